Background: an optimization exercise with open tools, aiming at small area. Do not read the settings as production practice.
RTL that was checked went through simulation tests only; none was proved equivalent to the original.
Order is by start time. A run may have started before the one above it ended, and the first run may already hold edits.
Not every run is shown, and edits may drop behaviour that the tests do not exercise.
No functional check of the RTL was part of run 1.
Power figures rest on the tool's default switching activity, not on a simulated workload.

--- flow/run.sh ---
#!/bin/bash
# synth_recipe.tcl (not shown) runs the flow's synth.tcl, then flattens the netlist and writes it again
# the make line also repeats each setting of config.mk as NAME=value (left out here)
make -C /OpenROAD-flow-scripts/flow DESIGN_CONFIG=/design/flow/config.mk WORK_HOME=/design/flow/orfs CLKGATE_MAP_FILE= SYNTH_SCRIPT=/design/flow/synth_recipe.tcl finish
--- flow/config.mk ---
export PLATFORM = sky130hd
export DESIGN_NAME = cms_trace_gate
export DESIGN_NICKNAME = cms_trace_gate
export VERILOG_FILES = /design/flow/design.v
export SDC_FILE = /design/flow/constraint.sdc
export NUM_CORES = 4
export LEC_CHECK = 0
export CAP_MARGIN = 20
export CORE_MARGIN = 2
export CORE_UTILIZATION = 40
export SLEW_MARGIN = 20
--- flow/constraint.sdc ---
create_clock -name core_clock -period 6.0 [get_ports {clk}]
set_input_delay 1.2000 -clock core_clock [delete_from_list [all_inputs] [get_ports {clk}]]
set_output_delay 1.2000 -clock core_clock [all_outputs]
set_load 0.01 [all_outputs]
--- flow/design.v ---
package cms_trace_gate_pkg;
  typedef enum logic [3:0] {
    ADDR_CTRL       = 4'd0,
    ADDR_DECIM      = 4'd1,
    ADDR_INDEX      = 4'd2,
    ADDR_RANGE_LO   = 4'd3,
    ADDR_RANGE_HI   = 4'd4,
    ADDR_RANGE_EN   = 4'd5,
    ADDR_TRIG_START = 4'd6,
    ADDR_TRIG_END   = 4'd7,
    ADDR_TRIG_EN    = 4'd8
  } cms_gate_addr_t;
  typedef enum logic [1:0] {
    ST_IDLE    = 2'd0,
    ST_ARMED   = 2'd1,
    ST_TRACING = 2'd2,
    ST_STOPPED = 2'd3
  } cms_gate_state_t;
  localparam int CTRL_ARM  = 0;
  localparam int CTRL_CONT = 1;
  localparam int CTRL_CLR  = 2;
  localparam int TRIG_EN_START = 0;
  localparam int TRIG_EN_END   = 1;
endpackage
module cms_window_match #(
  parameter int XLEN         = 64,
  parameter int NUM_RANGES   = 4,
  parameter int NUM_TRIGGERS = 2
) (
  input  logic [XLEN-1:0]                   pc,
  input  logic [NUM_RANGES-1:0][XLEN-1:0]   lo,
  input  logic [NUM_RANGES-1:0][XLEN-1:0]   hi,
  input  logic [NUM_RANGES-1:0]             range_en,
  input  logic [NUM_TRIGGERS-1:0][XLEN-1:0] start_addr,
  input  logic [NUM_TRIGGERS-1:0][XLEN-1:0] end_addr,
  input  logic [NUM_TRIGGERS-1:0]           start_en,
  input  logic [NUM_TRIGGERS-1:0]           end_en,
  output logic [NUM_RANGES-1:0]             range_hit,
  output logic [NUM_TRIGGERS-1:0]           start_hit,
  output logic [NUM_TRIGGERS-1:0]           end_hit
);
  always_comb begin
    range_hit = '0;
    for (int i = 0; i < NUM_RANGES; i++) begin
      range_hit[i] = range_en[i]
                   & (pc >= lo[i])
                   & (pc <= hi[i]);
    end
  end
  always_comb begin
    start_hit = '0;
    end_hit   = '0;
    for (int i = 0; i < NUM_TRIGGERS; i++) begin
      start_hit[i] = start_en[i] & (pc == start_addr[i]);
      end_hit[i]   = end_en[i] & (pc == end_addr[i]);
    end
  end
endmodule
module edge_detector (
  input  logic clk,
  input  logic rst_n,
  input  logic d,
  output logic rise
);
  logic d_q;
  always_ff @(posedge clk) begin
    if (!rst_n) begin
      d_q <= 1'b0;
    end else begin
      d_q <= d;
    end
  end
  assign rise = d & ~d_q;
endmodule
module cms_trace_gate
#(
  parameter int XLEN         = 64,
  parameter int INSTR_WIDTH  = 32,
  parameter int NUM_RANGES   = 4,
  parameter int NUM_TRIGGERS = 2,
  parameter int TS_WIDTH     = 16,
  parameter int DECIM_WIDTH  = 8,
  parameter int DROP_WIDTH   = 16,
  parameter int CTRL_WRITE_ENABLE_POSEDGE_TRIGGERED = 1
) (
  input  logic                   clk,
  input  logic                   rst_n,
  input  logic [XLEN-1:0]        pc,
  input  logic [INSTR_WIDTH-1:0] instr,
  input  logic                   pc_valid,
  input  logic                   en,
  input  logic [3:0]             ctrl_addr,
  input  logic [XLEN-1:0]        ctrl_wdata,
  input  logic                   ctrl_write_enable,
  output logic                   out_valid,
  input  logic                   out_ready,
  output logic [XLEN-1:0]        out_pc,
  output logic [INSTR_WIDTH-1:0] out_instr,
  output logic [TS_WIDTH-1:0]    out_delta,
  output logic [DROP_WIDTH-1:0]  dropped_count,
  output logic [1:0]             gate_state
);
  cms_trace_gate_pkg::cms_gate_state_t state;
  cms_trace_gate_pkg::cms_gate_state_t state_n;
  logic                             cont_q;
  logic [DECIM_WIDTH-1:0]           decim_q;
  logic [3:0]                       index_q;
  logic [NUM_RANGES-1:0][XLEN-1:0]  lo_q;
  logic [NUM_RANGES-1:0][XLEN-1:0]  hi_q;
  logic [NUM_RANGES-1:0]            ren_q;
  logic [NUM_TRIGGERS-1:0][XLEN-1:0] tstart_q;
  logic [NUM_TRIGGERS-1:0][XLEN-1:0] tend_q;
  logic [NUM_TRIGGERS-1:0]          sen_q;
  logic [NUM_TRIGGERS-1:0]          een_q;
  logic [DECIM_WIDTH-1:0] dec_cnt;
  logic [DECIM_WIDTH-1:0] cnt_eff;
  logic [DECIM_WIDTH-1:0] cnt_n;
  logic [TS_WIDTH-1:0]    ts_q;
  logic [TS_WIDTH-1:0]    last_q;
  logic                    wr;
  logic                    ctrl_wr;
  logic                    arm;
  logic                    disarm;
  logic [NUM_RANGES-1:0]   range_hit;
  logic [NUM_TRIGGERS-1:0] start_hit;
  logic [NUM_TRIGGERS-1:0] end_hit;
  logic                    start_any;
  logic                    end_any;
  logic                    window_ok;
  logic                    trig_fire;
  logic                    qual;
  logic                    capture;
  logic                    load;
  logic                    drop;
  if (CTRL_WRITE_ENABLE_POSEDGE_TRIGGERED != 0) begin : g_edge
    edge_detector u_we (
      .clk   (clk),
      .rst_n (rst_n),
      .d     (ctrl_write_enable),
      .rise  (wr)
    );
  end else begin : g_level
    assign wr = ctrl_write_enable;
  end
  assign ctrl_wr = wr & (ctrl_addr == cms_trace_gate_pkg::ADDR_CTRL);
  assign arm     = ctrl_wdata[cms_trace_gate_pkg::CTRL_ARM];
  assign disarm  = ctrl_wr & ~arm;
  cms_window_match #(
    .XLEN         (XLEN),
    .NUM_RANGES   (NUM_RANGES),
    .NUM_TRIGGERS (NUM_TRIGGERS)
  ) u_match (
    .pc         (pc),
    .lo         (lo_q),
    .hi         (hi_q),
    .range_en   (ren_q),
    .start_addr (tstart_q),
    .end_addr   (tend_q),
    .start_en   (sen_q),
    .end_en     (een_q),
    .range_hit  (range_hit),
    .start_hit  (start_hit),
    .end_hit    (end_hit)
  );
  assign start_any = |start_hit;
  assign end_any   = |end_hit;
  assign window_ok = (ren_q == '0) | (|range_hit);
  assign trig_fire = (state == cms_trace_gate_pkg::ST_ARMED)
                   & ((sen_q == '0) | (pc_valid & start_any));
  always_comb begin
    state_n = state;
    unique case (state)
      cms_trace_gate_pkg::ST_IDLE: ;
      cms_trace_gate_pkg::ST_ARMED: begin
        if (trig_fire) begin
          state_n = (pc_valid & end_any) ? cms_trace_gate_pkg::ST_STOPPED : cms_trace_gate_pkg::ST_TRACING;
        end
      end
      cms_trace_gate_pkg::ST_TRACING: begin
        if (pc_valid & end_any) state_n = cms_trace_gate_pkg::ST_STOPPED;
      end
      cms_trace_gate_pkg::ST_STOPPED: begin
        if (cont_q) state_n = cms_trace_gate_pkg::ST_ARMED;
      end
      default: state_n = cms_trace_gate_pkg::ST_IDLE;
    endcase
    if (ctrl_wr) begin
      if (!arm) begin
        state_n = cms_trace_gate_pkg::ST_IDLE;
      end else if (state == cms_trace_gate_pkg::ST_IDLE || state == cms_trace_gate_pkg::ST_STOPPED) begin
        state_n = cms_trace_gate_pkg::ST_ARMED;
      end
    end
  end
  always_comb begin
    qual = en & pc_valid & window_ok & ~disarm
         & ((state == cms_trace_gate_pkg::ST_TRACING) | ((state == cms_trace_gate_pkg::ST_ARMED) & start_any));
    cnt_eff = trig_fire ? '0 : dec_cnt;
    capture = qual & (cnt_eff == decim_q);
    cnt_n   = cnt_eff;
    if (qual) cnt_n = capture ? '0 : cnt_eff + 1'b1;
    load = capture & (~out_valid | out_ready);
    drop = capture & ~load;
  end
  always_ff @(posedge clk) begin
    if (!rst_n) begin
      state   <= cms_trace_gate_pkg::ST_IDLE;
      dec_cnt <= '0;
      ts_q    <= '0;
    end else begin
      state   <= state_n;
      dec_cnt <= cnt_n;
      ts_q    <= ts_q + 1'b1;
    end
  end
  always_ff @(posedge clk) begin
    if (!rst_n) begin
      out_valid     <= 1'b0;
      out_pc        <= '0;
      out_instr     <= '0;
      out_delta     <= '0;
      last_q        <= '0;
      dropped_count <= '0;
    end else begin
      if (load) begin
        out_valid <= 1'b1;
        out_pc    <= pc;
        out_instr <= instr;
        out_delta <= ts_q - last_q;
        last_q    <= ts_q;
      end else if (out_ready) begin
        out_valid <= 1'b0;
      end
      if (ctrl_wr && ctrl_wdata[cms_trace_gate_pkg::CTRL_CLR]) begin
        dropped_count <= '0;
      end else if (drop && dropped_count != '1) begin
        dropped_count <= dropped_count + 1'b1;
      end
    end
  end
  always_ff @(posedge clk) begin
    if (!rst_n) begin
      cont_q   <= 1'b0;
      decim_q  <= '0;
      index_q  <= '0;
      lo_q     <= '0;
      hi_q     <= '1;
      ren_q    <= '0;
      tstart_q <= '0;
      tend_q   <= '0;
      sen_q    <= '0;
      een_q    <= '0;
    end else if (wr) begin
      case (ctrl_addr)
        cms_trace_gate_pkg::ADDR_CTRL:  cont_q  <= ctrl_wdata[cms_trace_gate_pkg::CTRL_CONT];
        cms_trace_gate_pkg::ADDR_DECIM: decim_q <= ctrl_wdata[DECIM_WIDTH-1:0];
        cms_trace_gate_pkg::ADDR_INDEX: index_q <= ctrl_wdata[3:0];
        cms_trace_gate_pkg::ADDR_RANGE_LO: begin
          for (int i = 0; i < NUM_RANGES; i++)
            if (index_q == 4'(i)) lo_q[i] <= ctrl_wdata;
        end
        cms_trace_gate_pkg::ADDR_RANGE_HI: begin
          for (int i = 0; i < NUM_RANGES; i++)
            if (index_q == 4'(i)) hi_q[i] <= ctrl_wdata;
        end
        cms_trace_gate_pkg::ADDR_RANGE_EN: begin
          for (int i = 0; i < NUM_RANGES; i++)
            if (index_q == 4'(i)) ren_q[i] <= ctrl_wdata[0];
        end
        cms_trace_gate_pkg::ADDR_TRIG_START: begin
          for (int i = 0; i < NUM_TRIGGERS; i++)
            if (index_q == 4'(i)) tstart_q[i] <= ctrl_wdata;
        end
        cms_trace_gate_pkg::ADDR_TRIG_END: begin
          for (int i = 0; i < NUM_TRIGGERS; i++)
            if (index_q == 4'(i)) tend_q[i] <= ctrl_wdata;
        end
        cms_trace_gate_pkg::ADDR_TRIG_EN: begin
          for (int i = 0; i < NUM_TRIGGERS; i++) begin
            if (index_q == 4'(i)) begin
              sen_q[i] <= ctrl_wdata[cms_trace_gate_pkg::TRIG_EN_START];
              een_q[i] <= ctrl_wdata[cms_trace_gate_pkg::TRIG_EN_END];
            end
          end
        end
        default: ;
      endcase
    end
  end
  assign gate_state = state;
endmodule
==> results.sh, run 1 <==
export IMPL_outcome="finished clean"
export IMPL_tightest_slew_ns=1.24
export IMPL_cts_buffers=108
export IMPL_drive_gt1_share_pct=6.54
export IMPL_r2r_start="lo_q[101]$_SDFFE_PN0P_"
export IMPL_die_area_mm2=0.129
export IMPL_critPathSlowestCell="o41ai_1"
export IMPL_dp_hpwl_um=126000
export IMPL_p_leak_nw=23.5
export IMPL_path_delay_family="compound AO/OA/AOI/OAI gates"
export IMPL_ant_nets=0
export IMPL_synth_area_mm2=0.0504
export IMPL_cts_resized=0
export IMPL_worst_clock_skew_ns=0.0311
export IMPL_path_cells="clkdlybuf4s50_1 -> buf_4 -> ha_1 -> a21o_1 -> a21o_1 -> a221oi_1 -> nor2_1 -> o41ai_1 -> o211ai_1 -> a21boi_0 -> or4b_1 -> buf_12 -> nand4_4 -> buf_12 -> nand3_1 -> o21ai_0"
export IMPL_whs_endpoint="lo_q[62]$_SDFFE_PN0P_"
export IMPL_critical_path_class="primary input to flip-flop"
export IMPL_worstReg2RegEnd="out_instr[18]$_SDFFE_PN0P_"
export IMPL_grt_pass1_wl_um=268000
export IMPL_grt_pass1_vias=42800
export IMPL_final_cells=8305
export IMPL_relSlewSlack_pct=16.3
export IMPL_syn_to_final_growth_pct=17.5
export IMPL_dpl_instance_area_mm2=0.0554
export IMPL_final_common_cell="nand2_1"
export IMPL_postCtsHoldBufs=0
export IMPL_io_buffers=300
export IMPL_cts_root_buf="clkbuf_16"
export IMPL_cp_required_ns=6.62
export IMPL_viasPerCell=5.50
export IMPL_cts_tree="built"
export IMPL_vdd_drop_max_v=0.000263
export IMPL_reg2regPathDepth=15
export IMPL_setup_viol=0
export IMPL_fp_dieH_um=359
export IMPL_critPathArrivalTime_ns=6.38
export IMPL_hp_start="lo_q[62]$_SDFFE_PN0P_"
export IMPL_ys_seq_area_share_pct=38.1
export IMPL_ys_seq_elements=961
export IMPL_syn_avg_cell_area_um2=7.88
export IMPL_drv_cap=0
export IMPL_tns_ns=0
export IMPL_nets=7269
export IMPL_cts_setup_buffers=0
export IMPL_max_freq_mhz=174
export IMPL_h_tree_depth=3
export IMPL_dp_slack_ns=-0.308
export IMPL_cts_clk_slew_worst_paths_ns=0.06
export IMPL_period_share_pct=96.0
export IMPL_timing_final_ws_setup_ns=0.239
export IMPL_final_cell_mix="nand2_1, dfxtp_1, a21oi_1"
export IMPL_cp_end_kind="flip-flop"
export IMPL_async_flop_share_pct=0
export IMPL_synth_edf_count=0
export IMPL_cp_max_fo=75
export IMPL_io_pins=301
export IMPL_grt_overflow_total=0
export IMPL_crit_path_start_kind="primary input"
export IMPL_stdcell_area_mm2=0.0593
export IMPL_cts_sinks=961
export IMPL_routed_via_count=45700
export IMPL_drt_pass1_iterations=7
export IMPL_avgRoutedWirePerCell_um=21.5
export IMPL_finalHoldViolations=0
export IMPL_synth_distinct_cells=80
export IMPL_antenna_found_initial=7
export IMPL_yosys_warnings=3
export IMPL_slowest_delay_ns=1.07
export IMPL_synth_net_count=7106
export IMPL_drc_errors=0
export IMPL_rsz0062_at_grt="false"
export IMPL_drv_slew=0
export IMPL_initial_core_util_pct=40.2
export IMPL_r2r_slack_ns=1.29
export IMPL_place_congestion=0.947
export IMPL_wirelength_um=178000
export IMPL_fillCellCount=12200
export IMPL_hold_path_class="flip-flop to flip-flop"
export IMPL_fin_crit_ns=5.76
export IMPL_grt_max_degree=219
export IMPL_cp_buffers_inverters=4
export IMPL_synth_cells=6401
export IMPL_coreArea_mm2=0.125
export IMPL_final_util_pct=47.3
export IMPL_track_usage_pct=26.8
export IMPL_ys_flop_type="dfxtp_1"
export IMPL_die_w_um=359
export IMPL_hold_depth=2
export IMPL_drtIter0Drc=4154
export IMPL_clock_latency_ns=0.70
export IMPL_rows=130
export IMPL_power_density_mw_per_mm2=253
export IMPL_clockBufferDepth=3
export IMPL_placed_cells=8104
-- synth_stat cells, types with 50 or more instances --
library cell / number / area (um^2)
xor2_1: 102 / 893
o211ai_1: 268 / 2010
xnor2_1: 131 / 1150
dfxtp_1: 961 / 19200
nand2_1: 1531 / 5750
o21ai_0: 159 / 796
inv_1: 588 / 2210
nand3_1: 226 / 1130
nor4_1: 50 / 313
nor2_1: 97 / 364
clkbuf_1: 376 / 1410
nand4_1: 132 / 826
ha_1: 534 / 6680
a21oi_1: 743 / 3720
-- registers in the layout, summed over array words and instances, names as in the netlist --
register,count
decim_q,8
een_q,2
out_valid,1
sen_q,2
ren_q,4
cont_q,1
hi_q,256
index_q,4
out_instr,32
tend_q,128
dec_cnt,8
lo_q,256
state,2
g_edge.u_we.d_q,1
out_pc,64
tstart_q,128
dropped_count,16
last_q,16
out_delta,16
ts_q,16
-- how the worst max path moves through the flow --
stage | from | to | slack, ns | cells after the start
finish | pc[37] | out_instr[18]$_SDFFE_PN0P_ | 0.24 | 16
global route | pc[37] | out_instr[9]$_SDFFE_PN0P_ | 0.30 | 16
CTS | pc[37] | out_pc[18]$_SDFFE_PN0P_ | 0.44 | 16
detailed placement | pc[37] | last_q[0]$_SDFFE_PN0P_ | -0.31 | 16
global placement | pc[37] | last_q[0]$_SDFFE_PN0P_ | -0.30 | 16
floorplan | pc[0] | out_delta[2]$_SDFFE_PN0P_ | 1.85 | 17
-- metal layers --
layer | track usage [%] | share of wire [%] | vias to the layer above | wire, um
met3 | 3.78 | 6.9 | 331 | 12200
met5 | 0 | 0.021 | - | 37
met2 | 43.3 | 45 | 1547 | 80200
li1 | - | - | 22000 | -
met4 | 11.3 | 4.3 | 6 | 7730
met1 | 35.9 | 44 | 21800 | 78200
-- worst min-delay path, stage by stage, from the launching register on --
cell     delay, ns
dfxtp_1       0.31
nand2_1       0.05
a21oi_1       0.05
-- cells by family (layout without fill, tap and decap cells) --
family                   after synthesis  count (layout)  share of synthesized area [%]
AND/OR/NAND/NOR                     2204            2204                           18.9
adder cells (fa/ha/maj)              535             535                           13.3
buffers and inverters               1013            1265                           7.84
other                                  0               2                              0
multiplexers                          12              12                          0.238
AO/OA/AOI/OAI                       1443            1443                           17.6
flip-flops                           961             961                           38.1
XOR/XNOR                             233             233                           4.05
-- cell type report --
class / count / area, um^2 / share of cell area [%]
inverters: 589 / 2220 / 3.74
repair buffers: 477 / 4560 / 7.70
flip-flops and latches: 961 / 19200 / 32.5
multi-input cells: 4427 / 27300 / 46.1
diodes: 2 / 5.00 / 0.00845
clock inverters: 41 / 579 / 0.978
clock buffers: 158 / 3270 / 5.53
well taps: 1650 / 2060 / 3.48
-- report_power, final --
group / internal (W) / total, W / switching, W
combinational: 0.000463 / 0.00137 / 0.000905
clock: 0.00433 / 0.00718 / 0.00285
sequential: 0.00643 / 0.00645 / 0.0000275
total: 0.0112 / 0.0150 / 0.00379
-- stage by stage --
step / power [W] / hold slack, ns
5_1_grt: 0.0154 / 0.470
3_3_place_gp: 0.00792 / 0.441
3_5_place_dp: 0.00794 / 0.446
2_1_floorplan: 0.00726 / 0.426
4_1_cts: 0.0151 / 0.454
6_report: 0.0150 / 0.453
==> inputs of run 2 (changes only) <==
--- a/flow/design.v
+++ b/flow/design.v
@@ -25,11 +25,13 @@
 module cms_window_match #(
   parameter int XLEN         = 64,
   parameter int NUM_RANGES   = 4,
-  parameter int NUM_TRIGGERS = 2
+  parameter int NUM_TRIGGERS = 2,
+  parameter int COMP_STYLE   = 2,
+  parameter int BLK          = 8
 ) (
   input  logic [XLEN-1:0]                   pc,
-  input  logic [NUM_RANGES-1:0][XLEN-1:0]   lo,
-  input  logic [NUM_RANGES-1:0][XLEN-1:0]   hi,
+  input  logic [NUM_RANGES-1:0][XLEN-1:0]   nlo,
+  input  logic [NUM_RANGES-1:0][XLEN-1:0]   nhi,
   input  logic [NUM_RANGES-1:0]             range_en,
   input  logic [NUM_TRIGGERS-1:0][XLEN-1:0] start_addr,
   input  logic [NUM_TRIGGERS-1:0][XLEN-1:0] end_addr,
@@ -39,12 +41,44 @@
   output logic [NUM_TRIGGERS-1:0]           start_hit,
   output logic [NUM_TRIGGERS-1:0]           end_hit
 );
+  localparam int NB = (XLEN + BLK - 1) / BLK;
+  function automatic logic carry(input logic [XLEN-1:0] a,
+                                 input logic [XLEN-1:0] b,
+                                 input logic cin);
+    logic c;
+    logic [NB-1:0] g;
+    logic [NB-1:0] t;
+    logic [XLEN:0] s;
+    if (COMP_STYLE == 0) begin
+      s = {1'b0, a} + {1'b0, b} + {{XLEN{1'b0}}, cin};
+      c = s[XLEN];
+    end else if (COMP_STYLE == 1) begin
+      c = cin;
+      for (int i = 0; i < XLEN; i++)
+        c = (a[i] & b[i]) | (c & (a[i] | b[i]));
+    end else begin
+      for (int k = 0; k < NB; k++) begin
+        g[k] = 1'b0;
+        t[k] = 1'b1;
+        for (int j = 0; j < BLK; j++) begin
+          if (k * BLK + j < XLEN) begin
+            g[k] = (a[k*BLK+j] & b[k*BLK+j]) | (g[k] & (a[k*BLK+j] | b[k*BLK+j]));
+            t[k] = t[k] & (a[k*BLK+j] | b[k*BLK+j]);
+          end
+        end
+      end
+      c = cin;
+      for (int k = 0; k < NB; k++)
+        c = g[k] | (t[k] & c);
+    end
+    carry = c;
+  endfunction
   always_comb begin
     range_hit = '0;
     for (int i = 0; i < NUM_RANGES; i++) begin
       range_hit[i] = range_en[i]
-                   & (pc >= lo[i])
-                   & (pc <= hi[i]);
+                   & carry(pc, nlo[i], 1'b1)
+                   & ~carry(pc, nhi[i], 1'b0);
     end
   end
   always_comb begin
@@ -105,8 +139,8 @@
   logic                             cont_q;
   logic [DECIM_WIDTH-1:0]           decim_q;
   logic [3:0]                       index_q;
-  logic [NUM_RANGES-1:0][XLEN-1:0]  lo_q;
-  logic [NUM_RANGES-1:0][XLEN-1:0]  hi_q;
+  logic [NUM_RANGES-1:0][XLEN-1:0]  nlo_q;
+  logic [NUM_RANGES-1:0][XLEN-1:0]  nhi_q;
   logic [NUM_RANGES-1:0]            ren_q;
   logic [NUM_TRIGGERS-1:0][XLEN-1:0] tstart_q;
   logic [NUM_TRIGGERS-1:0][XLEN-1:0] tend_q;
@@ -115,8 +149,7 @@
   logic [DECIM_WIDTH-1:0] dec_cnt;
   logic [DECIM_WIDTH-1:0] cnt_eff;
   logic [DECIM_WIDTH-1:0] cnt_n;
-  logic [TS_WIDTH-1:0]    ts_q;
-  logic [TS_WIDTH-1:0]    last_q;
+  logic [TS_WIDTH-1:0]    since_q;
   logic                    wr;
   logic                    ctrl_wr;
   logic                    arm;
@@ -151,8 +184,8 @@
     .NUM_TRIGGERS (NUM_TRIGGERS)
   ) u_match (
     .pc         (pc),
-    .lo         (lo_q),
-    .hi         (hi_q),
+    .nlo        (nlo_q),
+    .nhi        (nhi_q),
     .range_en   (ren_q),
     .start_addr (tstart_q),
     .end_addr   (tend_q),
@@ -206,28 +239,20 @@
     if (!rst_n) begin
       state   <= cms_trace_gate_pkg::ST_IDLE;
       dec_cnt <= '0;
-      ts_q    <= '0;
+      since_q <= '0;
     end else begin
       state   <= state_n;
       dec_cnt <= cnt_n;
-      ts_q    <= ts_q + 1'b1;
+      since_q <= load ? TS_WIDTH'(1) : since_q + 1'b1;
     end
   end
   always_ff @(posedge clk) begin
     if (!rst_n) begin
       out_valid     <= 1'b0;
-      out_pc        <= '0;
-      out_instr     <= '0;
-      out_delta     <= '0;
-      last_q        <= '0;
       dropped_count <= '0;
     end else begin
       if (load) begin
         out_valid <= 1'b1;
-        out_pc    <= pc;
-        out_instr <= instr;
-        out_delta <= ts_q - last_q;
-        last_q    <= ts_q;
       end else if (out_ready) begin
         out_valid <= 1'b0;
       end
@@ -238,53 +263,53 @@
       end
     end
   end
+  logic out_le;
+  assign out_le = load | ~rst_n;
   always_ff @(posedge clk) begin
-    if (!rst_n) begin
-      cont_q   <= 1'b0;
-      decim_q  <= '0;
-      index_q  <= '0;
-      lo_q     <= '0;
-      hi_q     <= '1;
-      ren_q    <= '0;
-      tstart_q <= '0;
-      tend_q   <= '0;
-      sen_q    <= '0;
-      een_q    <= '0;
-    end else if (wr) begin
-      case (ctrl_addr)
-        cms_trace_gate_pkg::ADDR_CTRL:  cont_q  <= ctrl_wdata[cms_trace_gate_pkg::CTRL_CONT];
-        cms_trace_gate_pkg::ADDR_DECIM: decim_q <= ctrl_wdata[DECIM_WIDTH-1:0];
-        cms_trace_gate_pkg::ADDR_INDEX: index_q <= ctrl_wdata[3:0];
-        cms_trace_gate_pkg::ADDR_RANGE_LO: begin
-          for (int i = 0; i < NUM_RANGES; i++)
-            if (index_q == 4'(i)) lo_q[i] <= ctrl_wdata;
-        end
-        cms_trace_gate_pkg::ADDR_RANGE_HI: begin
-          for (int i = 0; i < NUM_RANGES; i++)
-            if (index_q == 4'(i)) hi_q[i] <= ctrl_wdata;
-        end
-        cms_trace_gate_pkg::ADDR_RANGE_EN: begin
-          for (int i = 0; i < NUM_RANGES; i++)
-            if (index_q == 4'(i)) ren_q[i] <= ctrl_wdata[0];
-        end
-        cms_trace_gate_pkg::ADDR_TRIG_START: begin
-          for (int i = 0; i < NUM_TRIGGERS; i++)
-            if (index_q == 4'(i)) tstart_q[i] <= ctrl_wdata;
-        end
-        cms_trace_gate_pkg::ADDR_TRIG_END: begin
-          for (int i = 0; i < NUM_TRIGGERS; i++)
-            if (index_q == 4'(i)) tend_q[i] <= ctrl_wdata;
-        end
-        cms_trace_gate_pkg::ADDR_TRIG_EN: begin
-          for (int i = 0; i < NUM_TRIGGERS; i++) begin
-            if (index_q == 4'(i)) begin
-              sen_q[i] <= ctrl_wdata[cms_trace_gate_pkg::TRIG_EN_START];
-              een_q[i] <= ctrl_wdata[cms_trace_gate_pkg::TRIG_EN_END];
-            end
-          end
-        end
-        default: ;
-      endcase
+    if (out_le) begin
+      out_pc    <= pc & {XLEN{rst_n}};
+      out_instr <= instr & {INSTR_WIDTH{rst_n}};
+      out_delta <= since_q & {TS_WIDTH{rst_n}};
+    end
+  end
+  logic [XLEN-1:0] wd_z;    
+  logic [XLEN-1:0] wd_nz;   
+  assign wd_z  = ctrl_wdata & {XLEN{rst_n}};
+  assign wd_nz = ~ctrl_wdata & {XLEN{rst_n}};
+  logic a_ctrl, a_decim, a_index, a_lo, a_hi, a_ren, a_ts, a_te, a_ten;
+  assign a_ctrl  = ~rst_n | (wr & (ctrl_addr == cms_trace_gate_pkg::ADDR_CTRL));
+  assign a_decim = ~rst_n | (wr & (ctrl_addr == cms_trace_gate_pkg::ADDR_DECIM));
+  assign a_index = ~rst_n | (wr & (ctrl_addr == cms_trace_gate_pkg::ADDR_INDEX));
+  assign a_lo    = wr & (ctrl_addr == cms_trace_gate_pkg::ADDR_RANGE_LO);
+  assign a_hi    = wr & (ctrl_addr == cms_trace_gate_pkg::ADDR_RANGE_HI);
+  assign a_ren   = wr & (ctrl_addr == cms_trace_gate_pkg::ADDR_RANGE_EN);
+  assign a_ts    = wr & (ctrl_addr == cms_trace_gate_pkg::ADDR_TRIG_START);
+  assign a_te    = wr & (ctrl_addr == cms_trace_gate_pkg::ADDR_TRIG_END);
+  assign a_ten   = wr & (ctrl_addr == cms_trace_gate_pkg::ADDR_TRIG_EN);
+  always_ff @(posedge clk) begin
+    if (a_ctrl)  cont_q  <= wd_z[cms_trace_gate_pkg::CTRL_CONT];
+    if (a_decim) decim_q <= wd_z[DECIM_WIDTH-1:0];
+    if (a_index) index_q <= wd_z[3:0];
+  end
+  for (genvar i = 0; i < NUM_RANGES; i++) begin : g_range
+    logic sel;
+    assign sel = index_q == 4'(i);
+    always_ff @(posedge clk) begin
+      if (~rst_n | (a_lo & sel))  nlo_q[i] <= ~wd_z;
+      if (~rst_n | (a_hi & sel))  nhi_q[i] <= wd_nz;
+      if (~rst_n | (a_ren & sel)) ren_q[i] <= wd_z[0];
+    end
+  end
+  for (genvar i = 0; i < NUM_TRIGGERS; i++) begin : g_trig
+    logic sel;
+    assign sel = index_q == 4'(i);
+    always_ff @(posedge clk) begin
+      if (~rst_n | (a_ts & sel))  tstart_q[i] <= wd_z;
+      if (~rst_n | (a_te & sel))  tend_q[i]   <= wd_z;
+      if (~rst_n | (a_ten & sel)) begin
+        sen_q[i] <= wd_z[cms_trace_gate_pkg::TRIG_EN_START];
+        een_q[i] <= wd_z[cms_trace_gate_pkg::TRIG_EN_END];
+      end
     end
   end
   assign gate_state = state;
==> results.sh, run 2 <==
export IMPL_yosys_warnings=3
export IMPL_synth_edf_count=901
export IMPL_syn_avg_cell_area_um2=12.7
export IMPL_drv_slew=0
export IMPL_clockBufferDepth=3
export IMPL_crit_path_start_kind="primary input"
export IMPL_dp_hpwl_um=111000
export IMPL_ys_seq_area_share_pct=66.9
export IMPL_stdcell_area_mm2=0.0507
export IMPL_busiest_layer="met2"
export IMPL_cts_resized=0
export IMPL_rows=118
export IMPL_synth_top_area_share_pct=64.7
export IMPL_cts_root_buf="clkbuf_16"
export IMPL_die_w_um=327
export IMPL_grt_pass1_wl_um=208000
export IMPL_synth_area_mm2=0.0418
export IMPL_grt_max_degree=122
export IMPL_synthTopCellsByCount="edfxtp_1, nor2_1, nand2_1"
export IMPL_cts_tree="built"
export IMPL_place_congestion=1.06
export IMPL_setup_viol=0
export IMPL_drc_errors=0
export IMPL_postCtsHoldBufs=0
export IMPL_rsz0062_at_grt="false"
export IMPL_cts_setup_buffers=0
export IMPL_ys_seq_elements=945
export IMPL_final_cell_mix="edfxtp_1, nor2_1, clkdlybuf4s50_1"
export IMPL_met3_usage_pct=6.18
export IMPL_io_pins=301
export IMPL_critPathArrivalTime_ns=5.89
export IMPL_reg_top3="nhi_q: 256 flops, nlo_q: 256 flops"
export IMPL_avgRoutedWirePerCell_um=28.5
export IMPL_antenna_found_initial=3
export IMPL_vdd_drop_max_v=0.000222
export IMPL_worst_clock_skew_ns=0.0322
export IMPL_cp_end_kind="flip-flop"
export IMPL_wirelength_um=148000
export IMPL_drive_gt1_share_pct=10.2
export IMPL_fin_crit_ns=5.51
export IMPL_io_buffers=300
export IMPL_viasPerCell=5.94
export IMPL_dpl_instance_area_mm2=0.0475
export IMPL_grt_overflow_total=0
export IMPL_critical_path_class="primary input to flip-flop"
export IMPL_nets=3901
export IMPL_synth_cells=3300
export IMPL_yosysMostFrequentCell="edfxtp_1"
export IMPL_die_area_mm2=0.107
export IMPL_yosys_area_top_type="edfxtp_1"
export IMPL_power_w=0.0159
export IMPL_routed_via_count=30800
export IMPL_synth_distinct_cells=89
export IMPL_cp_max_fo=13
export IMPL_period_share_pct=91.8
export IMPL_outcome="finished clean"
export IMPL_cts_buffers=101
export IMPL_synth_net_count=3477
export IMPL_fillCellCount=9210
export IMPL_ys_flop_type="edfxtp_1"
export IMPL_h_tree_depth=3
export IMPL_tightest_slew_ns=1.16
export IMPL_async_flop_share_pct=0
export IMPL_grt_pass1_vias=28800
export IMPL_hold_path_class="flip-flop to flip-flop"
export IMPL_drt_pass1_iterations=7
export IMPL_grtUsageMet1_pct=38.5
export IMPL_finalHoldViolations=0
export IMPL_coreArea_mm2=0.104
export IMPL_power_density_mw_per_mm2=313
export IMPL_cts_sinks=945
export IMPL_final_util_pct=49.0
export IMPL_fp_dieH_um=327
export IMPL_relSlewSlack_pct=21.7
export IMPL_drtIter0Drc=4458
export IMPL_grt_met2_usage_pct=40.2
export IMPL_p_leak_nw=17.9
export IMPL_drv_cap=0
export IMPL_initial_core_util_pct=40.3
export IMPL_ant_nets=0
export IMPL_hold_ws_ns=0.492
export IMPL_synth_area_leaders="edfxtp_1, nor2_1, xnor2_1"
export IMPL_cp_required_ns=6.38
export IMPL_cts_clk_slew_worst_paths_ns=0.06
export IMPL_final_common_cell="edfxtp_1"
export IMPL_syn_to_final_growth_pct=21.4
export IMPL_max_freq_mhz=182
export IMPL_track_usage_pct=27.0
export IMPL_clock_latency_ns=0.69
## run 2: cell families after synthesis
family          share of synthesized area, %
simple gates                            11.8
flops                                   66.9
compound gates                          13.1
buf+inv                                 3.05
xor+xnor                                4.34
fa+ha+maj                              0.760
mux                                   0.0719
## run 2: routing by layer
metal  up-vias  routed length, um  share of wire [%]
met3       257              16300                 11
met2      1764              64700                 44
met5         -                 17              0.012
met1     15300              60900                 41
li1      13500                  -                  -
met4         2               5760                3.9
## run 2: power by group
group          switching [W]  internal, W
Combinational        0.00119     0.000655
Sequential          0.000208      0.00766
Clock                0.00263      0.00356
Total                0.00403       0.0119
## run 2: worst paths after layout
check                                 from                       endpoint  slack (ns)  cells after the start
max                                 pc[26]        out_delta[10]$_DFFE_PP_        0.49                     14
min          dropped_count[5]$_SDFFE_PP0P_  dropped_count[5]$_SDFFE_PP0P_        0.49                      2
min reg2reg  dropped_count[5]$_SDFFE_PP0P_  dropped_count[5]$_SDFFE_PP0P_        0.49                      2
max reg2reg            nhi_q[26]$_DFFE_PP_        out_delta[10]$_DFFE_PP_        1.47                     13
## run 2: layout make-up
class | instances | area, um^2 | area share, %
well taps | 1380 | 1730 | 3.40
clock inverters | 58 | 531 | 1.05
inverters | 124 | 467 | 0.920
multi-input cells | 2048 | 12700 | 25.1
flip-flops and latches | 945 | 27900 | 55.1
diodes | 1 | 2.50 | 0.00493
clock buffers | 128 | 2700 | 5.32
repair buffers | 504 | 4650 | 9.16
## run 2: through the flow
step | setup slack, ns | cells | TNS, ns
6_report | 0.494 | 5188 | 0
5_1_grt | 0.417 | 5187 | 0
4_1_cts | 0.498 | 5187 | 0
3_5_place_dp | -0.232 | 5001 | -24.78
3_3_place_gp | -0.263 | 5001 | -24.22
2_1_floorplan | -0.843 | 3300 | -429.78
## run 2: critical path, stage by stage
cell             delay, ns
clkdlybuf4s50_1       0.71
o22ai_1               0.38
o211ai_1              0.17
a222oi_1              0.35
o21ai_1               0.35
nor4_1                0.99
o211ai_1              0.15
buf_4                 0.20
o211a_1               0.15
o221ai_2              0.38
o21ai_2               0.13
o31ai_4               0.31
buf_12                0.20
buf_4                 0.20
==> inputs of run 3 (changes only) <==
--- a/flow/design.v
+++ b/flow/design.v
@@ -25,71 +25,59 @@
 module cms_window_match #(
   parameter int XLEN         = 64,
   parameter int NUM_RANGES   = 4,
-  parameter int NUM_TRIGGERS = 2,
-  parameter int COMP_STYLE   = 2,
-  parameter int BLK          = 8
+  parameter int NUM_TRIGGERS = 2
 ) (
   input  logic [XLEN-1:0]                   pc,
   input  logic [NUM_RANGES-1:0][XLEN-1:0]   nlo,
   input  logic [NUM_RANGES-1:0][XLEN-1:0]   nhi,
   input  logic [NUM_RANGES-1:0]             range_en,
-  input  logic [NUM_TRIGGERS-1:0][XLEN-1:0] start_addr,
-  input  logic [NUM_TRIGGERS-1:0][XLEN-1:0] end_addr,
+  input  logic [NUM_TRIGGERS-1:0][XLEN-1:0] nstart,
+  input  logic [NUM_TRIGGERS-1:0][XLEN-1:0] nend,
   input  logic [NUM_TRIGGERS-1:0]           start_en,
   input  logic [NUM_TRIGGERS-1:0]           end_en,
   output logic [NUM_RANGES-1:0]             range_hit,
   output logic [NUM_TRIGGERS-1:0]           start_hit,
   output logic [NUM_TRIGGERS-1:0]           end_hit
 );
-  localparam int NB = (XLEN + BLK - 1) / BLK;
-  function automatic logic carry(input logic [XLEN-1:0] a,
-                                 input logic [XLEN-1:0] b,
-                                 input logic cin);
-    logic c;
-    logic [NB-1:0] g;
-    logic [NB-1:0] t;
-    logic [XLEN:0] s;
-    if (COMP_STYLE == 0) begin
-      s = {1'b0, a} + {1'b0, b} + {{XLEN{1'b0}}, cin};
-      c = s[XLEN];
-    end else if (COMP_STYLE == 1) begin
-      c = cin;
-      for (int i = 0; i < XLEN; i++)
-        c = (a[i] & b[i]) | (c & (a[i] | b[i]));
-    end else begin
-      for (int k = 0; k < NB; k++) begin
-        g[k] = 1'b0;
-        t[k] = 1'b1;
-        for (int j = 0; j < BLK; j++) begin
-          if (k * BLK + j < XLEN) begin
-            g[k] = (a[k*BLK+j] & b[k*BLK+j]) | (g[k] & (a[k*BLK+j] | b[k*BLK+j]));
-            t[k] = t[k] & (a[k*BLK+j] | b[k*BLK+j]);
-          end
-        end
-      end
-      c = cin;
-      for (int k = 0; k < NB; k++)
-        c = g[k] | (t[k] & c);
-    end
-    carry = c;
-  endfunction
-  always_comb begin
-    range_hit = '0;
-    for (int i = 0; i < NUM_RANGES; i++) begin
-      range_hit[i] = range_en[i]
-                   & carry(pc, nlo[i], 1'b1)
-                   & ~carry(pc, nhi[i], 1'b0);
-    end
+  for (genvar i = 0; i < NUM_RANGES; i++) begin : g_range
+    logic ge_lo;
+    logic gt_hi;
+    cms_carry #(.W(XLEN), .CIN(1)) u_lo (.a(pc), .b(nlo[i]), .c(ge_lo));
+    cms_carry #(.W(XLEN), .CIN(0)) u_hi (.a(pc), .b(nhi[i]), .c(gt_hi));
+    assign range_hit[i] = range_en[i] & ge_lo & ~gt_hi;
+  end
+  for (genvar i = 0; i < NUM_TRIGGERS; i++) begin : g_trig
+    logic s_eq;
+    logic e_eq;
+    cms_eq #(.W(XLEN)) u_s (.a(pc), .nb(nstart[i]), .eq(s_eq));
+    cms_eq #(.W(XLEN)) u_e (.a(pc), .nb(nend[i]), .eq(e_eq));
+    assign start_hit[i] = start_en[i] & s_eq;
+    assign end_hit[i]   = end_en[i] & e_eq;
   end
+endmodule
+module cms_carry #(
+  parameter int W   = 64,
+  parameter int CIN = 0
+) (
+  input  logic [W-1:0] a,
+  input  logic [W-1:0] b,
+  output logic         c
+);
   always_comb begin
-    start_hit = '0;
-    end_hit   = '0;
-    for (int i = 0; i < NUM_TRIGGERS; i++) begin
-      start_hit[i] = start_en[i] & (pc == start_addr[i]);
-      end_hit[i]   = end_en[i] & (pc == end_addr[i]);
-    end
+    c = 1'(CIN);
+    for (int i = 0; i < W; i++)
+      c = (a[i] & b[i]) | (c & (a[i] | b[i]));
   end
 endmodule
+module cms_eq #(
+  parameter int W = 64
+) (
+  input  logic [W-1:0] a,
+  input  logic [W-1:0] nb,
+  output logic         eq
+);
+  assign eq = &(a ^ nb);
+endmodule
 module edge_detector (
   input  logic clk,
   input  logic rst_n,
@@ -138,12 +126,13 @@
   cms_trace_gate_pkg::cms_gate_state_t state_n;
   logic                             cont_q;
   logic [DECIM_WIDTH-1:0]           decim_q;
-  logic [3:0]                       index_q;
+  logic [1:0]                       index_q;
+  logic                             index_lt4_q;
   logic [NUM_RANGES-1:0][XLEN-1:0]  nlo_q;
   logic [NUM_RANGES-1:0][XLEN-1:0]  nhi_q;
   logic [NUM_RANGES-1:0]            ren_q;
-  logic [NUM_TRIGGERS-1:0][XLEN-1:0] tstart_q;
-  logic [NUM_TRIGGERS-1:0][XLEN-1:0] tend_q;
+  logic [NUM_TRIGGERS-1:0][XLEN-1:0] ntstart_q;
+  logic [NUM_TRIGGERS-1:0][XLEN-1:0] ntend_q;
   logic [NUM_TRIGGERS-1:0]          sen_q;
   logic [NUM_TRIGGERS-1:0]          een_q;
   logic [DECIM_WIDTH-1:0] dec_cnt;
@@ -187,8 +176,8 @@
     .nlo        (nlo_q),
     .nhi        (nhi_q),
     .range_en   (ren_q),
-    .start_addr (tstart_q),
-    .end_addr   (tend_q),
+    .nstart     (ntstart_q),
+    .nend       (ntend_q),
     .start_en   (sen_q),
     .end_en     (een_q),
     .range_hit  (range_hit),
@@ -273,8 +262,10 @@
     end
   end
   logic [XLEN-1:0] wd_z;    
+  logic [XLEN-1:0] wd_n1;   
   logic [XLEN-1:0] wd_nz;   
   assign wd_z  = ctrl_wdata & {XLEN{rst_n}};
+  assign wd_n1 = ~wd_z;
   assign wd_nz = ~ctrl_wdata & {XLEN{rst_n}};
   logic a_ctrl, a_decim, a_index, a_lo, a_hi, a_ren, a_ts, a_te, a_ten;
   assign a_ctrl  = ~rst_n | (wr & (ctrl_addr == cms_trace_gate_pkg::ADDR_CTRL));
@@ -289,23 +280,26 @@
   always_ff @(posedge clk) begin
     if (a_ctrl)  cont_q  <= wd_z[cms_trace_gate_pkg::CTRL_CONT];
     if (a_decim) decim_q <= wd_z[DECIM_WIDTH-1:0];
-    if (a_index) index_q <= wd_z[3:0];
+    if (a_index) begin
+      index_q     <= wd_z[1:0];
+      index_lt4_q <= (wd_z[3:2] == 2'b00);
+    end
   end
   for (genvar i = 0; i < NUM_RANGES; i++) begin : g_range
     logic sel;
-    assign sel = index_q == 4'(i);
+    assign sel = index_lt4_q & (index_q == 2'(i));
     always_ff @(posedge clk) begin
-      if (~rst_n | (a_lo & sel))  nlo_q[i] <= ~wd_z;
+      if (~rst_n | (a_lo & sel))  nlo_q[i] <= wd_n1;
       if (~rst_n | (a_hi & sel))  nhi_q[i] <= wd_nz;
       if (~rst_n | (a_ren & sel)) ren_q[i] <= wd_z[0];
     end
   end
   for (genvar i = 0; i < NUM_TRIGGERS; i++) begin : g_trig
     logic sel;
-    assign sel = index_q == 4'(i);
+    assign sel = index_lt4_q & (index_q == 2'(i));
     always_ff @(posedge clk) begin
-      if (~rst_n | (a_ts & sel))  tstart_q[i] <= wd_z;
-      if (~rst_n | (a_te & sel))  tend_q[i]   <= wd_z;
+      if (~rst_n | (a_ts & sel))  ntstart_q[i] <= wd_n1;
+      if (~rst_n | (a_te & sel))  ntend_q[i]   <= wd_n1;
       if (~rst_n | (a_ten & sel)) begin
         sen_q[i] <= wd_z[cms_trace_gate_pkg::TRIG_EN_START];
         een_q[i] <= wd_z[cms_trace_gate_pkg::TRIG_EN_END];
==> flow/flow/run.sh (new file) <==
#!/bin/bash
# Layout flow: the standard ORFS flow (standard.sh, unchanged synthesis)
# with the smallest plain buffer on the ports and a clock tree of clkbuf_8
# without dummy loads.
set -euo pipefail
cd "$(dirname "$0")/.."
export BUFFER_PORTS_ARGS="-buffer_cell sky130_fd_sc_hd__buf_1"
export CTS_ARGS="-sink_clustering_enable -repair_clock_nets -sink_clustering_size 18 -sink_clustering_max_diameter 70 -buf_list sky130_fd_sc_hd__clkbuf_8 -sink_clustering_buffer sky130_fd_sc_hd__clkbuf_8 -dont_use_dummy_load"
bash standard.sh > standard_flow.log 2>&1
==> flow/standard.sh (new file) <==
#!/bin/bash
# synth_recipe.tcl (not shown) runs the flow's synth.tcl, then flattens the netlist and writes it again
# the make line also repeats each setting of config.mk as NAME=value (left out here)
make -C /OpenROAD-flow-scripts/flow DESIGN_CONFIG=/design/flow/config.mk WORK_HOME=/design/flow/orfs CLKGATE_MAP_FILE= SYNTH_SCRIPT=/design/flow/synth_recipe.tcl "${@:-finish}"
--- a/flow/config.mk
+++ b/flow/config.mk
@@ -7,5 +7,5 @@
 export LEC_CHECK = 0
 export CAP_MARGIN = 20
 export CORE_MARGIN = 2
-export CORE_UTILIZATION = 40
+export CORE_UTILIZATION = 55
 export SLEW_MARGIN = 20
removed: flow/run.sh
==> results.sh, run 3 <==
export IMPL_synth_net_count=3328
export IMPL_cts_sinks=944
export IMPL_tightest_slew_ns=1.13
export IMPL_relSlewSlack_pct=24.5
export IMPL_power_density_mw_per_mm2=272
export IMPL_antenna_found_initial=7
export IMPL_path_common_cell="buf_4"
export IMPL_yosysMostFrequentCell="edfxtp_1"
export IMPL_path_cells="buf_1 -> buf_4 -> buf_4 -> o211ai_1 -> a21oi_1 -> a2111oi_0 -> nand3_1 -> nor4_2 -> nor4b_1 -> o32ai_1 -> a211oi_4 -> or3_1 -> o21ai_4 -> buf_12 -> buf_4"
export IMPL_critPathSlowestCell="a2111oi_0"
export IMPL_finalHoldViolations=0
export IMPL_yosys_warnings=4
export IMPL_cts_clk_slew_worst_paths_ns=0.11
export IMPL_routed_via_count=29600
export IMPL_r2r_start="nhi_q[254]$_DFFE_PP_"
export IMPL_stdcell_area_mm2=0.0451
export IMPL_rsz0062_at_grt="false"
export IMPL_final_common_cell="edfxtp_1"
export IMPL_hold_depth=2
export IMPL_coreArea_mm2=0.0743
export IMPL_track_usage_pct=33.9
export IMPL_drv_cap=0
export IMPL_grt_max_degree=205
export IMPL_synth_top_area_share_pct=65.7
export IMPL_drive_gt1_share_pct=7.87
export IMPL_cts_resized=0
export IMPL_cts_root_buf="clkbuf_8"
export IMPL_outcome="finished clean"
export IMPL_postCtsHoldBufs=0
export IMPL_drt_pass1_iterations=9
export IMPL_drc_errors=0
export IMPL_synth_edf_count=900
export IMPL_viasPerCell=6.66
export IMPL_synth_area_leaders="edfxtp_1, xnor2_1, o22ai_1"
export IMPL_cp_buffers_inverters=5
export IMPL_grt_pass1_vias=28300
export IMPL_die_w_um=278
export IMPL_io_buffers=300
export IMPL_dpl_instance_area_mm2=0.0442
export IMPL_critical_path_class="primary input to flip-flop"
export IMPL_final_cell_mix="edfxtp_1, buf_1, nand2_1"
export IMPL_whs_endpoint="dropped_count[15]$_SDFFE_PP0P_"
export IMPL_hp_start="dropped_count[15]$_SDFFE_PP0P_"
export IMPL_worstReg2RegEnd="out_delta[2]$_DFFE_PP_"
export IMPL_max_freq_mhz=174
export IMPL_wirelength_um=133000
export IMPL_ys_flop_type="edfxtp_1"
export IMPL_period_share_pct=95.6
export IMPL_slowest_delay_ns=0.87
export IMPL_io_pins=301
export IMPL_synth_cells=3151
export IMPL_crit_path_start_kind="primary input"
export IMPL_rows=100
export IMPL_initial_core_util_pct=55.4
export IMPL_ys_seq_area_share_pct=67.8
export IMPL_avgRoutedWirePerCell_um=29.8
export IMPL_cp_required_ns=6.42
export IMPL_reg2regPathDepth=12
export IMPL_ys_seq_elements=944
export IMPL_place_congestion=0.969
export IMPL_r2r_slack_ns=1.02
export IMPL_clock_latency_ns=0.77
export IMPL_cts_buffers=60
export IMPL_grt_pass1_wl_um=191000
export IMPL_yosys_area_top_type="edfxtp_1"
export IMPL_cp_end_kind="flip-flop"
export IMPL_cp_max_fo=12
export IMPL_die_area_mm2=0.0770
export IMPL_syn_to_final_growth_pct=9.47
export IMPL_h_tree_depth=2
export IMPL_vdd_drop_max_v=0.000218
export IMPL_worst_clock_skew_ns=0.0908
export IMPL_path_delay_family="simple AND/OR/NAND/NOR gates"
export IMPL_grt_overflow_total=0
export IMPL_synth_area_mm2=0.0412
export IMPL_setup_viol=0
export IMPL_clockBufferDepth=3
export IMPL_synth_distinct_cells=85
export IMPL_cts_tree="built"
export IMPL_dp_hpwl_um=98900
export IMPL_fp_dieH_um=278
export IMPL_synthTopCellsByCount="edfxtp_1, nand2_1, nor2_1"
export IMPL_ant_nets=0
export IMPL_async_flop_share_pct=0
export IMPL_reg_top3="nhi_q: 256 flops, nlo_q: 256 flops"
export IMPL_nets=3661
export IMPL_drv_slew=0
export IMPL_critPathArrivalTime_ns=6.15
export IMPL_dp_slack_ns=-0.403
export IMPL_syn_avg_cell_area_um2=13.1
export IMPL_p_leak_nw=14.5
export IMPL_drtIter0Drc=4129
export IMPL_power_w=0.0122
export IMPL_cts_setup_buffers=0
export IMPL_timing_final_ws_setup_ns=0.267
export IMPL_hold_path_class="flip-flop to flip-flop"
export IMPL_fin_crit_ns=5.73
run 3: layout make-up:
class,count,area [um^2]
Inverter,18,68.8
Antenna cell,2,5.00
Clock buffer,60,826
Fill cell,5965,29300
Tap cell,969,1210
Timing Repair Buffer,476,2570
Multi-Input combinational cell,1984,12500
Sequential cell,944,27900
run 3: stage by stage:
stage               cells  setup TNS [ns]  hold slack [ns]  util, %
detailed placement   4391          -46.48            0.491     59.5
global route         4453               0            0.541     60.6
finish               4453               0            0.503     60.6
floorplan            3151         -134.99            0.495        -
CTS                  4451               0            0.508     60.6
global placement     4390         -105.88            0.469     59.5
run 3: worst register-to-register path, delay by kind of cell, from the launching register on:
| kind | cells | cell delay (ns) |
|---|---|---|
| AO/OA/AOI/OAI | 6 | 1.91 |
| buffers and inverters | 2 | 0.37 |
| AND/OR/NAND/NOR | 4 | 1.98 |
| flip-flops | 1 | 0.43 |
run 3: logic make-up (layout without fill, tap and decap cells):
group / count (synthesis) / in the layout / share of synthesized area (%)
XOR/XNOR: 196 / 196 / 4.17
AND/OR/NAND/NOR: 991 / 991 / 11.8
multiplexers: 3 / 3 / 0.0730
buffers and inverters: 223 / 554 / 2.31
adder cells (fa/ha/maj): 10 / 10 / 0.286
other: 0 / 2 / 0
flip-flops: 944 / 944 / 67.8
AO/OA/AOI/OAI: 784 / 784 / 13.6
run 3: worst max-delay path by stage:
stage / start / endpoint / cells after the start
3_3_place_gp: pc[61] / out_pc[34]$_DFFE_PP_ / 15
2_1_floorplan: ctrl_write_enable / ntstart_q[0]$_DFFE_PP_ / 4
3_5_place_dp: pc[61] / out_instr[11]$_DFFE_PP_ / 15
5_1_grt: pc[21] / since_q[6]$_SDFF_PP0_ / 15
6_report: pc[61] / out_delta[2]$_DFFE_PP_ / 15
4_1_cts: pc[61] / out_delta[2]$_DFFE_PP_ / 15
run 3: per-layer routing:
layer	GRT usage, %	up-vias	wire [um]
met4	10.7	4	4620
li1	-	12900	-
met5	0	-	29
met2	53.6	1579	61400
met1	48.7	14900	54800
met3	5.15	184	12000
run 3: where the power goes:
| group | total, W | internal (W) | switching, W |
|---|---|---|---|
| Clock | 0.00286 | 0.000893 | 0.00197 |
| Combinational | 0.00155 | 0.000471 | 0.00108 |
| Sequential | 0.00783 | 0.00763 | 0.000200 |
| Total | 0.0122 | 0.00900 | 0.00325 |
==> inputs of run 4 (changes only) <==
--- a/flow/config.mk
+++ b/flow/config.mk
@@ -5,7 +5,9 @@
 export SDC_FILE = /design/flow/constraint.sdc
 export NUM_CORES = 4
 export LEC_CHECK = 0
-export CAP_MARGIN = 20
+export CAP_MARGIN = 0
 export CORE_MARGIN = 2
 export CORE_UTILIZATION = 55
-export SLEW_MARGIN = 20
+export GPL_TIMING_DRIVEN = 0
+export SETUP_SLACK_MARGIN = 0.3
+export SLEW_MARGIN = 0
==> results.sh, run 4 <==
export IMPL_dpl_instance_area_mm2=0.0442
export IMPL_io_pins=301
export IMPL_drt_pass1_iterations=8
export IMPL_ys_flop_type="edfxtp_1"
export IMPL_drv_slew=0
export IMPL_critPathArrivalTime_ns=6.17
export IMPL_power_frac_comb_pct=13.1
export IMPL_slowest_delay_ns=0.58
export IMPL_cp_required_ns=6.45
export IMPL_cts_buffers=59
export IMPL_h_tree_depth=2
export IMPL_wl_met1_um=55100
export IMPL_hold_ws_ns=0.520
export IMPL_power_w=0.0123
export IMPL_hp_start="dropped_count[13]$_SDFFE_PP0P_"
export IMPL_intPower_w=0.00899
export IMPL_timing_final_ws_setup_ns=0.272
export IMPL_synth_distinct_cells=85
export IMPL_syn_avg_cell_area_um2=13.1
export IMPL_crit_path_start_kind="primary input"
export IMPL_drtIter0Drc=4501
export IMPL_stdcell_area_mm2=0.0453
export IMPL_synthTopCellsByCount="edfxtp_1, nand2_1, nor2_1"
export IMPL_hold_path_class="flip-flop to flip-flop"
export IMPL_reg2regPathDepth=13
export IMPL_worst_clock_skew_ns=0.0523
export IMPL_nets=3692
export IMPL_vdd_drop_max_v=0.000201
export IMPL_dp_slack_ns=-2.05
export IMPL_swShare_pct=27.0
export IMPL_clockBufferDepth=3
export IMPL_fin_crit_ns=5.73
export IMPL_critPathSlowestCell="a211oi_2"
export IMPL_cp_buffers_inverters=7
export IMPL_wl_met3_um=14600
export IMPL_period_share_pct=95.5
export IMPL_track_usage_pct=35.8
export IMPL_yosysMostFrequentCell="edfxtp_1"
export IMPL_grt_max_degree=32
export IMPL_synth_area_mm2=0.0412
export IMPL_grt_pass1_wl_um=200000
export IMPL_cts_tree="built"
export IMPL_syn_to_final_growth_pct=10.1
export IMPL_path_delay_family="compound AO/OA/AOI/OAI gates"
export IMPL_whs_endpoint="dropped_count[13]$_SDFFE_PP0P_"
export IMPL_final_cell_mix="edfxtp_1, buf_1, nand2_1"
export IMPL_power_density_mw_per_mm2=272
export IMPL_place_congestion=0.967
export IMPL_worstReg2RegEnd="out_pc[36]$_DFFE_PP_"
export IMPL_finalHoldViolations=0
export IMPL_cts_root_buf="clkbuf_8"
export IMPL_seqPwrFrac_pct=63.6
export IMPL_antenna_found_initial=7
export IMPL_synth_top_area_share_pct=65.7
export IMPL_switching_power_w=0.00332
export IMPL_grt_pass1_vias=28600
export IMPL_drc_errors=0
export IMPL_tightest_slew_ns=1.44
export IMPL_initial_core_util_pct=55.4
export IMPL_clock_power_share_pct=23.4
export IMPL_final_common_cell="edfxtp_1"
export IMPL_wl_met2_um=65600
export IMPL_routed_via_count=30300
export IMPL_path_cells="buf_1 -> clkbuf_2 -> o22ai_1 -> nor3_1 -> o21ai_1 -> a211oi_2 -> o211ai_1 -> and4_1 -> o32ai_1 -> a211oi_4 -> buf_4 -> clkbuf_2 -> or3_4 -> o21ai_4 -> buf_16 -> buf_12 -> buf_12"
export IMPL_synth_edf_count=900
export IMPL_rows=100
export IMPL_async_flop_share_pct=0
export IMPL_ys_seq_elements=944
export IMPL_clock_latency_ns=0.76
export IMPL_relSlewSlack_pct=4.31
export IMPL_rsz0062_at_grt="false"
export IMPL_die_area_mm2=0.0770
export IMPL_final_util_pct=61.0
export IMPL_avgRoutedWirePerCell_um=31.1
export IMPL_r2r_start="ntstart_q[30]$_DFFE_PP_"
export IMPL_io_buffers=266
export IMPL_coreArea_mm2=0.0743
export IMPL_cp_end_kind="flip-flop"
export IMPL_yosys_warnings=4
export IMPL_die_w_um=278
export IMPL_drive_gt1_share_pct=7.63
export IMPL_synth_cells=3151
export IMPL_cts_clk_slew_worst_paths_ns=0.11
export IMPL_critical_path_class="primary input to flip-flop"
export IMPL_synth_area_leaders="edfxtp_1, xnor2_1, o22ai_1"
export IMPL_hold_depth=2
export IMPL_fillCellCount=6040
export IMPL_top_layer="met5"
export IMPL_dp_hpwl_um=108000
export IMPL_drv_cap=0
export IMPL_p_leak_nw=14.5
export IMPL_reg_top3="nhi_q: 256 flops, nlo_q: 256 flops"
export IMPL_grt_overflow_total=0
export IMPL_fp_dieH_um=278
export IMPL_cp_max_fo=31
export IMPL_synth_net_count=3328
export IMPL_setup_viol=0
export IMPL_viasPerCell=6.76
export IMPL_cts_sinks=944
export IMPL_r2r_slack_ns=0.87
export IMPL_max_freq_mhz=175
export IMPL_yosys_area_top_type="edfxtp_1"
export IMPL_outcome="finished clean"
export IMPL_ys_seq_area_share_pct=67.8
export IMPL_wirelength_um=140000
export IMPL_ant_nets=0
==> run 4: cell types whose count changed in the layout (fill, tap and decap cells not counted), moves of 7 or more <==
cell and change:
clkbuf_1 +70, buf_2 +82, buf_1 -12, buf_8 +7, clkbuf_2 +25, buf_4 -158
buf_12 +13
==> run 4: logic make-up after synthesis <==
group / count (synthesis) / synth area share, %
compound gates: 784 / 13.6
xor+xnor: 196 / 4.17
fa+ha+maj: 10 / 0.286
buf+inv: 223 / 2.31
flops: 944 / 67.8
mux: 3 / 0.0730
simple gates: 991 / 11.8
==> run 4: repair_timing <==
item | in CTS | in global routing
setup buffers | 1 | 2
hold buffers | 0 | 0
pin swaps | 2 | 4
hold endpoints to repair | 0 | 0
gates resized for setup | 38 | 37
gates cloned | 0 | 0
endpoints found under the setup margin | 153 | 56
==> run 4: worst min-delay path: cells and delay by family (launching register included) <==
family / cells / cell delay (ns)
AOI/OAI and AO/OA: 2 / 0.13
DFF: 1 / 0.35
==> run 4: layout make-up <==
type / count / area [um^2] / area share (%)
Multi-Input combinational cell: 1984 / 12700 / 28.0
Inverter: 18 / 67.6 / 0.149
Antenna cell: 5 / 12.5 / 0.0276
Timing Repair Buffer: 303 / 1690 / 3.72
Sequential cell: 944 / 27900 / 61.6
Clock buffer: 59 / 812 / 1.79
Tap cell: 969 / 1210 / 2.68
Buffer: 205 / 931 / 2.05
==> run 4: worst max-delay path by stage <==
stage,from,cells after the start,slack (ns),end
2_1_floorplan,ctrl_write_enable,4,-1.05,ntstart_q[0]$_DFFE_PP_
3_3_place_gp,ctrl_write_enable,5,-4.60,ntstart_q[30]$_DFFE_PP_
3_5_place_dp,pc[62],16,-2.05,out_pc[33]$_DFFE_PP_
4_1_cts,pc[62],16,0.36,out_pc[36]$_DFFE_PP_
5_1_grt,pc[62],17,0.29,out_pc[36]$_DFFE_PP_
6_report,pc[24],17,0.27,out_pc[36]$_DFFE_PP_
==> run 4: per-stage QoR <==
step | TNS [ns] | cells
floorplan | -134.99 | 3151
global placement | -1951.55 | 4386
detailed placement | -233.67 | 4420
CTS | 0 | 4480
global route | 0 | 4483
finish | 0 | 4487
==> run 4: metal layers <==
| metal | vias to the layer above | global-route usage (%) |
|---|---|---|
| met5 | - | 0 |
| met3 | 207 | 7.01 |
| met4 | 4 | 10.2 |
| met2 | 1881 | 57.6 |
| met1 | 15200 | 49.9 |
| li1 | 13000 | - |
==> run 4: power by group through the flow <==
stage / Sequential [W] / Combinational [W] / Clock (W)
3_5_place_dp: 0.00797 / 0.00154 / 0
3_3_place_gp: 0.00801 / 0.00145 / 0
5_1_grt: 0.00786 / 0.00169 / 0.00310
6_report: 0.00783 / 0.00161 / 0.00288
2_1_floorplan: 0.00797 / 0.000817 / 0
4_1_cts: 0.00782 / 0.00157 / 0.00289
==> inputs of run 5 (changes only) <==
==> flow/flow/run.sh (replaced) <==
#!/bin/bash
# Layout flow: the standard ORFS flow (standard.sh, unchanged synthesis)
# with buf_2 on the ports and a clock tree of clkbuf_8
# without dummy loads.
set -euo pipefail
cd "$(dirname "$0")/.."
export BUFFER_PORTS_ARGS="-buffer_cell sky130_fd_sc_hd__buf_2"
export CTS_ARGS="-sink_clustering_enable -repair_clock_nets -sink_clustering_size 16 -sink_clustering_max_diameter 70 -buf_list sky130_fd_sc_hd__clkbuf_8 -sink_clustering_buffer sky130_fd_sc_hd__clkbuf_8 -dont_use_dummy_load"
bash standard.sh > standard_flow.log 2>&1
==> flow/config.mk (replaced) <==
export PLATFORM = sky130hd
export DESIGN_NAME = cms_trace_gate
export DESIGN_NICKNAME = cms_trace_gate
export VERILOG_FILES = /design/flow/design.v
export SDC_FILE = /design/flow/constraint.sdc
export NUM_CORES = 4
export LEC_CHECK = 0
export CAP_MARGIN = 20
export CORE_MARGIN = 2
export CORE_UTILIZATION = 55
export SLEW_MARGIN = 20
==> results.sh, run 5 <==
export IMPL_slowest_delay_ns=0.86
export IMPL_worst_clock_skew_ns=0.0473
export IMPL_postCtsHoldBufs=0
export IMPL_final_cell_mix="edfxtp_1, buf_2, nand2_1"
export IMPL_synth_area_mm2=0.0412
export IMPL_power_density_mw_per_mm2=276
export IMPL_tightest_slew_ns=1.08
export IMPL_drive_gt1_share_pct=14.8
export IMPL_finalHoldViolations=0
export IMPL_avgRoutedWirePerCell_um=30.1
export IMPL_routed_via_count=29500
export IMPL_reg_top3="nhi_q: 256 flops, nlo_q: 256 flops"
export IMPL_ys_seq_elements=944
export IMPL_viasPerCell=6.71
export IMPL_wl_met3_um=12200
export IMPL_cts_tree="built"
export IMPL_rows=100
export IMPL_relSlewSlack_pct=27.5
export IMPL_nets=3594
export IMPL_grt_pass1_wl_um=190000
export IMPL_final_cells=4388
export IMPL_top_layer="met5"
export IMPL_drtIter0Drc=4093
export IMPL_drc_errors=0
export IMPL_syn_to_final_growth_pct=9.56
export IMPL_yosysMostFrequentCell="edfxtp_1"
export IMPL_cts_clk_slew_worst_paths_ns=0.10
export IMPL_synth_cells=3151
export IMPL_max_freq_mhz=181
export IMPL_yosys_warnings=4
export IMPL_synth_area_leaders="edfxtp_1, xnor2_1, o22ai_1"
export IMPL_critical_path_class="primary input to flip-flop"
export IMPL_ys_flop_type="edfxtp_1"
export IMPL_critPathSlowestCell="a2111oi_1"
export IMPL_placed_cells=4312
export IMPL_critPathArrivalTime_ns=6.11
export IMPL_outcome="finished clean"
export IMPL_grt_pass1_vias=27700
export IMPL_cp_max_fo=48
export IMPL_crit_path_start_kind="primary input"
export IMPL_drt_pass1_iterations=8
export IMPL_timing_final_ws_setup_ns=0.478
export IMPL_final_common_cell="edfxtp_1"
export IMPL_drv_cap=0
export IMPL_path_common_cell="buf_4"
export IMPL_fp_dieH_um=278
export IMPL_rsz0062_at_grt="false"
export IMPL_wl_met2_um=60500
export IMPL_hold_depth=2
export IMPL_dp_slack_ns=-0.0892
export IMPL_dp_hpwl_um=95600
export IMPL_cts_root_buf="clkbuf_8"
export IMPL_wirelength_um=132000
export IMPL_coreArea_mm2=0.0743
export IMPL_place_congestion=0.949
export IMPL_die_area_mm2=0.0770
export IMPL_ant_nets=0
export IMPL_reg2regPathDepth=13
export IMPL_synth_net_count=3328
export IMPL_p_leak_nw=15.1
export IMPL_fin_crit_ns=5.52
export IMPL_hold_path_class="flip-flop to flip-flop"
export IMPL_setup_viol=0
export IMPL_grt_overflow_total=0
export IMPL_yosys_area_top_type="edfxtp_1"
export IMPL_h_tree_depth=3
export IMPL_syn_avg_cell_area_um2=13.1
export IMPL_cts_resized=0
export IMPL_path_cells="buf_2 -> o22a_1 -> nor4b_2 -> nand4_1 -> a2111oi_1 -> nor4_1 -> buf_4 -> nor4b_1 -> o32ai_1 -> buf_4 -> a211oi_4 -> buf_12 -> buf_4 -> o211ai_1 -> a21oi_1"
export IMPL_cp_end_kind="flip-flop"
export IMPL_io_pins=301
export IMPL_die_w_um=278
export IMPL_vdd_drop_max_v=0.000209
export IMPL_cts_setup_buffers=0
export IMPL_cp_required_ns=6.59
export IMPL_ys_seq_area_share_pct=67.8
export IMPL_synth_top_area_share_pct=65.7
export IMPL_period_share_pct=92.0
export IMPL_cts_sinks=944
export IMPL_grt_max_degree=104
export IMPL_synth_distinct_cells=85
export IMPL_initial_core_util_pct=55.4
export IMPL_clockBufferDepth=3
export IMPL_wl_met1_um=54700
export IMPL_cts_buffers=70
export IMPL_synthTopCellsByCount="edfxtp_1, nand2_1, nor2_1"
export IMPL_async_flop_share_pct=0
export IMPL_synth_edf_count=900
export IMPL_drv_slew=0
export IMPL_clock_latency_ns=0.70
export IMPL_antenna_found_initial=8
export IMPL_io_buffers=300
export IMPL_track_usage_pct=33.7
run 5: cell counts after synthesis:
Identical to the previous run, type by type.
run 5: critical path: cells and delay by family:
kind / cells / cell delay [ns]
compound gates: 6 / 2.12
buf+inv: 5 / 1.40
simple gates: 4 / 1.36
run 5: worst paths after layout:
check,to,slack [ns],from
worst min-delay path,dropped_count[15]$_SDFFE_PP0P_,0.50,dropped_count[15]$_SDFFE_PP0P_
worst max register to register,out_pc[35]$_DFFE_PP_,1.17,nhi_q[87]$_DFFE_PP_
worst max-delay path,dec_cnt[6]$_SDFF_PN0_,0.48,pc[34]
worst min register to register,dropped_count[15]$_SDFFE_PP0P_,0.50,dropped_count[15]$_SDFFE_PP0P_
run 5: metrics by stage:
stage	setup TNS (ns)	power (W)	hold slack (ns)	utilization, %	cell area (um^2)
finish	0	0.0125	0.502	60.7	45100
global route	0	0.0128	0.537	60.7	45100
CTS	0	0.0125	0.511	60.6	45000
detailed placement	-3.25	0.00949	0.492	59.3	44100
global placement	-8.43	0.00945	0.470	59.2	44000
floorplan	-134.99	0.00878	0.495	-	41200
run 5: layout make-up:
class,instances,area [um^2]
fill,5937,29200
antenna,4,10.0
inverter,18,68.8
clock buffer,70,963
multi-input combinational,1984,12500
tap,969,1210
sequential,944,27900
timing repair buffer,399,2460
run 5: layer usage:
layer | vias up | track usage (%)
li1 | 12800 | -
met4 | 6 | 10.9
met3 | 208 | 5.32
met5 | - | 0
met1 | 14800 | 49.1
met2 | 1644 | 52.1
run 5: report_power, final:
part           leakage, nW  switching, W  internal, W
Sequential            8.95      0.000196      0.00763
Combinational         5.65       0.00107     0.000484
Clock                0.503       0.00202      0.00105
Total                 15.1       0.00329      0.00917
run 5: kinds of logic (layout without fill, tap and decap cells):
logic type               count (synthesis)  count (layout)  synth area share, %
XOR/XNOR                               196             196                 4.17
AO/OA/AOI/OAI                          784             784                 13.6
other                                    0               4                    0
adder cells (fa/ha/maj)                 10              10                0.286
flip-flops                             944             944                 67.8
buffers and inverters                  223             487                 2.31
multiplexers                             3               3               0.0730
AND/OR/NAND/NOR                        991             991                 11.8
==> inputs of run 6 (changes only) <==
==> flow/flow/run.sh (replaced) <==
#!/bin/bash
# Layout flow: the standard ORFS flow (standard.sh, unchanged synthesis)
# with buf_4 on the input ports, buf_1 on the output ports (added right after
# global placement) and a clock tree of clkbuf_8 without dummy loads.
set -euo pipefail
cd "$(dirname "$0")/.."
export BUFFER_PORTS_ARGS="-inputs -buffer_cell sky130_fd_sc_hd__buf_4"
export POST_GLOBAL_PLACE_TCL="$PWD/flow/out_buffers.tcl"
export CTS_ARGS="-sink_clustering_enable -repair_clock_nets -sink_clustering_size 16 -sink_clustering_max_diameter 70 -buf_list sky130_fd_sc_hd__clkbuf_8 -sink_clustering_buffer sky130_fd_sc_hd__clkbuf_8 -dont_use_dummy_load"
bash standard.sh > standard_flow.log 2>&1
==> flow/flow/out_buffers.tcl (new file) <==
# Buffer every output port with the smallest plain buffer.
buffer_ports -outputs -buffer_cell sky130_fd_sc_hd__buf_1
==> results.sh, run 6 <==
export IMPL_critPathArrivalTime_ns=6.16
export IMPL_path_cells="buf_4 -> o211ai_1 -> a21oi_1 -> a2111oi_0 -> nand3_1 -> nor4_1 -> nor4b_1 -> o32ai_1 -> a211oi_4 -> or3_1 -> o21ai_4 -> buf_12 -> buf_4"
export IMPL_rows=100
export IMPL_hold_path_class="flip-flop to flip-flop"
export IMPL_final_cells=4342
export IMPL_wirelength_um=134000
export IMPL_relSlewSlack_pct=22.0
export IMPL_p_leak_nw=14.6
export IMPL_finalHoldViolations=0
export IMPL_grt_overflow_total=0
export IMPL_final_common_cell="edfxtp_1"
export IMPL_synth_edf_count=900
export IMPL_worst_clock_skew_ns=0.0559
export IMPL_drive_gt1_share_pct=9.85
export IMPL_nets=3549
export IMPL_track_usage_pct=34.2
export IMPL_synth_distinct_cells=85
export IMPL_vdd_drop_max_v=0.000218
export IMPL_path_common_cell="buf_4"
export IMPL_dp_hpwl_um=96400
export IMPL_synth_cells=3151
export IMPL_cts_root_buf="clkbuf_8"
export IMPL_hold_ws_ns=0.533
export IMPL_postCtsHoldBufs=0
export IMPL_grt_pass1_vias=28100
export IMPL_cts_tree="built"
export IMPL_path_delay_family="compound AO/OA/AOI/OAI gates"
export IMPL_die_w_um=278
export IMPL_reg_top3="nhi_q: 256 flops, nlo_q: 256 flops"
export IMPL_initial_core_util_pct=55.4
export IMPL_crit_path_start_kind="primary input"
export IMPL_yosys_mux_area_fraction_pct=0.0729
export IMPL_yosys_warnings=4
export IMPL_synth_adder_area_share_pct=0.286
export IMPL_yosys_area_top_type="edfxtp_1"
export IMPL_cp_end_kind="flip-flop"
export IMPL_power_density_mw_per_mm2=276
export IMPL_rsz0062_at_grt="false"
export IMPL_worstReg2RegEnd="out_delta[0]$_DFFE_PP_"
export IMPL_clockBufferDepth=3
export IMPL_ys_flop_type="edfxtp_1"
export IMPL_hold_depth=2
export IMPL_antenna_found_initial=14
export IMPL_reg2regPathDepth=12
export IMPL_ys_seq_area_share_pct=67.8
export IMPL_r2r_slack_ns=0.60
export IMPL_grt_pass1_wl_um=192000
export IMPL_tns_ns=0
export IMPL_synth_comb_area_leader="compound AO/OA/AOI/OAI gates"
export IMPL_cts_resized=0
export IMPL_tightest_slew_ns=1.16
export IMPL_clock_latency_ns=0.72
export IMPL_drt_pass1_iterations=7
export IMPL_cp_required_ns=6.39
export IMPL_async_flop_share_pct=0
export IMPL_synth_simple_area_share_pct=11.8
export IMPL_cts_sinks=944
export IMPL_syn_avg_cell_area_um2=13.1
export IMPL_synthTopCellsByCount="edfxtp_1, nand2_1, nor2_1"
export IMPL_cp_max_fo=23
export IMPL_cts_buffers=69
export IMPL_die_area_mm2=0.0770
export IMPL_drv_cap=0
export IMPL_synth_net_count=3328
export IMPL_coreArea_mm2=0.0743
export IMPL_hp_start="dropped_count[10]$_SDFFE_PP0P_"
export IMPL_r2r_start="nhi_q[254]$_DFFE_PP_"
export IMPL_outcome="finished clean"
export IMPL_syn_to_final_growth_pct=9.29
export IMPL_critical_path_class="primary input to flip-flop"
export IMPL_yosysMostFrequentCell="edfxtp_1"
export IMPL_synth_compound_area_share_pct=13.6
export IMPL_avgRoutedWirePerCell_um=30.8
export IMPL_io_pins=301
export IMPL_synth_area_leaders="edfxtp_1, xnor2_1, o22ai_1"
export IMPL_critPathSlowestCell="a2111oi_0"
export IMPL_fillCellCount=5890
export IMPL_synth_area_mm2=0.0412
export IMPL_cts_clk_slew_worst_paths_ns=0.10
export IMPL_fp_dieH_um=278
export IMPL_stdcell_area_mm2=0.0450
export IMPL_whs_endpoint="dropped_count[10]$_SDFFE_PP0P_"
export IMPL_final_cell_mix="edfxtp_1, nand2_1, nor2_1"
export IMPL_synth_top_area_share_pct=65.7
export IMPL_drv_slew=0
export IMPL_ys_seq_elements=944
export IMPL_cp_buffers_inverters=3
export IMPL_h_tree_depth=3
export IMPL_placed_cells=4270
export IMPL_cts_setup_buffers=0
export IMPL_dpl_instance_area_mm2=0.0440
export IMPL_period_share_pct=96.1
export IMPL_fin_crit_ns=5.76
export IMPL_slowest_delay_ns=1.02
export IMPL_ant_nets=0
export IMPL_synthXorXnorAreaFrac_pct=4.17
export IMPL_drtIter0Drc=4362
export IMPL_timing_final_ws_setup_ns=0.235
export IMPL_dp_slack_ns=-0.263
export IMPL_drc_errors=0
export IMPL_viasPerCell=6.80
export IMPL_routed_via_count=29500
export IMPL_io_buffers=300
export IMPL_setup_viol=0
export IMPL_max_freq_mhz=173
export IMPL_grt_max_degree=98
## run 6: cell counts after synthesis
No cell type changed its count.
## run 6: kinds of logic (layout without fill, tap and decap cells)
family,count (synthesis),in the layout
AND/OR/NAND/NOR,991,991
flip-flops,944,944
AO/OA/AOI/OAI,784,784
buffers and inverters,223,442
XOR/XNOR,196,196
adder cells (fa/ha/maj),10,10
multiplexers,3,3
other,0,3
## run 6: power breakdown
group	internal (W)	switching (W)	total (W)
sequential	0.00763	0.000204	0.00784
combinational	0.000471	0.00106	0.00153
clock	0.00104	0.00201	0.00305
## run 6: worst min-delay path: cells and delay by family, from the launching register on
family | cells | cell delay (ns)
AO/OA/AOI/OAI | 2 | 0.14
flip-flops | 1 | 0.36
## run 6: cell type report
class,instances,area [um^2],share of cell area [%]
clock buffer,69,950,2.11
multi-input combinational,1984,12500,27.8
antenna,3,7.51,0.0167
sequential,944,27900,62.0
tap,969,1210,2.69
timing repair buffer,355,2350,5.23
inverter,18,68.8,0.153
## run 6: how the worst max path moves through the flow
stage                            from                       to  slack (ns)  depth (start not counted)
detailed placement             pc[62]  out_delta[12]$_DFFE_PP_       -0.26                         13
finish                         pc[62]   out_delta[0]$_DFFE_PP_        0.24                         13
CTS                            pc[62]   out_delta[0]$_DFFE_PP_        0.47                         13
global route                   pc[62]    since_q[2]$_SDFF_PP0_        0.27                         12
global placement               pc[44]     out_pc[33]$_DFFE_PP_       -0.23                         14
floorplan           ctrl_write_enable   ntstart_q[0]$_DFFE_PP_       -1.05                          4
## run 6: layer usage
metal / part of all wire, % / routed length (um) / track usage (%) / vias to the layer above
li1: - / - / - / 12700
met1: 41 / 54800 / 49.5 / 14900
met2: 46 / 61900 / 53.6 / 1668
met3: 9.6 / 12800 / 5.88 / 205
met4: 3.0 / 4000 / 10.2 / 14
met5: 0.071 / 95 / 0 / -
## run 6: through the flow
step	util (%)	total power [W]
final	60.5	0.0124
after floorplan	-	0.00878
after CTS	60.5	0.0124
after global placement	58.5	0.00941
after global routing	60.5	0.0128
after detailed placement	59.2	0.00948
==> inputs of run 7 (changes only) <==
==> flow/flow/run.sh (replaced) <==
#!/bin/bash
# Layout flow: the standard ORFS flow (standard.sh, unchanged synthesis)
# with buf_2 on the ports and a clock tree of clkbuf_8
# without dummy loads.
set -euo pipefail
cd "$(dirname "$0")/.."
export BUFFER_PORTS_ARGS="-buffer_cell sky130_fd_sc_hd__buf_2"
export CTS_ARGS="-sink_clustering_enable -repair_clock_nets -sink_clustering_size 16 -sink_clustering_max_diameter 70 -buf_list sky130_fd_sc_hd__clkbuf_8 -sink_clustering_buffer sky130_fd_sc_hd__clkbuf_8 -dont_use_dummy_load"
bash standard.sh > standard_flow.log 2>&1
--- a/flow/config.mk
+++ b/flow/config.mk
@@ -7,5 +7,5 @@
 export LEC_CHECK = 0
 export CAP_MARGIN = 20
 export CORE_MARGIN = 2
-export CORE_UTILIZATION = 55
+export CORE_UTILIZATION = 70
 export SLEW_MARGIN = 20
removed: flow/flow/out_buffers.tcl
==> results.sh, run 7 <==
export IMPL_ys_seq_area_share_pct=67.8
export IMPL_synth_distinct_cells=85
export IMPL_avgRoutedWirePerCell_um=31.7
export IMPL_grt_pass1_vias=29200
export IMPL_intPower_w=0.00915
export IMPL_cp_required_ns=6.59
export IMPL_final_common_cell="edfxtp_1"
export IMPL_critPathArrivalTime_ns=6.02
export IMPL_synthTopCellsByCount="edfxtp_1, nand2_1, nor2_1"
export IMPL_rsz0062_at_grt="false"
export IMPL_drive_gt1_share_pct=14.7
export IMPL_wirelength_um=132000
export IMPL_ys_flop_type="edfxtp_1"
export IMPL_cts_resized=0
export IMPL_dp_hpwl_um=95800
export IMPL_postCtsHoldBufs=0
export IMPL_place_congestion=1.04
export IMPL_setup_viol=0
export IMPL_async_flop_share_pct=0
export IMPL_grt_max_degree=134
export IMPL_period_share_pct=90.4
export IMPL_outcome="finished clean"
export IMPL_synth_net_count=3328
export IMPL_p_leak_nw=15.1
export IMPL_synth_area_mm2=0.0412
export IMPL_io_pins=301
export IMPL_synth_area_leaders="edfxtp_1, xnor2_1, o22ai_1"
export IMPL_track_usage_pct=43.3
export IMPL_yosysMostFrequentCell="edfxtp_1"
export IMPL_power_frac_comb_pct=12.6
export IMPL_viasPerCell=7.47
export IMPL_crit_path_start_kind="primary input"
export IMPL_synth_top_area_share_pct=65.7
export IMPL_vdd_drop_max_v=0.000241
export IMPL_reg_top3="nhi_q: 256 flops, nlo_q: 256 flops"
export IMPL_syn_to_final_growth_pct=9.00
export IMPL_drv_slew=0
export IMPL_cp_end_kind="flip-flop"
export IMPL_relSlewSlack_pct=21.8
export IMPL_io_buffers=300
export IMPL_dp_slack_ns=0.240
export IMPL_rows=88
export IMPL_power_density_mw_per_mm2=277
export IMPL_cts_root_buf="clkbuf_8"
export IMPL_clock_power_share_pct=24.3
export IMPL_final_util_pct=77.5
export IMPL_h_tree_depth=3
export IMPL_multi_input_area_mm2=0.0125
export IMPL_seqPwrFrac_pct=63.1
export IMPL_synth_cells=3151
export IMPL_ys_seq_elements=944
export IMPL_drtIter0Drc=5830
export IMPL_worst_clock_skew_ns=0.0786
export IMPL_cp_max_fo=48
export IMPL_fillCellCount=3344
export IMPL_switching_power_w=0.00329
export IMPL_cts_clk_slew_worst_paths_ns=0.10
export IMPL_max_freq_mhz=184
export IMPL_critical_path_class="primary input to flip-flop"
export IMPL_antenna_found_initial=12
export IMPL_syn_avg_cell_area_um2=13.1
export IMPL_cts_setup_buffers=0
export IMPL_hold_path_class="flip-flop to flip-flop"
export IMPL_routed_via_count=31200
export IMPL_cts_tree="built"
export IMPL_nets=3585
export IMPL_die_w_um=247
export IMPL_ant_nets=0
export IMPL_yosys_warnings=4
export IMPL_fp_dieH_um=247
export IMPL_tightest_slew_ns=1.16
export IMPL_clockBufferDepth=3
export IMPL_seq_area_mm2=0.0279
export IMPL_swShare_pct=26.4
export IMPL_timing_final_ws_setup_ns=0.574
export IMPL_drt_pass1_iterations=8
export IMPL_synth_edf_count=900
export IMPL_coreArea_mm2=0.0579
export IMPL_initial_core_util_pct=71.1
export IMPL_yosys_area_top_type="edfxtp_1"
export IMPL_clock_latency_ns=0.71
export IMPL_fin_crit_ns=5.43
export IMPL_die_area_mm2=0.0608
export IMPL_tns_ns=0
export IMPL_cts_sinks=944
export IMPL_grt_pass1_wl_um=190000
export IMPL_hold_ws_ns=0.504
export IMPL_grt_overflow_total=0
export IMPL_drc_errors=0
export IMPL_finalHoldViolations=0
export IMPL_final_cell_mix="edfxtp_1, buf_2, nand2_1"
export IMPL_cts_buffers=69
export IMPL_drv_cap=0
## run 7: cell count changes in the layout (fill, tap and decap cells not counted), moves of 2 or more
cell / delta
buf_12: +5
buf_1: -131
buf_2: +299
buf_4: -140
diode_2: +2
buf_16: +3
## run 7: path summary, 6_finish.rpt
path / end / depth (start not counted) / startpoint / slack (ns)
worst max-delay path: since_q[4]$_SDFF_PP0_ / 14 / pc[34] / 0.57
worst min-delay path: dropped_count[15]$_SDFFE_PP0P_ / 2 / dropped_count[15]$_SDFFE_PP0P_ / 0.50
worst max register to register: out_pc[44]$_DFFE_PP_ / 13 / nhi_q[76]$_DFFE_PP_ / 1.24
worst min register to register: dropped_count[15]$_SDFFE_PP0P_ / 2 / dropped_count[15]$_SDFFE_PP0P_ / 0.50
## run 7: cell type report
class / instances / share of cell area (%)
clock buffer: 69 / 2.12
tap: 765 / 2.13
sequential: 944 / 62.2
multi-input combinational: 1984 / 27.8
inverter: 18 / 0.151
antenna: 5 / 0.0279
timing repair buffer: 391 / 5.55
## run 7: cell families after synthesis
logic type | count (synthesis) | synth area share, %
mux | 3 | 0.0730
simple gates | 991 | 11.8
buf+inv | 223 | 2.31
xor+xnor | 196 | 4.17
fa+ha+maj | 10 | 0.286
flops | 944 | 67.8
compound gates | 784 | 13.6
## run 7: routing by layer
metal / track usage [%] / vias up / share of wire (%)
met1: 60.0 / 14900 / 35
met3: 10.0 / 443 / 15
met2: 67.3 / 3062 / 46
met4: 17.0 / 8 / 4.7
met5: 0 / - / 0.040
li1: - / 12800 / -
## run 7: power groups by stage
| stage | Clock (W) | Combinational [W] | Sequential (W) |
|---|---|---|---|
| CTS | 0.00297 | 0.00150 | 0.00783 |
| floorplan | 0 | 0.000815 | 0.00797 |
| detailed placement | 0 | 0.00149 | 0.00798 |
| global route | 0.00319 | 0.00164 | 0.00787 |
| global placement | 0 | 0.00143 | 0.00795 |
| finish | 0.00302 | 0.00157 | 0.00785 |
## run 7: per-stage QoR
stage / total power, W / std cells / instance area (um^2)
floorplan: 0.00878 / 3151 / 41200
global placement: 0.00939 / 4095 / 43700
detailed placement: 0.00947 / 4096 / 43700
CTS: 0.0123 / 4165 / 44700
global route: 0.0127 / 4172 / 44900
finish: 0.0124 / 4176 / 44900
## run 7: worst max-delay path: stages
cell	delay, ns
buf_2	0.45
o22a_1	0.30
nor4b_2	0.43
nand4_1	0.52
a2111oi_0	0.76
nor4_1	0.17
buf_4	0.20
nor4b_1	0.42
o32ai_1	0.19
a211oi_4	0.42
buf_4	0.47
nor4_4	0.10
buf_12	0.17
nor3_1	0.19
==> inputs of run 8 (changes only) <==
--- a/flow/config.mk
+++ b/flow/config.mk
@@ -7,5 +7,5 @@
 export LEC_CHECK = 0
 export CAP_MARGIN = 20
 export CORE_MARGIN = 2
-export CORE_UTILIZATION = 70
+export CORE_UTILIZATION = 65
 export SLEW_MARGIN = 20
==> results.sh, run 8 <==
export IMPL_outcome="finished clean"
export IMPL_drc_errors=0
export IMPL_dp_slack_ns=0.221
export IMPL_clock_latency_ns=0.71
export IMPL_avgRoutedWirePerCell_um=31.1
export IMPL_final_common_cell="edfxtp_1"
export IMPL_path_cells="buf_2 -> nor2_1 -> nor4_1 -> nor4_1 -> buf_4 -> nand3_1 -> nor2_1 -> a31oi_1 -> buf_4 -> o32ai_1 -> a211oi_4 -> or3_1 -> o21ai_4 -> buf_12"
export IMPL_drtIter0Drc=5182
export IMPL_cts_resized=0
export IMPL_wirelength_um=132000
export IMPL_yosysMostFrequentCell="edfxtp_1"
export IMPL_slowest_delay_ns=0.74
export IMPL_yosys_area_top_type="edfxtp_1"
export IMPL_io_pins=301
export IMPL_syn_avg_cell_area_um2=13.1
export IMPL_ant_nets=0
export IMPL_synth_area_mm2=0.0412
export IMPL_ys_flop_type="edfxtp_1"
export IMPL_rsz0062_at_grt="false"
export IMPL_reg_top3="nhi_q: 256 flops, nlo_q: 256 flops"
export IMPL_async_flop_share_pct=0
export IMPL_track_usage_pct=39.9
export IMPL_grt_max_degree=90
export IMPL_h_tree_depth=3
export IMPL_period_share_pct=88.9
export IMPL_cts_tree="built"
export IMPL_multi_input_area_mm2=0.0125
export IMPL_synthTopCellsByCount="edfxtp_1, nand2_1, nor2_1"
export IMPL_max_freq_mhz=188
export IMPL_fin_crit_ns=5.33
export IMPL_synth_distinct_cells=85
export IMPL_relSlewSlack_pct=25.5
export IMPL_fillCellCount=4170
export IMPL_grt_overflow_total=0
export IMPL_critPathArrivalTime_ns=5.67
export IMPL_intPower_w=0.00913
export IMPL_hold_ws_ns=0.498
export IMPL_power_frac_comb_pct=12.4
export IMPL_p_leak_nw=15.0
export IMPL_yosys_warnings=4
export IMPL_dp_hpwl_um=95100
export IMPL_rows=92
export IMPL_cts_root_buf="clkbuf_8"
export IMPL_io_buffers=300
export IMPL_seq_area_mm2=0.0279
export IMPL_nets=3575
export IMPL_setup_viol=0
export IMPL_power_density_mw_per_mm2=278
export IMPL_final_cell_mix="edfxtp_1, buf_2, nand2_1"
export IMPL_grt_pass1_wl_um=191000
export IMPL_placed_cells=4170
export IMPL_cp_required_ns=6.34
export IMPL_postCtsHoldBufs=0
export IMPL_coreArea_mm2=0.0629
export IMPL_routed_via_count=30200
export IMPL_crit_path_start_kind="primary input"
export IMPL_tightest_slew_ns=1.11
export IMPL_seqPwrFrac_pct=63.1
export IMPL_ys_seq_area_share_pct=67.8
export IMPL_cts_sinks=944
export IMPL_cp_end_kind="flip-flop"
export IMPL_tns_ns=0
export IMPL_finalHoldViolations=0
export IMPL_clock_power_share_pct=24.5
export IMPL_viasPerCell=7.13
export IMPL_die_w_um=256
export IMPL_clockBufferDepth=3
export IMPL_synth_net_count=3328
export IMPL_die_area_mm2=0.0654
export IMPL_drv_slew=0
export IMPL_antenna_found_initial=5
export IMPL_cts_setup_buffers=0
export IMPL_syn_to_final_growth_pct=8.59
export IMPL_drv_cap=0
export IMPL_synth_area_leaders="edfxtp_1, xnor2_1, o22ai_1"
export IMPL_final_cells=4245
export IMPL_swShare_pct=26.5
export IMPL_ys_seq_elements=944
export IMPL_place_congestion=0.969
export IMPL_drive_gt1_share_pct=14.4
export IMPL_synth_cells=3151
export IMPL_drt_pass1_iterations=10
export IMPL_worst_clock_skew_ns=0.0627
export IMPL_hold_path_class="flip-flop to flip-flop"
export IMPL_final_util_pct=71.1
export IMPL_timing_final_ws_setup_ns=0.668
export IMPL_fp_dieH_um=256
export IMPL_cts_clk_slew_worst_paths_ns=0.11
export IMPL_critPathSlowestCell="nor4_1"
export IMPL_switching_power_w=0.00329
export IMPL_cts_buffers=69
export IMPL_synth_top_area_share_pct=65.7
export IMPL_grt_pass1_vias=28700
export IMPL_initial_core_util_pct=65.5
export IMPL_cp_max_fo=57
export IMPL_synth_edf_count=900
export IMPL_critical_path_class="primary input to flip-flop"
export IMPL_vdd_drop_max_v=0.000214
run 8: cell counts after synthesis:
Identical to the previous run, type by type.
run 8: kinds of logic after synthesis:
| family | Yosys count | share of synthesized area (%) |
|---|---|---|
| buffers and inverters | 223 | 2.31 |
| AO/OA/AOI/OAI | 784 | 13.6 |
| multiplexers | 3 | 0.0730 |
| flip-flops | 944 | 67.8 |
| AND/OR/NAND/NOR | 991 | 11.8 |
| adder cells (fa/ha/maj) | 10 | 0.286 |
| XOR/XNOR | 196 | 4.17 |
run 8: worst max-delay path: cells and delay by family:
family / cells / cell delay [ns]
buf+inv: 4 / 1.05
simple gates: 6 / 2.35
compound gates: 4 / 0.97
run 8: worst paths after layout:
path                                   from                             end  slack [ns]  cells after the start
min reg2reg  dropped_count[15]$_SDFFE_PP0P_  dropped_count[15]$_SDFFE_PP0P_        0.50                      2
max                                  pc[33]            out_pc[35]$_DFFE_PP_        0.67                     14
min          dropped_count[15]$_SDFFE_PP0P_  dropped_count[15]$_SDFFE_PP0P_        0.50                      2
max reg2reg            nhi_q[165]$_DFFE_PP_            out_pc[35]$_DFFE_PP_        1.13                     13
run 8: power groups by stage:
| stage | logic (W) | clock network (W) | registers, W |
|---|---|---|---|
| floorplan | 0.000815 | 0 | 0.00797 |
| global placement | 0.00144 | 0 | 0.00796 |
| detailed placement | 0.00148 | 0 | 0.00798 |
| CTS | 0.00148 | 0.00303 | 0.00783 |
| global route | 0.00161 | 0.00323 | 0.00787 |
| finish | 0.00154 | 0.00305 | 0.00784 |
run 8: layout make-up:
cell class	count	area share [%]
Antenna cell	3	0.0168
Multi-Input combinational cell	1984	27.9
Inverter	18	0.154
Timing Repair Buffer	381	4.98
Sequential cell	944	62.4
Tap cell	846	2.37
Clock buffer	69	2.12
run 8: per-layer routing:
metal  track usage [%]  vias up  routed length, um
li1                  -    12800                  -
met1              55.8    14800              48500
met2              62.2     2425              61100
met3              9.35      292              17600
met4              13.6        2               4940
met5                 0        -                 13
run 8: stage by stage:
step,cell area (um^2),power (W)
floorplan,41200,0.00878
global placement,43600,0.00939
detailed placement,43700,0.00945
CTS,44600,0.0123
global route,44700,0.0127
finish,44700,0.0124
==> inputs of run 9 (changes only) <==
--- a/flow/config.mk
+++ b/flow/config.mk
@@ -5,7 +5,7 @@
 export SDC_FILE = /design/flow/constraint.sdc
 export NUM_CORES = 4
 export LEC_CHECK = 0
-export CAP_MARGIN = 20
+export CAP_MARGIN = 0
 export CORE_MARGIN = 2
 export CORE_UTILIZATION = 65
-export SLEW_MARGIN = 20
+export SLEW_MARGIN = 0
==> results.sh, run 9 <==
export IMPL_place_congestion=0.969
export IMPL_p_leak_nw=14.9
export IMPL_relSlewSlack_pct=15.7
export IMPL_initial_core_util_pct=65.5
export IMPL_cts_root_buf="clkbuf_8"
export IMPL_final_common_cell="edfxtp_1"
export IMPL_ant_nets=0
export IMPL_cts_clk_slew_worst_paths_ns=0.10
export IMPL_async_flop_share_pct=0
export IMPL_drive_gt1_share_pct=14.2
export IMPL_drt_pass1_iterations=9
export IMPL_synth_distinct_cells=85
export IMPL_ys_seq_elements=944
export IMPL_routed_via_count=30300
export IMPL_critPathArrivalTime_ns=5.54
export IMPL_hold_path_class="flip-flop to flip-flop"
export IMPL_antenna_found_initial=8
export IMPL_finalHoldViolations=0
export IMPL_avgRoutedWirePerCell_um=31.0
export IMPL_reg2regPathDepth=13
export IMPL_max_freq_mhz=192
export IMPL_track_usage_pct=39.9
export IMPL_hold_depth=2
export IMPL_synth_cells=3151
export IMPL_cts_buffers=69
export IMPL_ys_flop_type="edfxtp_1"
export IMPL_final_cell_mix="edfxtp_1, buf_2, nand2_1"
export IMPL_clock_latency_ns=0.71
export IMPL_synthTopCellsByCount="edfxtp_1, nand2_1, nor2_1"
export IMPL_coreArea_mm2=0.0629
export IMPL_synth_simple_area_share_pct=11.8
export IMPL_r2r_start="nhi_q[162]$_DFFE_PP_"
export IMPL_vdd_drop_max_v=0.000230
export IMPL_yosys_warnings=4
export IMPL_synth_net_count=3328
export IMPL_synth_compound_area_share_pct=13.6
export IMPL_ys_seq_area_share_pct=67.8
export IMPL_worstReg2RegEnd="out_pc[36]$_DFFE_PP_"
export IMPL_reg_top3="nhi_q: 256 flops, nlo_q: 256 flops"
export IMPL_rsz0062_at_grt="false"
export IMPL_grt_max_degree=90
export IMPL_grt_pass1_wl_um=191000
export IMPL_cts_setup_buffers=0
export IMPL_yosys_area_top_type="edfxtp_1"
export IMPL_synthXorXnorAreaFrac_pct=4.17
export IMPL_io_buffers=300
export IMPL_dp_hpwl_um=94900
export IMPL_synth_area_mm2=0.0412
export IMPL_cts_sinks=944
export IMPL_fin_crit_ns=5.20
export IMPL_critPathSlowestCell="a21oi_1"
export IMPL_slowest_delay_ns=0.67
export IMPL_rows=92
export IMPL_cp_max_fo=57
export IMPL_cts_resized=0
export IMPL_fp_dieH_um=256
export IMPL_drtIter0Drc=5060
export IMPL_cp_required_ns=6.34
export IMPL_synth_top_area_share_pct=65.7
export IMPL_period_share_pct=86.6
export IMPL_io_pins=301
export IMPL_syn_to_final_growth_pct=8.32
export IMPL_synth_area_leaders="edfxtp_1, xnor2_1, o22ai_1"
export IMPL_hp_start="dropped_count[10]$_SDFFE_PP0P_"
export IMPL_nets=3571
export IMPL_wirelength_um=132000
export IMPL_yosys_mux_area_fraction_pct=0.0729
export IMPL_die_w_um=256
export IMPL_setup_viol=0
export IMPL_tightest_slew_ns=1.26
export IMPL_h_tree_depth=3
export IMPL_yosysMostFrequentCell="edfxtp_1"
export IMPL_cp_end_kind="flip-flop"
export IMPL_power_w=0.0124
export IMPL_drc_errors=0
export IMPL_viasPerCell=7.15
export IMPL_power_density_mw_per_mm2=278
export IMPL_whs_endpoint="dropped_count[10]$_SDFFE_PP0P_"
export IMPL_synth_comb_area_leader="compound AO/OA/AOI/OAI gates"
export IMPL_r2r_slack_ns=1.34
export IMPL_synth_adder_area_share_pct=0.286
export IMPL_outcome="finished clean"
export IMPL_drv_slew=0
export IMPL_crit_path_start_kind="primary input"
export IMPL_die_area_mm2=0.0654
export IMPL_tns_ns=0
export IMPL_grt_pass1_vias=28800
export IMPL_syn_avg_cell_area_um2=13.1
export IMPL_cts_tree="built"
export IMPL_drv_cap=0
export IMPL_crit_start="pc[60]"
export IMPL_critical_path_class="primary input to flip-flop"
export IMPL_postCtsHoldBufs=0
export IMPL_grt_overflow_total=0
export IMPL_synth_edf_count=900
export IMPL_path_cells="buf_2 -> buf_4 -> o22ai_1 -> a2111oi_0 -> nand2_1 -> a21oi_1 -> o21ai_0 -> and4_1 -> o32ai_1 -> a211oi_4 -> or3_1 -> o21ai_4 -> buf_12"
export IMPL_worst_clock_skew_ns=0.0588
export IMPL_clockBufferDepth=3
-- run 9: changes by cell type in the layout (fill, tap and decap cells not counted), sizes merged --
cell | before | now
buf | 381 | 377
diode | 3 | 4
-- run 9: kinds of logic after synthesis --
group                      after synthesis
muxes                                    3
xor gates and xnor gates               196
buffers and inverters                  223
adders and majority gates               10
DFF                                    944
and+or+nand+nor                        991
AOI/OAI and AO/OA                      784
-- run 9: cell type report --
class	instances	area, um^2
clock buffer	69	950
antenna	4	10.0
sequential	944	27900
timing repair buffer	377	2120
multi-input combinational	1984	12500
inverter	18	68.8
fill	4256	18300
tap	846	1060
-- run 9: layer usage --
layer  up-vias  GRT usage, %  part of all wire, %
met1     14800          56.3                   37
met4         4          15.0                  4.1
met3       269          8.40                   13
met5         -             0                0.021
li1      12800             -                    -
met2      2486          61.9                   46
-- run 9: worst max-delay path by stage --
stage | slack [ns] | cells after the start | end
final | 0.80 | 13 | out_pc[36]$_DFFE_PP_
after global routing | 0.64 | 13 | out_pc[33]$_DFFE_PP_
after CTS | 0.95 | 13 | out_pc[33]$_DFFE_PP_
after detailed placement | 0.24 | 13 | out_pc[33]$_DFFE_PP_
after global placement | 0.33 | 13 | out_pc[35]$_DFFE_PP_
after floorplan | -1.05 | 4 | ntstart_q[0]$_DFFE_PP_
-- run 9: power by group --
part	switching [W]	internal (W)	leakage (nW)	total, W
sequential	0.000205	0.00764	8.95	0.00784
combinational	0.00107	0.000454	5.48	0.00152
clock	0.00200	0.00104	0.496	0.00304
-- run 9: worst max-delay path, delay by kind of cell --
kind / cells / cell delay (ns)
AO/OA/AOI/OAI: 7 / 2.37
buffers and inverters: 3 / 0.83
AND/OR/NAND/NOR: 3 / 1.02
-- run 9: per-stage QoR --
step / instance area, um^2 / hold WS (ns) / setup WS (ns) / utilization (%) / cells
3_3_place_gp: 43600 / 0.463 / 0.327 / 69.4 / 4169
2_1_floorplan: 41200 / 0.495 / -1.05 / - / 3151
6_report: 44600 / 0.514 / 0.804 / 70.9 / 4242
4_1_cts: 44600 / 0.504 / 0.947 / 70.9 / 4238
5_1_grt: 44600 / 0.539 / 0.639 / 70.9 / 4240
3_5_place_dp: 43600 / 0.490 / 0.235 / 69.4 / 4169
==> inputs of run 10 (changes only) <==
--- a/flow/config.mk
+++ b/flow/config.mk
@@ -8,4 +8,5 @@
 export CAP_MARGIN = 0
 export CORE_MARGIN = 2
 export CORE_UTILIZATION = 65
+export GPL_ROUTABILITY_DRIVEN = 0
 export SLEW_MARGIN = 0
==> results.sh, run 10 <==
export IMPL_reg_top3="nhi_q: 256 flops, nlo_q: 256 flops"
export IMPL_synth_area_leaders="edfxtp_1, xnor2_1, o22ai_1"
export IMPL_cp_max_fo=23
export IMPL_dp_hpwl_um=88100
export IMPL_yosys_area_top_type="edfxtp_1"
export IMPL_syn_to_final_growth_pct=8.38
export IMPL_viasPerCell=6.99
export IMPL_coreArea_mm2=0.0629
export IMPL_rows=92
export IMPL_intPower_w=0.00913
export IMPL_cp_end_kind="flip-flop"
export IMPL_drtIter0Drc=4749
export IMPL_cts_sinks=944
export IMPL_power_frac_comb_pct=12.0
export IMPL_clock_power_share_pct=24.4
export IMPL_nets=3577
export IMPL_critPathArrivalTime_ns=5.70
export IMPL_setup_viol=0
export IMPL_dpl_instance_area_mm2=0.0437
export IMPL_whs_endpoint="dropped_count[13]$_SDFFE_PP0P_"
export IMPL_final_common_cell="edfxtp_1"
export IMPL_drv_cap=0
export IMPL_hold_depth=2
export IMPL_swShare_pct=25.9
export IMPL_drc_errors=0
export IMPL_tightest_slew_ns=1.24
export IMPL_grt_overflow_total=0
export IMPL_grt_pass1_vias=27900
export IMPL_fin_crit_ns=5.35
export IMPL_ys_flop_type="edfxtp_1"
export IMPL_ys_seq_area_share_pct=67.8
export IMPL_power_density_mw_per_mm2=276
export IMPL_synth_top_area_share_pct=65.7
export IMPL_clock_latency_ns=0.68
export IMPL_stdcell_area_mm2=0.0446
export IMPL_grt_max_degree=78
export IMPL_synth_net_count=3328
export IMPL_synth_distinct_cells=85
export IMPL_relSlewSlack_pct=17.1
export IMPL_cts_buffers=69
export IMPL_syn_avg_cell_area_um2=13.1
export IMPL_crit_path_start_kind="primary input"
export IMPL_track_usage_pct=36.7
export IMPL_ant_nets=0
export IMPL_synth_edf_count=900
export IMPL_seqPwrFrac_pct=63.6
export IMPL_period_share_pct=89.1
export IMPL_routed_via_count=29700
export IMPL_wirelength_um=122000
export IMPL_cts_tree="built"
export IMPL_vdd_drop_max_v=0.000237
export IMPL_worst_clock_skew_ns=0.0360
export IMPL_fp_dieH_um=256
export IMPL_die_area_mm2=0.0654
export IMPL_yosysMostFrequentCell="edfxtp_1"
export IMPL_r2r_slack_ns=1.14
export IMPL_switching_power_w=0.00319
export IMPL_avgRoutedWirePerCell_um=28.7
export IMPL_worstReg2RegEnd="out_delta[10]$_DFFE_PP_"
export IMPL_drt_pass1_iterations=8
export IMPL_grt_pass1_wl_um=178000
export IMPL_synthTopCellsByCount="edfxtp_1, nand2_1, nor2_1"
export IMPL_initial_core_util_pct=65.5
export IMPL_finalHoldViolations=0
export IMPL_critical_path_class="primary input to flip-flop"
export IMPL_h_tree_depth=3
export IMPL_drv_slew=0
export IMPL_cp_required_ns=6.35
export IMPL_rsz0062_at_grt="false"
export IMPL_final_cell_mix="edfxtp_1, buf_2, nand2_1"
export IMPL_r2r_start="nhi_q[14]$_DFFE_PP_"
export IMPL_yosys_warnings=4
export IMPL_hold_path_class="flip-flop to flip-flop"
export IMPL_synth_cells=3151
export IMPL_max_freq_mhz=187
export IMPL_die_w_um=256
export IMPL_synth_area_mm2=0.0412
export IMPL_postCtsHoldBufs=0
export IMPL_outcome="finished clean"
export IMPL_cts_root_buf="clkbuf_8"
export IMPL_io_pins=301
export IMPL_antenna_found_initial=9
export IMPL_hp_start="dropped_count[13]$_SDFFE_PP0P_"
export IMPL_drive_gt1_share_pct=14.3
export IMPL_async_flop_share_pct=0
export IMPL_hold_ws_ns=0.510
export IMPL_p_leak_nw=14.9
export IMPL_cts_resized=0
export IMPL_clockBufferDepth=3
export IMPL_cts_setup_buffers=0
export IMPL_cts_clk_slew_worst_paths_ns=0.09
export IMPL_io_buffers=300
export IMPL_reg2regPathDepth=12
export IMPL_ys_seq_elements=944
run 10: changes by cell type in the layout (fill, tap and decap cells not counted):
| cell | before | now |
|---|---|---|
| buf_4 | 74 | 81 |
| buf_12 | 3 | 2 |
| a2111oi_2 | 1 | 0 |
| a2111oi_1 | 2 | 3 |
| diode_2 | 4 | 2 |
run 10: per-layer routing:
layer  part of all wire, %  global-route usage [%]  vias up
met5                 0.068                       0        -
met1                    38                    52.2    14500
met3                    12                    8.01      303
li1                      -                       -    12800
met4                   4.2                    14.0       12
met2                    46                    56.1     2058
run 10: how the worst max path moves through the flow:
stage                      startpoint                 endpoint  slack (ns)  cells past startpoint
finish                         pc[60]  out_delta[10]$_DFFE_PP_        0.65                     12
detailed placement             pc[60]  out_delta[11]$_DFFE_PP_        0.08                     12
floorplan           ctrl_write_enable   ntstart_q[0]$_DFFE_PP_       -1.05                      4
CTS                            pc[60]  out_delta[10]$_DFFE_PP_        0.82                     12
global placement               pc[60]  out_delta[11]$_DFFE_PP_        0.09                     12
global route                   pc[60]  out_delta[10]$_DFFE_PP_        0.69                     12
run 10: layout make-up:
class	count	area, um^2
fillers	4313	18200
inverters	18	68.8
repair buffers	383	2160
diodes	2	5.00
well taps	846	1060
multi-input cells	1984	12500
clock buffers	69	950
flip-flops and latches	944	27900
run 10: worst max-delay path, stage by stage:
cell and delay, ns:
buf_2 0.47, o22ai_1 0.12, a2111oi_0 0.69, nand2_1 0.25, a21oi_1 0.60, o21ai_0 0.38
and4_1 0.30, o32ai_1 0.25, a211oi_4 0.11, or3_1 0.46, o21ai_4 0.45, buf_4 0.37
run 10: power groups by stage:
stage | clock network, W | registers (W) | logic [W]
2_1_floorplan | 0 | 0.00797 | 0.000815
3_3_place_gp | 0 | 0.00795 | 0.00141
3_5_place_dp | 0 | 0.00797 | 0.00143
4_1_cts | 0.00301 | 0.00782 | 0.00144
5_1_grt | 0.00322 | 0.00786 | 0.00156
6_report | 0.00301 | 0.00783 | 0.00148
run 10: per-stage QoR:
| step | utilization [%] | setup slack [ns] | total power, W | setup TNS, ns | instances |
|---|---|---|---|---|---|
| floorplan | - | -1.05 | 0.00878 | -134.99 | 3151 |
| detailed placement | 69.5 | 0.0790 | 0.00940 | 0 | 4175 |
| global placement | 69.5 | 0.0910 | 0.00936 | 0 | 4175 |
| global route | 71.0 | 0.692 | 0.0126 | 0 | 4246 |
| finish | 71.0 | 0.654 | 0.0123 | 0 | 4246 |
| CTS | 71.0 | 0.819 | 0.0123 | 0 | 4244 |
run 10: kinds of logic after synthesis:
logic type / count (synthesis) / synth area share, %
buffers and inverters: 223 / 2.31
and+or+nand+nor: 991 / 11.8
adders and majority gates: 10 / 0.286
xor gates and xnor gates: 196 / 4.17
muxes: 3 / 0.0730
DFF: 944 / 67.8
AOI/OAI and AO/OA: 784 / 13.6

-- separate check: timing with driven ports --
The results above use ideal ports. As a check the final layouts listed here were re-extracted and re-timed, cells and wires unchanged. Step 1: set_driving_cell puts a clkbuf_16 on clk and a buf_2 on each other input, an assumption about the parent block. Step 2 times the ports against the registers' clock, not the clock port: input delays grow and output delays shrink by t, the midpoint of the rising clock arrivals with the driver on. Slacks: ideal / step 1 / step 2; pairs: ideal / step 1.
| run | shift t [ns] | slack for setup (ns) | latest minus earliest clock arrival (ns) | cell pins on the clock port's net |
|---|---|---|---|---|
| run 1 | 0.768 | 0.239 / 0.295 / -0.473 | 0.035 / 0.035 | 1 |
| run 2 | 0.750 | 0.494 / 0.539 / -0.211 | 0.036 / 0.037 | 1 |
| run 3 | 0.784 | 0.267 / 0.307 / -0.478 | 0.091 / 0.091 | 1 |
| run 4 | 0.806 | 0.272 / 0.311 / -0.495 | 0.052 / 0.052 | 1 |
| run 5 | 0.743 | 0.478 / 0.521 / -0.222 | 0.050 / 0.050 | 1 |
| run 6 | 0.750 | 0.235 / 0.234 / -0.516 | 0.056 / 0.056 | 1 |
| run 7 | 0.727 | 0.574 / 0.601 / -0.126 | 0.079 / 0.078 | 1 |
| run 8 | 0.734 | 0.668 / 0.647 / -0.086 | 0.063 / 0.063 | 1 |
| run 9 | 0.746 | 0.804 / 0.772 / 0.026 | 0.059 / 0.059 | 1 |
| run 10 | 0.734 | 0.654 / 0.629 / -0.104 | 0.043 / 0.043 | 1 |
With both steps, setup timing fails in 9 of these runs, where it was met with ideal ports. The setup slack of run 9, which loses most, moves by -0.032 ns with the drivers and by -0.778 ns with both steps.
